From an optimization exercise on the open Yosys and OpenROAD flow, aimed at small area and a short achievable clock period; shortcuts taken in it are not production practice.
The RTL was checked by simulation tests, not by an equivalence proof against the original design.
Runs are listed by start time; runs that overlapped did not see each other's results, and the first one shown may already differ from the original design.
The series may have gaps, and a smaller design here may also do less where the tests do not look.

`config.mk`:
```
export PLATFORM = sky130hd
export DESIGN_NAME = checkpoint_monitor
export DESIGN_NICKNAME = checkpoint_monitor
export VERILOG_FILES = /design/flow/design.v
export SDC_FILE = /design/flow/constraint.sdc
export NUM_CORES = 4
export LEC_CHECK = 0
export CAP_MARGIN = 20
export CORE_MARGIN = 2
export CORE_UTILIZATION = 40
export SLEW_MARGIN = 20
```
`constraint.sdc`:
```
create_clock -name core_clock -period 7.5 [get_ports {CLK}]
set_input_delay 1.5000 -clock core_clock [delete_from_list [all_inputs] [get_ports {CLK}]]
set_output_delay 1.5000 -clock core_clock [all_outputs]
set_load 0.01 [all_outputs]
```
`run.sh`:
```
#!/bin/bash
# synth_recipe.tcl (not shown) runs the flow's synth.tcl, then flattens the netlist and writes it again
# the make line also repeats each setting of config.mk as NAME=value (left out here)
make -C /OpenROAD-flow-scripts/flow DESIGN_CONFIG=/design/flow/config.mk WORK_HOME=/design/flow/orfs CLKGATE_MAP_FILE= SYNTH_SCRIPT=/design/flow/synth_recipe.tcl finish
```
`design.v`:
```
module checkpoint_monitor #(
  parameter int DATA_W = 16,
  parameter int NUM_CH = 4,
  parameter int SEL_W  = 2,
  parameter int DEPTH  = 64,
  parameter int ADDR_W = 6,
  parameter int CNT_W  = 16
) (
  input  logic                     CLK,
  input  logic                     Reset,
  input  logic                     cfg_we,
  input  logic [ADDR_W-1:0]        cfg_addr,
  input  logic [CNT_W-1:0]         cfg_delay,
  input  logic [SEL_W-1:0]         cfg_ch,
  input  logic [DATA_W-1:0]        cfg_value,
  input  logic [DATA_W-1:0]        cfg_mask,
  input  logic                     cfg_last,
  input  logic                     start,
  input  logic                     abort,
  input  logic [NUM_CH*DATA_W-1:0] probe_data,
  output logic                     busy,
  output logic                     done,
  output logic [CNT_W-1:0]         pass_count,
  output logic [CNT_W-1:0]         fail_count,
  output logic [ADDR_W-1:0]        cur_idx,
  output logic                     check_pulse,
  output logic                     check_pass,
  output logic                     first_fail_valid,
  output logic [ADDR_W-1:0]        first_fail_idx,
  output logic [DATA_W-1:0]        first_fail_actual
);
  typedef enum logic [1:0] {S_IDLE, S_WAIT, S_DONE} state_t;
  typedef struct packed {
    logic [CNT_W-1:0]  delay;
    logic [SEL_W-1:0]  ch;
    logic [DATA_W-1:0] value;
    logic [DATA_W-1:0] mask;
    logic              last;
  } entry_t;
  localparam int ENTRY_W = CNT_W + SEL_W + DATA_W + DATA_W + 1;
  logic [ENTRY_W-1:0] table_q [0:DEPTH-1];
  state_t              state_q, state_d;
  logic [ADDR_W-1:0]   idx_q, idx_d;
  logic [CNT_W-1:0]    timer_q, timer_d;
  logic [CNT_W-1:0]    pass_q, pass_d;
  logic [CNT_W-1:0]    fail_q, fail_d;
  logic                pulse_q, pulse_d;
  logic                cpass_q, cpass_d;
  logic                ffv_q, ffv_d;
  logic [ADDR_W-1:0]   ffi_q, ffi_d;
  logic [DATA_W-1:0]   ffa_q, ffa_d;
  entry_t              cur_e;
  entry_t              nxt_e;
  entry_t              first_e;
  logic [ADDR_W-1:0]   idx_nxt;
  logic [DATA_W-1:0]   probe_sel;
  logic                ch_ok;
  logic                cmp_pass;
  logic                end_run;
  always_ff @(posedge CLK) begin
    if (cfg_we && state_q != S_WAIT && cfg_addr < DEPTH) begin
      table_q[cfg_addr] <= {cfg_delay, cfg_ch, cfg_value, cfg_mask, cfg_last};
    end
  end
  assign cur_e   = table_q[idx_q];
  assign nxt_e   = table_q[idx_nxt];
  assign first_e = table_q[0];
  assign idx_nxt = idx_q + ADDR_W'(1);
  assign end_run = cur_e.last || (idx_q == ADDR_W'(DEPTH - 1));
  always_comb begin
    probe_sel = '0;
    ch_ok     = cur_e.ch < NUM_CH;
    for (int k = 0; k < NUM_CH; k++) begin
      if (cur_e.ch == k) probe_sel = probe_data[k*DATA_W +: DATA_W];
    end
    cmp_pass = ch_ok && (((probe_sel ^ cur_e.value) & cur_e.mask) == '0);
  end
  always_comb begin
    state_d = state_q;
    idx_d   = idx_q;
    timer_d = timer_q;
    pass_d  = pass_q;
    fail_d  = fail_q;
    pulse_d = 1'b0;
    cpass_d = cpass_q;
    ffv_d   = ffv_q;
    ffi_d   = ffi_q;
    ffa_d   = ffa_q;
    case (state_q)
      S_IDLE, S_DONE: begin
        if (start) begin
          state_d = S_WAIT;
          idx_d   = '0;
          timer_d = first_e.delay;
          pass_d  = '0;
          fail_d  = '0;
          cpass_d = 1'b0;
          ffv_d   = 1'b0;
          ffi_d   = '0;
          ffa_d   = '0;
        end
      end
      S_WAIT: begin
        if (abort) begin
          state_d = S_IDLE;
        end else if (timer_q != '0) begin
          timer_d = timer_q - CNT_W'(1);
        end else begin
          pulse_d = 1'b1;
          cpass_d = cmp_pass;
          if (cmp_pass) begin
            if (pass_q != '1) pass_d = pass_q + CNT_W'(1);
          end else begin
            if (fail_q != '1) fail_d = fail_q + CNT_W'(1);
            if (!ffv_q) begin
              ffv_d = 1'b1;
              ffi_d = idx_q;
              ffa_d = probe_sel;
            end
          end
          if (end_run) begin
            state_d = S_DONE;
          end else begin
            idx_d   = idx_nxt;
            timer_d = nxt_e.delay;
          end
        end
      end
      default: state_d = S_IDLE;
    endcase
  end
  always_ff @(posedge CLK or posedge Reset) begin
    if (Reset) begin
      state_q <= S_IDLE;
      idx_q   <= '0;
      timer_q <= '0;
      pass_q  <= '0;
      fail_q  <= '0;
      pulse_q <= 1'b0;
      cpass_q <= 1'b0;
      ffv_q   <= 1'b0;
      ffi_q   <= '0;
      ffa_q   <= '0;
    end else begin
      state_q <= state_d;
      idx_q   <= idx_d;
      timer_q <= timer_d;
      pass_q  <= pass_d;
      fail_q  <= fail_d;
      pulse_q <= pulse_d;
      cpass_q <= cpass_d;
      ffv_q   <= ffv_d;
      ffi_q   <= ffi_d;
      ffa_q   <= ffa_d;
    end
  end
  assign busy              = (state_q == S_WAIT);
  assign done              = (state_q == S_DONE);
  assign pass_count        = pass_q;
  assign fail_count        = fail_q;
  assign cur_idx           = idx_q;
  assign check_pulse       = pulse_q;
  assign check_pass        = cpass_q;
  assign first_fail_valid  = ffv_q;
  assign first_fail_idx    = ffi_q;
  assign first_fail_actual = ffa_q;
endmodule
```
==> results of run 1 <==
[per-layer routing]
metal	up-vias	share of wire (%)	wire (µm)	track usage, %
li1	25160	-	-	-
met1	36250	40	155100	33.11
met3	600	11	41360	5.160
met5	-	0.017	67	0
met2	3975	47	182300	36.40
met4	10	2.6	10160	5.977
[cell families (layout without fill, tap and decap cells)]
group	Yosys count	in the layout	share of synthesized area, %
buffers and inverters	339	1046	1.510
multiplexers	1111	1111	17.75
other	0	6	0
adder cells (fa/ha/maj)	5	5	0.04802
XOR/XNOR	31	31	0.2084
flip-flops	3345	3345	76.79
AO/OA/AOI/OAI	371	371	2.064
AND/OR/NAND/NOR	440	440	1.635
[worst reg2reg max path, delay by kind of cell (launching register included)]
family / cells / cell delay, ps
buf+inv: 3 / 1090
compound gates: 5 / 2180
flops: 1 / 740
simple gates: 2 / 730
mux: 2 / 1140
xor+xnor: 1 / 240
[registers in the layout (all words and copies together), names as in the netlist]
signal / cells
table_q: 3264
cpass_q: 1
state_q: 2
idx_q: 6
ffv_q: 1
ffi_q: 6
ffa_q: 16
fail_q: 16
timer_q: 16
pulse_q: 1
pass_q: 16
[synth_stat cells (7+ instances only)]
cell       count  area, µm²
a21oi_1       49      245.2
mux4_1        34      893.4
dfrtp_1       81       2027
buf_6         44      495.5
o21ai_0       53      265.3
buf_12         7      140.1
buf_2         93      465.5
o2bb2ai_1     21      183.9
edfxtp_1    3264      98010
xor2_1        13      113.9
o221ai_1      12      105.1
nor4_1         8      50.05
nor3_1        24      120.1
nand3_1       36      180.2
mux2_2         9      101.4
a32oi_1        8      70.07
a31oi_1       12      75.07
mux2i_1      154       1541
o211ai_1      16      120.1
a211oi_1      20      150.1
xnor2_1       18      157.7
inv_1         34      127.6
nand2b_1      15      93.84
nand3b_1       7      52.55
mux4_2       914      20580
nand2_1      122      457.9
nand4_1       18      112.6
nor2_1       133      499.2
or3_1         12      75.07
and3_1        15      93.84
nor2b_1       12      75.07
buf_1         23      86.33
a221oi_1      26      227.7
o21ai_1       10      50.05
o22ai_1       20      125.1
a22o_1        16      140.1
buf_4         27      202.7
a22oi_1       44      330.3
clkbuf_1     104      390.4
[how the worst max path moves through the flow]
| stage | startpoint | end | slack (ps) | cells after the start |
|---|---|---|---|---|
| 3_5_place_dp | idx_q[0] | pass_q[15] | 1290 | 13 |
| 3_3_place_gp | idx_q[0] | pass_q[12] | 1250 | 14 |
| 2_1_floorplan | cfg_addr[1] | table_q[50][0] | 2080 | 5 |
| 5_1_grt | idx_q[0] | pass_q[15] | 990 | 13 |
| 4_1_cts | idx_q[0] | pass_q[15] | 1320 | 13 |
| 6_report | idx_q[0] | pass_q[15] | 1290 | 13 |
[cell usage in the layout, fill, tap and decap left out, types with 12 or more instances in the layout]
cell type        Yosys  routed
clkinv_2             0      66
mux4_2             914     914
a221oi_1            26      26
o211ai_1            16      16
nand2b_1            15      14
nor2_4               0      62
a22oi_1             44      44
and3_1              15      14
or3_1               12      12
mux4_1              34      34
buf_2               93      39
nand3_1             36      36
clkbuf_1           104      73
nor3_1              24      24
a21oi_1             49      49
buf_4               27     161
dfrtp_1             81      76
a22o_1              16      16
bufinv_16            0      30
a31oi_1             12      12
clkdlybuf4s50_1      0     139
nand4_1             18      18
o2bb2ai_1           21      21
o221ai_1            12      12
o22ai_1             20      20
buf_12               7      60
nand2_1            122     122
xor2_1              13      13
clkbuf_16            0     345
a211oi_1            20      20
clkinv_1             2      66
xnor2_1             18      14
mux2i_1            154     154
inv_1               34      33
o21ai_0             53      53
nor2_1             133      66
edfxtp_1          3264    3264
[area by class of cell]
class | count | share of cell area, %
Timing Repair Buffer | 400 | 2.697
Clock inverter | 185 | 1.152
Inverter | 37 | 0.09478
Clock buffer | 424 | 6.026
Sequential cell | 3345 | 67.07
Tap cell | 4325 | 3.628
Multi-Input combinational cell | 1958 | 19.32
Antenna cell | 6 | 0.01006
[per-stage QoR]
stage	setup slack [ps]	util [%]	hold slack, ps	cell area, µm²
finish	1294	46.01	486.8	149200
global route	985.8	46.00	525.4	149200
CTS	1321	45.96	496.2	149000
detailed placement	1291	42.66	481.8	138300
global placement	1251	42.66	464.2	138300
floorplan	2077	-	471.8	130300
==> results.py, run 1 <==
metrics = {
    "critical_path": {
        "critical_path.top_delay_family": "compound AO/OA/AOI/OAI gates",
        "slack_of_the_worst_reg_to_reg_path_ps": 1290,
        "critical_path_peak_fanout": 23,
        "cp_data_arrival_time_ps": 6990,
        "worst-endpoint-required_ps": 8290,
        "start_kind": "flop",
        "critical_path.n_buffers_inverters": 3,
        "endpoint_kind": "flop",
        "cp_slowest_stage_delay_ps": 920,
        "timing_worst_setup_path_type": "reg2reg",
        "worst_r2r_startpoint": "idx_q[0]",
        "r2r_cells": 13,
        "crit-reg2reg-capture": "pass_q[15]",
        "critical_path.cell_chain": "buf_12 -> buf_4 -> buf_4 -> mux4_2 -> mux4_2 -> a22oi_1 -> nand2_1 -> xor2_1 -> o32ai_1 -> a211oi_1 -> nand4_2 -> o311a_1 -> a211o_1",
        "slowest_cell_on_the_critical_path": "a22oi_1",
    },
    "synth": {
        "share_of_synthesized_area_occupied_by_flip_flops_and_latches_pct": 76.79,
        "synth_area_per_cell_um2": 23.09,
        "syn-cell-area_um2": 130300,
        "ys_warn_count": 1,
        "synth_cells": 5642,
        "ys_ff_latch": 3345,
        "synth-edff-count": 3264,
        "postSynth.topFlopCell": "edfxtp_1",
        "async_reset_ff_share_pct": 2.422,
        "synth.distinct_cells": 88,
        "postSynthNetCount": 5773,
    },
    "floorplanning": {
        "die_height_um": 574.7,
        "io-pin-count": 191,
        "core_um2": 324300,
        "floorplan.die.width_um": 574.7,
        "std_cell_rows": 209,
        "initial_core_util_pct": 40.18,
        "dieArea_um2": 330300,
    },
    "clock_network": {
        "holdBufCountCts": 0,
        "ctsLongestPathBuffers": 4,
        "tritoncts": "built",
        "clock_tree.root_cell": "clkbuf_16",
        "cts_htree_levels": 5,
        "cts_inserted_buffers": 339,
        "clkSinkCount": 3345,
        "clk_transition_reported_paths_ps": 70,
        "cts_repair_resize_count": 0,
        "clk_latency_ps": 900,
        "buffer_count_from_post_cts_setup_fixing": 0,
    },
    "global_route": {
        "grt_max_degree": 99,
        "grt_pass1_vias": 64000,
        "first_pass_grt_wire_length_um": 531500,
        "number_of_antenna_violations_at_the_first_check_in_global_routing": 38,
        "global_route_overflow": 0,
        "total_grt_usage_pct": 23.23,
    },
    "placement": {
        "place_inst": 10060,
        "port_buffers": 190,
        "gpl.final_weighted_congestion": 0.8530,
        "place.detailed.hpwl_um": 204600,
    },
    "min_path": {
        "worstHoldStart": "cpass_q",
        "hold_end": "cpass_q",
        "hold_class": "reg2reg",
        "min_delay_path_depth": 2,
    },
    "drt": {
        "avgRoutedWirePerCell_um": 36.42,
        "final_antenna_net_count": 0,
        "post-route-drc-count": 0,
        "drt-initial-drc-count": 10090,
        "num_vias": 65990,
        "drt_pass1_iterations": 8,
        "detail_route.vias_per_cell": 6.179,
        "drt-total-wl_um": 388900,
    },
    "timing": {
        "drv_slew": 0,
        "relSlewSlack_pct": 20.88,
        "clock-skew-final_ps": 75.04,
        "timing_worst_slew_pin_value_ps": 1187,
        "setup_repair_after_global_routing_missed_its_margin": "no",
        "final.min_clock_period_ps": 6206,
        "fmax_mhz": 161.1,
        "totalNegativeSetupSlack_ps": 0,
        "finalSetupViolCount": 0,
        "timing_hold_violations_final": 0,
        "fin_crit_sh_pct": 82.74,
    },
    "cells_and_area": {
        "layout-drive-gt1-share_pct": 27.82,
        "final_cells": 10680,
        "fillers": 26600,
        "synthToLayoutAreaGrowth_pct": 14.50,
        "multiInputGateArea_um2": 28820,
        "regArea_um2": 100100,
        "finish.net_count": 6212,
    },
    "status": {
        "status": "finished clean",
    },
    "flow_run": {
        "maxCapViolCount": 0,
    },
}
Power of run 1 is not shown: the default activity estimate is doubtful for this run.
==> inputs of run 2 (changes only) <==
==> design.v (replaced) <==
module checkpoint_monitor #(
  parameter int DATA_W = 16,
  parameter int NUM_CH = 4,
  parameter int SEL_W  = 2,
  parameter int DEPTH  = 64,
  parameter int ADDR_W = 6,
  parameter int CNT_W  = 16
) (
  input  logic                     CLK,
  input  logic                     Reset,
  input  logic                     cfg_we,
  input  logic [ADDR_W-1:0]        cfg_addr,
  input  logic [CNT_W-1:0]         cfg_delay,
  input  logic [SEL_W-1:0]         cfg_ch,
  input  logic [DATA_W-1:0]        cfg_value,
  input  logic [DATA_W-1:0]        cfg_mask,
  input  logic                     cfg_last,
  input  logic                     start,
  input  logic                     abort,
  input  logic [NUM_CH*DATA_W-1:0] probe_data,
  output logic                     busy,
  output logic                     done,
  output logic [CNT_W-1:0]         pass_count,
  output logic [CNT_W-1:0]         fail_count,
  output logic [ADDR_W-1:0]        cur_idx,
  output logic                     check_pulse,
  output logic                     check_pass,
  output logic                     first_fail_valid,
  output logic [ADDR_W-1:0]        first_fail_idx,
  output logic [DATA_W-1:0]        first_fail_actual
);
  localparam int NGRP   = DATA_W / 3;
  localparam int CODE_W = NGRP * 5 + 2 * (DATA_W - NGRP * 3);
  function automatic logic [4:0] enc3(input logic [2:0] k, input logic [2:0] w);
    logic [1:0] t0, t1;
    t0 = {k[0], w[0]};
    t1 = {k[1], w[1]};
    if (!k[2])                 enc3 = {t0, t1, 1'b0};
    else if (!w[2])            enc3 = {t0, t1, 1'b1};
    else if (!k[0])            enc3 = {2'b01, t1, 1'b0};
    else if (!w[0])            enc3 = {2'b01, t1, 1'b1};
    else                       enc3 = {t1, 2'b01, 1'b0};
  endfunction
  function automatic logic [5:0] dec3(input logic [4:0] c);
    logic       a, b;
    logic [1:0] t0, t1, t2;
    a = (c[4:3] == 2'b01);
    b = !a && (c[2:1] == 2'b01);
    if (a) begin
      t0 = c[0] ? 2'b10 : 2'b00;
      t1 = c[2:1];
      t2 = 2'b11;
    end else if (b) begin
      t0 = 2'b11;
      t1 = c[4:3];
      t2 = 2'b11;
    end else begin
      t0 = c[4:3];
      t1 = c[2:1];
      t2 = c[0] ? 2'b10 : 2'b00;
    end
    dec3 = {t2[1] & t2[0], t1[1] & t1[0], t0[1] & t0[0],
            t2[1] & ~t2[0], t1[1] & ~t1[0], t0[1] & ~t0[0]};
  endfunction
  function automatic logic [CODE_W-1:0] enc(input logic [DATA_W-1:0] v,
                                            input logic [DATA_W-1:0] m);
    logic [DATA_W-1:0] w;
    w = m & v;
    for (int g = 0; g < NGRP; g++) enc[g*5 +: 5] = enc3(m[g*3 +: 3], w[g*3 +: 3]);
    for (int i = NGRP * 3; i < DATA_W; i++) begin
      enc[NGRP*5 + 2*(i-NGRP*3)]     = m[i] & ~v[i];
      enc[NGRP*5 + 2*(i-NGRP*3) + 1] = w[i];
    end
  endfunction
  function automatic logic [2*DATA_W-1:0] dec(input logic [CODE_W-1:0] c);
    logic [5:0] d;
    for (int g = 0; g < NGRP; g++) begin
      d = dec3(c[g*5 +: 5]);
      dec[g*3 +: 3]          = d[2:0];
      dec[DATA_W + g*3 +: 3] = d[5:3];
    end
    for (int i = NGRP * 3; i < DATA_W; i++) begin
      dec[i]          = c[NGRP*5 + 2*(i-NGRP*3)];
      dec[DATA_W + i] = c[NGRP*5 + 2*(i-NGRP*3) + 1];
    end
  endfunction
  logic [DEPTH-1:0][CNT_W-1:0]  t_delay;
  logic [DEPTH-1:0][SEL_W-1:0]  t_ch;
  logic [DEPTH-1:0][CODE_W-1:0] t_code;
  logic [DEPTH-2:0]             t_last;    
  logic                busy_q, done_q;
  logic [ADDR_W-1:0]   idx_q;
  logic [CNT_W-1:0]    timer_q;
  logic [CNT_W-1:0]    pass_q, fail_q;
  logic                pulse_q, cpass_q, ffv_q;
  logic [ADDR_W-1:0]   ffi_q;
  logic [DATA_W-1:0]   ffa_q;
  logic [NUM_CH-1:0]   cur_chs_q;
  logic [DATA_W-1:0]   cur_m0_q, cur_m1_q;
  logic                cur_last_q;
  logic                wr_ok;
  logic [CODE_W-1:0]   cfg_code;
  assign wr_ok    = cfg_we & ~busy_q;
  assign cfg_code = enc(cfg_value, cfg_mask);
  for (genvar j = 0; j < DEPTH; j++) begin : g_ent
    always_ff @(posedge CLK) begin
      if (wr_ok && cfg_addr == ADDR_W'(j)) begin
        t_delay[j] <= cfg_delay;
        t_ch[j]    <= cfg_ch;
        t_code[j]  <= cfg_code;
      end
    end
    if (j < DEPTH - 1) begin : g_last
      always_ff @(posedge CLK) begin
        if (wr_ok && cfg_addr == ADDR_W'(j)) t_last[j] <= cfg_last;
      end
    end
  end
  logic [DEPTH-1:1]    ptr_q;
  logic [CNT_W-1:0]    rd_delay;
  logic [SEL_W-1:0]    rd_ch;
  logic [CODE_W-1:0]   rd_code;
  logic                rd_last;
  always_comb begin
    rd_delay = '0;
    rd_ch    = '0;
    rd_code  = '0;
    rd_last  = 1'b0;
    for (int j = 1; j < DEPTH; j++) begin
      rd_delay = rd_delay | ({CNT_W{ptr_q[j]}}  & t_delay[j]);
      rd_ch    = rd_ch    | ({SEL_W{ptr_q[j]}}  & t_ch[j]);
      rd_code  = rd_code  | ({CODE_W{ptr_q[j]}} & t_code[j]);
      rd_last  = rd_last  | (ptr_q[j] & ((j == DEPTH - 1) ? 1'b1 : t_last[j]));
    end
  end
  logic                timer_zero;
  logic                cmp_fire;
  logic                start_fire;
  logic [2*DATA_W-1:0] rd_m;
  logic [2*DATA_W-1:0] t0_m;
  logic [DATA_W-1:0]   probe_sel;
  logic                cmp_pass;
  assign timer_zero = (timer_q == '0);
  assign cmp_fire   = busy_q & ~abort & timer_zero;
  assign start_fire = start & ~busy_q;
  assign rd_m       = dec(rd_code);
  assign t0_m       = dec(t_code[0]);
  logic                wr0;
  logic [SEL_W-1:0]    ch_nxt;
  assign wr0    = cfg_we & (cfg_addr == '0);
  assign ch_nxt = !busy_q ? (wr0 ? cfg_ch : t_ch[0]) : rd_ch;
  always_ff @(posedge CLK) begin
    if (!busy_q || timer_zero) begin
      for (int k = 0; k < NUM_CH; k++) cur_chs_q[k] <= (ch_nxt == SEL_W'(k));
    end
  end
  always_ff @(posedge CLK) begin
    if (busy_q && timer_zero) begin
      cur_last_q <= rd_last;
      {cur_m1_q, cur_m0_q} <= rd_m;
    end
  end
  logic                first_q;
  logic                last_e;
  logic [DATA_W-1:0]   m0_e, m1_e;
  always_ff @(posedge CLK) begin
    if (!busy_q)         first_q <= 1'b1;
    else if (timer_zero) first_q <= 1'b0;
  end
  assign last_e       = first_q ? t_last[0] : cur_last_q;
  assign {m1_e, m0_e} = first_q ? t0_m      : {cur_m1_q, cur_m0_q};
  always_ff @(posedge CLK) begin
    if (!busy_q)         ptr_q <= (DEPTH-1)'(1);
    else if (timer_zero) ptr_q <= {ptr_q[DEPTH-2:1], 1'b0};
  end
  always_ff @(posedge CLK) begin
    if (!busy_q)         timer_q <= t_delay[0];
    else if (timer_zero) timer_q <= rd_delay;
    else                 timer_q <= timer_q - CNT_W'(1);
  end
  always_comb begin
    probe_sel = '0;
    for (int k = 0; k < NUM_CH; k++) begin
      probe_sel = probe_sel | ({DATA_W{cur_chs_q[k]}} & probe_data[k*DATA_W +: DATA_W]);
    end
    cmp_pass = ((probe_sel & m0_e) | (~probe_sel & m1_e)) == '0;
  end
  logic busy_o;
  always_ff @(posedge CLK or posedge Reset) begin
    if (Reset) begin
      busy_o <= 1'b0;
    end else if (start & ~busy_o) begin
      busy_o <= 1'b1;
    end else if (busy_o && (abort || (timer_zero && last_e))) begin
      busy_o <= 1'b0;
    end
  end
  always_ff @(posedge CLK or posedge Reset) begin
    if (Reset) begin
      busy_q  <= 1'b0;
      done_q  <= 1'b0;
      idx_q   <= '0;
      pass_q  <= '0;
      fail_q  <= '0;
      pulse_q <= 1'b0;
      cpass_q <= 1'b0;
      ffv_q   <= 1'b0;
      ffi_q   <= '0;
      ffa_q   <= '0;
    end else begin
      pulse_q <= cmp_fire;
      if (start_fire) begin
        busy_q  <= 1'b1;
        done_q  <= 1'b0;
        idx_q   <= '0;
        pass_q  <= '0;
        fail_q  <= '0;
        cpass_q <= 1'b0;
        ffv_q   <= 1'b0;
        ffi_q   <= '0;
        ffa_q   <= '0;
      end else if (busy_q && abort) begin
        busy_q  <= 1'b0;
      end else if (cmp_fire) begin
        cpass_q <= cmp_pass;
        if (cmp_pass) begin
          if (pass_q != '1) pass_q <= pass_q + CNT_W'(1);
        end else begin
          if (fail_q != '1) fail_q <= fail_q + CNT_W'(1);
          if (!ffv_q) begin
            ffv_q <= 1'b1;
            ffi_q <= idx_q;
            ffa_q <= probe_sel;
          end
        end
        if (last_e) begin
          busy_q <= 1'b0;
          done_q <= 1'b1;
        end else begin
          idx_q  <= idx_q + ADDR_W'(1);
        end
      end
    end
  end
  assign busy              = busy_o;
  assign done              = done_q;
  assign pass_count        = pass_q;
  assign fail_count        = fail_q;
  assign cur_idx           = idx_q;
  assign check_pulse       = pulse_q;
  assign check_pass        = cpass_q;
  assign first_fail_valid  = ffv_q;
  assign first_fail_idx    = ffi_q;
  assign first_fail_actual = ffa_q;
endmodule
--- a/config.mk
+++ b/config.mk
@@ -8,4 +8,5 @@
 export CAP_MARGIN = 20
 export CORE_MARGIN = 2
 export CORE_UTILIZATION = 40
+export SETUP_SLACK_MARGIN = 4.3
 export SLEW_MARGIN = 20
==> run 2 against run 1 <==
Effect of this change: flip-flop and latch count fell by 220; hold slack improved by 2.6 ps; maximum frequency rose by 84%; cell area fell by 9.1%; wire length rose by 33%; count of clock-buffer cells in the layout fell by 24; still clean.
==> results.py, run 2 <==
metrics = {
    "floorplanning": {
        "die_height_um": 536.2,
        "floorplan.die.width_um": 536.2,
        "core_um2": 282000,
        "std_cell_rows": 195,
        "io-pin-count": 191,
        "initial_core_util_pct": 40.17,
        "dieArea_um2": 287500,
    },
    "drt": {
        "post-route-drc-count": 0,
        "drt_pass1_iterations": 9,
        "num_vias": 78810,
        "drt-initial-drc-count": 19220,
        "detail_route.vias_per_cell": 7.273,
        "drt-total-wl_um": 517000,
        "final_antenna_net_count": 0,
        "avgRoutedWirePerCell_um": 47.71,
    },
    "min_path": {
        "hold_class": "reg2reg",
        "hold_end": "timer_q[8]",
        "min_delay_path_depth": 1,
        "worstHoldStart": "t_delay[8]",
    },
    "clock_network": {
        "clkSinkCount": 3125,
        "tritoncts": "built",
        "ctsLongestPathBuffers": 4,
        "cts_inserted_buffers": 329,
        "clk_latency_ps": 990,
        "clock_tree.root_cell": "clkbuf_16",
        "cts_htree_levels": 5,
        "clk_transition_reported_paths_ps": 60,
    },
    "critical_path": {
        "endpoint_kind": "flop",
        "slack_of_the_worst_reg_to_reg_path_ps": 4120,
        "r2r_cells": 6,
        "timing_worst_setup_path_type": "reg2reg",
        "crit-reg2reg-capture": "cur_m0_q[3]",
        "start_kind": "flop",
        "critical_path_peak_fanout": 25,
        "cp_data_arrival_time_ps": 4080,
        "worst-endpoint-required_ps": 8200,
        "worst_r2r_startpoint": "ptr_q[27]",
    },
    "timing": {
        "clock-skew-final_ps": 79.96,
        "setup_repair_after_global_routing_missed_its_margin": "yes",
        "fin_crit_sh_pct": 45.06,
        "timing_worst_slew_pin_value_ps": 1128,
        "final.min_clock_period_ps": 3380,
        "fmax_mhz": 295.9,
        "drv_slew": 0,
        "timing_hold_violations_final": 0,
        "setup_slack_ps": 4120,
        "finalSetupViolCount": 0,
        "totalNegativeSetupSlack_ps": 0,
        "relSlewSlack_pct": 24.82,
    },
    "synth": {
        "synth.largest_area_cell": "edfxtp_1",
        "ys_warn_count": 1,
        "synth_cells": 6172,
        "syn-cell-area_um2": 113300,
        "ys_ff_latch": 3125,
        "share_of_synthesized_area_occupied_by_flip_flops_and_latches_pct": 81.84,
        "postSynthNetCount": 6303,
        "synth_common_cells": "2980 x edfxtp_1, 476 x a221oi_1, 476 x a22o_1, 464 x a22oi_1, 261 x clkbuf_1",
        "synth.distinct_cells": 67,
        "async_reset_ff_share_pct": 2.112,
        "cell_with_the_most_instances_after_synthesis": "edfxtp_1",
        "post_synth_main_area_contributors": "edfxtp_1 79%, a221oi_1 3.7%, a22o_1 3.7%",
        "synth-edff-count": 2980,
        "netlist.area_leader.share_pct": 78.99,
        "postSynth.topFlopCell": "edfxtp_1",
        "synth_area_per_cell_um2": 18.36,
    },
    "cells_and_area": {
        "most_frequent_standard_cell_in_the_layout_excluding_fill_and_tap_cells": "edfxtp_1",
        "final_cell_mix": "2980 x edfxtp_1, 475 x a22o_1, 444 x a22oi_1, 443 x a221oi_1, 354 x buf_4",
        "layout-drive-gt1-share_pct": 18.50,
        "finish.net_count": 6955,
        "synthToLayoutAreaGrowth_pct": 19.71,
        "layout_top_registers": "t_code x1728, t_delay x1024, t_ch x128",
        "largest_reg_flops": 1728,
        "final_cells": 10840,
        "design_area_um2": 135600,
        "register_name_with_the_most_flops": "t_code",
    },
    "placement": {
        "place_area_um2": 122100,
        "place_inst": 10020,
        "gpl.final_weighted_congestion": 0.9110,
        "port_buffers": 190,
        "place.detailed.hpwl_um": 283900,
        "place_worst_setup_slack_ps": 2521,
    },
    "flow_run": {
        "maxCapViolCount": 0,
    },
    "global_route": {
        "total_grt_usage_pct": 34.85,
        "grt_max_degree": 67,
        "number_of_antenna_violations_at_the_first_check_in_global_routing": 50,
        "first_pass_grt_wire_length_um": 666300,
        "grt_pass1_vias": 71070,
        "global_route_overflow": 0,
    },
    "status": {
        "status": "finished clean",
    },
}
-- run 2: worst max-delay path: stages, from the launching register on --
cell and delay, ps:
dfxtp_4 580, buf_6 420, a221oi_1 830, nand4_1 290, or4_4 690, inv_1 130, o22ai_1 80
-- run 2: cells by family after synthesis --
group                    share of synthesized area [%]
buffers and inverters                            1.356
multiplexers                                    0.4429
AND/OR/NAND/NOR                                  3.964
XOR/XNOR                                        0.1546
flip-flops                                       81.84
AO/OA/AOI/OAI                                    12.18
adder cells (fa/ha/maj)                        0.05522
-- run 2: timing repair --
item	4_1_cts	5_1_grt
pin swaps	93	56
resized for setup	270	121
setup endpoints to repair	2059	304
gates cloned	7	4
hold buffers	0	0
setup buffers	156	50
-- run 2: through the flow --
| step | utilization, % | hold slack [ps] |
|---|---|---|
| final | 48.08 | 489.3 |
| after global routing | 48.05 | 490.8 |
| after CTS | 47.68 | 482.7 |
| after detailed placement | 43.31 | 469.8 |
| after global placement | 43.24 | 457.6 |
| after floorplan | - | 449.4 |
-- run 2: layer usage --
metal | vias to the layer above | global-route usage [%] | share of wire, % | routed length, µm
met3 | 2016 | 15.83 | 19 | 100800
li1 | 27510 | - | - | -
met1 | 39380 | 44.73 | 32 | 167700
met4 | 44 | 19.03 | 7.0 | 36010
met5 | - | 0 | 0.078 | 403
met2 | 9864 | 49.02 | 41 | 212100
-- run 2: area by class of cell --
cell class                 instances  area [µm²]
fill                           23200      146400
sequential                      3125       92980
multi-input combinational       2647       20890
clock buffer                     400        8606
timing repair buffer             687        6853
tap                             3743        4683
clock inverter                   162        1390
inverter                          34       128.9
antenna                           39       97.59
-- run 2: how the worst max path moves through the flow --
stage | startpoint | endpoint | slack (ps) | cells past startpoint
finish | ptr_q[27] | cur_m0_q[3] | 4120 | 6
detailed placement | cfg_we | t_last[14] | 2520 | 5
floorplan | cfg_we | t_ch[64] | 3860 | 4
CTS | probe_data[5] | pass_q[6] | 4260 | 11
global placement | cfg_we | t_code[211] | 2370 | 5
global route | cur_chs_q[1] | pass_q[15] | 4140 | 15
Power of run 2 is not shown: the default activity estimate is doubtful for this run.
==> inputs of run 3 (changes only) <==
--- a/design.v
+++ b/design.v
@@ -86,9 +86,10 @@
   endfunction
   logic [DEPTH-1:0][CNT_W-1:0]  t_delay;
   logic [DEPTH-1:0][SEL_W-1:0]  t_ch;
-  logic [DEPTH-1:0][CODE_W-1:0] t_code;
+  logic [DEPTH-1:1][CODE_W-1:0] t_code;
+  logic [2*DATA_W-1:0]          t0_m;
   logic [DEPTH-2:0]             t_last;    
-  logic                busy_q, done_q;
+  logic                busy_q, busy_o, done_q;
   logic [ADDR_W-1:0]   idx_q;
   logic [CNT_W-1:0]    timer_q;
   logic [CNT_W-1:0]    pass_q, fail_q;
@@ -100,14 +101,24 @@
   logic                cur_last_q;
   logic                wr_ok;
   logic [CODE_W-1:0]   cfg_code;
+  logic [2*DATA_W-1:0] cfg_m;
   assign wr_ok    = cfg_we & ~busy_q;
   assign cfg_code = enc(cfg_value, cfg_mask);
+  assign cfg_m    = {cfg_mask & cfg_value, cfg_mask & ~cfg_value};
   for (genvar j = 0; j < DEPTH; j++) begin : g_ent
     always_ff @(posedge CLK) begin
       if (wr_ok && cfg_addr == ADDR_W'(j)) begin
         t_delay[j] <= cfg_delay;
         t_ch[j]    <= cfg_ch;
-        t_code[j]  <= cfg_code;
+      end
+    end
+    if (j == 0) begin : g_m0
+      always_ff @(posedge CLK) begin
+        if (wr_ok && cfg_addr == ADDR_W'(j)) t0_m <= cfg_m;
+      end
+    end else begin : g_code
+      always_ff @(posedge CLK) begin
+        if (wr_ok && cfg_addr == ADDR_W'(j)) t_code[j] <= cfg_code;
       end
     end
     if (j < DEPTH - 1) begin : g_last
@@ -136,15 +147,11 @@
   logic                timer_zero;
   logic                cmp_fire;
   logic                start_fire;
-  logic [2*DATA_W-1:0] rd_m;
-  logic [2*DATA_W-1:0] t0_m;
   logic [DATA_W-1:0]   probe_sel;
   logic                cmp_pass;
   assign timer_zero = (timer_q == '0);
   assign cmp_fire   = busy_q & ~abort & timer_zero;
   assign start_fire = start & ~busy_q;
-  assign rd_m       = dec(rd_code);
-  assign t0_m       = dec(t_code[0]);
   logic                wr0;
   logic [SEL_W-1:0]    ch_nxt;
   assign wr0    = cfg_we & (cfg_addr == '0);
@@ -157,7 +164,7 @@
   always_ff @(posedge CLK) begin
     if (busy_q && timer_zero) begin
       cur_last_q <= rd_last;
-      {cur_m1_q, cur_m0_q} <= rd_m;
+      {cur_m1_q, cur_m0_q} <= dec(rd_code);
     end
   end
   logic                first_q;
@@ -185,19 +192,15 @@
     end
     cmp_pass = ((probe_sel & m0_e) | (~probe_sel & m1_e)) == '0;
   end
-  logic busy_o;
-  always_ff @(posedge CLK or posedge Reset) begin
-    if (Reset) begin
-      busy_o <= 1'b0;
-    end else if (start & ~busy_o) begin
-      busy_o <= 1'b1;
-    end else if (busy_o && (abort || (timer_zero && last_e))) begin
-      busy_o <= 1'b0;
-    end
-  end
+  logic                pass_en, fail_en, cap_en, run_end;
+  assign pass_en = cmp_fire &  cmp_pass & (pass_q != '1);
+  assign fail_en = cmp_fire & ~cmp_pass & (fail_q != '1);
+  assign cap_en  = cmp_fire & ~cmp_pass & ~ffv_q;
+  assign run_end = timer_zero & last_e;
   always_ff @(posedge CLK or posedge Reset) begin
     if (Reset) begin
       busy_q  <= 1'b0;
+      busy_o  <= 1'b0;
       done_q  <= 1'b0;
       idx_q   <= '0;
       pass_q  <= '0;
@@ -208,37 +211,25 @@
       ffi_q   <= '0;
       ffa_q   <= '0;
     end else begin
+      busy_q  <= start_fire | (busy_q & ~abort & ~run_end);
+      busy_o  <= (start & ~busy_o) | (busy_o & ~abort & ~run_end);
+      done_q  <= (cmp_fire & last_e) | (~start_fire & done_q);
       pulse_q <= cmp_fire;
-      if (start_fire) begin
-        busy_q  <= 1'b1;
-        done_q  <= 1'b0;
-        idx_q   <= '0;
-        pass_q  <= '0;
-        fail_q  <= '0;
-        cpass_q <= 1'b0;
-        ffv_q   <= 1'b0;
-        ffi_q   <= '0;
-        ffa_q   <= '0;
-      end else if (busy_q && abort) begin
-        busy_q  <= 1'b0;
-      end else if (cmp_fire) begin
-        cpass_q <= cmp_pass;
-        if (cmp_pass) begin
-          if (pass_q != '1) pass_q <= pass_q + CNT_W'(1);
-        end else begin
-          if (fail_q != '1) fail_q <= fail_q + CNT_W'(1);
-          if (!ffv_q) begin
-            ffv_q <= 1'b1;
-            ffi_q <= idx_q;
-            ffa_q <= probe_sel;
-          end
-        end
-        if (last_e) begin
-          busy_q <= 1'b0;
-          done_q <= 1'b1;
-        end else begin
-          idx_q  <= idx_q + ADDR_W'(1);
-        end
+      if (start_fire)                idx_q <= '0;
+      else if (cmp_fire && !last_e)  idx_q <= idx_q + ADDR_W'(1);
+      if (pass_en)                   pass_q <= pass_q + CNT_W'(1);
+      else if (start_fire)           pass_q <= '0;
+      if (fail_en)                   fail_q <= fail_q + CNT_W'(1);
+      else if (start_fire)           fail_q <= '0;
+      if (cmp_fire)                  cpass_q <= cmp_pass;
+      else if (start_fire)           cpass_q <= 1'b0;
+      ffv_q   <= (cmp_fire & ~cmp_pass) | (~start_fire & ffv_q);
+      if (cap_en) begin
+        ffi_q <= idx_q;
+        ffa_q <= probe_sel;
+      end else if (start_fire) begin
+        ffi_q <= '0;
+        ffa_q <= '0;
       end
     end
   end
==> flow/run.sh (new file) <==
#!/bin/bash
# The standard layout (standard.sh: standard synthesis, then ORFS to
# finish), with two changes to how the layout is made:
#  - every port still gets a buffer, but buffer_ports uses buf_4 instead of
#    its default delay-buffer cell;
#  - clock tree synthesis builds larger sink clusters and inserts no dummy
#    loads.
# All of make's output goes to flow_make.log; ORFS keeps each step's log
# under orfs/logs/.
set -euo pipefail
export BUFFER_PORTS_ARGS="-buffer_cell sky130_fd_sc_hd__buf_4"
export CTS_ARGS="-sink_clustering_enable -repair_clock_nets -dont_use_dummy_load -sink_clustering_size 24 -sink_clustering_max_diameter 80"
bash standard.sh > flow_make.log 2>&1
==> standard.sh (new file) <==
#!/bin/bash
# synth_recipe.tcl (not shown) runs the flow's synth.tcl, then flattens the netlist and writes it again
# the make line also repeats each setting of config.mk as NAME=value (left out here)
make -C /OpenROAD-flow-scripts/flow DESIGN_CONFIG=/design/flow/config.mk WORK_HOME=/design/flow/orfs CLKGATE_MAP_FILE= SYNTH_SCRIPT=/design/flow/synth_recipe.tcl "${@:-finish}"
--- a/config.mk
+++ b/config.mk
@@ -8,5 +8,5 @@
 export CAP_MARGIN = 20
 export CORE_MARGIN = 2
 export CORE_UTILIZATION = 40
-export SETUP_SLACK_MARGIN = 4.3
+export SETUP_SLACK_MARGIN = 4.5
 export SLEW_MARGIN = 20
removed: run.sh
==> run 3 against run 2 <==
Effect of this change: flip-flop and latch count rose by 5; global-route usage fell by 1.4 points; hold slack got worse by 15 ps; first-iteration DRC count fell by 8.4%; synthesized area rose by 0.48%; register-to-register slack improved by 270 ps; worst setup slack improved by 270 ps; critical path depth did not move; utilization fell by 2.5 points; sequential share of layout area rose by 3.7 points; critical endpoint is now cur_last_q.
==> results.py, run 3 <==
metrics = {
    "critical_path": {
        "worst-endpoint-required_ps": 8010,
        "critical_path.cell_chain": "buf_4 -> a22o_1 -> a221oi_1 -> nand4_1 -> nor3_1 -> nand2_1",
        "cp_data_arrival_time_ps": 3620,
        "cp_slowest_stage_delay_ps": 610,
        "start_kind": "flop",
        "critical_path_peak_fanout": 19,
        "endpoint_kind": "flop",
        "timing_worst_setup_path_type": "reg2reg",
        "slowest_cell_on_the_critical_path": "a221oi_1",
    },
    "global_route": {
        "number_of_antenna_violations_at_the_first_check_in_global_routing": 25,
        "met3_usage_pct": 9.701,
        "total_grt_usage_pct": 33.43,
        "grt_util_met1_pct": 43.64,
        "globalRoute.busiestLayer": "met2",
        "grt_max_degree": 67,
        "grt_pass1_vias": 69100,
        "global_route_overflow": 0,
        "first_pass_grt_wire_length_um": 642700,
        "groute.layer.met2.usage_pct": 48.97,
    },
    "drt": {
        "drt-total-wl_um": 498700,
        "final_antenna_net_count": 0,
        "detail_route.vias_per_cell": 7.290,
        "drt-initial-drc-count": 17600,
        "num_vias": 75780,
        "post-route-drc-count": 0,
        "avgRoutedWirePerCell_um": 47.98,
        "drt_pass1_iterations": 9,
    },
    "synth": {
        "synth_common_cells": "2985 x edfxtp_1, 515 x a22oi_1, 479 x a22o_1, 457 x a221oi_1, 250 x clkbuf_1",
        "syn-cell-area_um2": 113800,
        "post_synth_main_area_contributors": "edfxtp_1 79%, a22o_1 3.7%, a221oi_1 3.5%",
        "netlist.area_leader.share_pct": 78.75,
        "synth_area_per_cell_um2": 18.27,
        "postSynthNetCount": 6360,
        "postSynth.topFlopCell": "edfxtp_1",
        "synth_cells": 6229,
        "synth-edff-count": 2985,
        "ys_warn_count": 1,
        "ys_ff_latch": 3130,
        "share_of_synthesized_area_occupied_by_flip_flops_and_latches_pct": 81.59,
        "synth.distinct_cells": 61,
        "cell_with_the_most_instances_after_synthesis": "edfxtp_1",
        "synth.largest_area_cell": "edfxtp_1",
        "async_reset_ff_share_pct": 2.109,
    },
    "timing": {
        "clock-skew-final_ps": 107.8,
        "fmax_mhz": 321.3,
        "finalSetupViolCount": 0,
        "totalNegativeSetupSlack_ps": 0,
        "relSlewSlack_pct": 26.96,
        "drv_slew": 0,
        "timing_hold_violations_final": 0,
        "timing_worst_slew_pin_value_ps": 1096,
        "setup_slack_ps": 4388,
        "setup_repair_after_global_routing_missed_its_margin": "yes",
        "fin_crit_sh_pct": 41.49,
        "final.min_clock_period_ps": 3112,
    },
    "cells_and_area": {
        "largest_reg_flops": 1701,
        "register_name_with_the_most_flops": "t_code",
        "most_frequent_standard_cell_in_the_layout_excluding_fill_and_tap_cells": "edfxtp_1",
        "layout_top_registers": "t_code x1701, t_delay x1024, t_ch x128",
        "layout-drive-gt1-share_pct": 17.56,
        "finish.net_count": 6763,
        "final_cell_mix": "2985 x edfxtp_1, 505 x a22oi_1, 478 x a22o_1, 473 x buf_4, 420 x a221oi_1",
        "synthToLayoutAreaGrowth_pct": 13.20,
    },
    "clock_network": {
        "cts_inserted_buffers": 151,
        "clk_transition_reported_paths_ps": 100,
        "clkSinkCount": 3130,
        "clk_latency_ps": 900,
        "clock_tree.root_cell": "clkbuf_16",
        "cts_htree_levels": 4,
        "ctsLongestPathBuffers": 3,
        "tritoncts": "built",
    },
    "placement": {
        "place_worst_setup_slack_ps": 3060,
        "port_buffers": 190,
        "place.detailed.hpwl_um": 273300,
        "gpl.final_weighted_congestion": 0.8993,
    },
    "floorplanning": {
        "std_cell_rows": 195,
        "initial_core_util_pct": 40.25,
        "core_um2": 282800,
        "floorplan.die.width_um": 537.5,
        "io-pin-count": 191,
        "die_height_um": 537.5,
        "dieArea_um2": 288900,
    },
    "status": {
        "status": "finished clean",
    },
    "min_path": {
        "hold_class": "reg2reg",
    },
    "flow_run": {
        "maxCapViolCount": 0,
    },
}
-- run 3: critical path: cells and delay by family (launching register included) --
family / cells / cell delay (ps)
DFF: 1 / 460
and+or+nand+nor: 3 / 980
AOI/OAI and AO/OA: 2 / 900
buffers and inverters: 1 / 360
-- run 3: final cells by class --
type,count,area [µm²]
timing repair buffer,623,5846
antenna,22,55.05
multi-input combinational,2687,21190
sequential,3130,93140
clock buffer,151,3779
tap,3743,4683
fill,23760,153900
inverter,39,150.1
-- run 3: metal layers --
metal  part of all wire [%]  up-vias
met5                  0.048        -
met4                    8.0       24
met3                     16     1808
met2                     43     8336
met1                     33    38750
li1                       -    26860
-- run 3: repair_timing --
action / 4_1_cts / 5_1_grt
hold buffers: 0 / 0
setup buffers: 121 / 45
pin swaps: 51 / 28
cloned: 2 / 2
setup endpoints to repair: 1445 / 174
resized for setup: 227 / 92
-- run 3: cell families (layout without fill, tap and decap cells) --
group / Yosys count / after routing / share of synthesized area, %
DFF: 3130 / 3130 / 81.59
AOI/OAI and AO/OA: 1710 / 1710 / 12.26
and+or+nand+nor: 892 / 894 / 4.016
buffers and inverters: 414 / 813 / 1.399
muxes: 52 / 52 / 0.4781
xor gates and xnor gates: 26 / 26 / 0.2001
adders and majority gates: 5 / 5 / 0.05496
other: 0 / 22 / 0
-- run 3: worst paths after layout --
check / start / to / slack [ps] / depth (start not counted)
setup / recovery: ptr_q[49] / cur_last_q / 4390 / 6
hold / removal: t_delay[2] / timer_q[2] / 470 / 1
setup reg to reg: ptr_q[49] / cur_last_q / 4390 / 6
hold reg to reg: t_delay[2] / timer_q[2] / 470 / 1
max in group asynchronous: Reset / busy_q / 5840 / 3
min in group asynchronous: Reset / ffa_q[6] / 910 / 3
-- run 3: through the flow --
| step | area (µm²) | hold slack [ps] | util, % | cells |
|---|---|---|---|---|
| 6_report | 128900 | 474.1 | 45.57 | 10400 |
| 5_1_grt | 128800 | 501.6 | 45.55 | 10370 |
| 4_1_cts | 127900 | 477.6 | 45.23 | 10330 |
| 3_5_place_dp | 122000 | 457.8 | 43.14 | 10050 |
| 3_3_place_gp | 121800 | 456.5 | 43.09 | 10050 |
| 2_1_floorplan | 114700 | 449.4 | - | 6229 |
Power of run 3 is not shown: the default activity estimate is doubtful for this run.
==> inputs of run 4 (changes only) <==
--- a/design.v
+++ b/design.v
@@ -99,10 +99,12 @@
   logic [NUM_CH-1:0]   cur_chs_q;
   logic [DATA_W-1:0]   cur_m0_q, cur_m1_q;
   logic                cur_last_q;
-  logic                wr_ok;
+  logic                busy_w;
+  logic                wr_ok, wr_ok_c;
   logic [CODE_W-1:0]   cfg_code;
   logic [2*DATA_W-1:0] cfg_m;
   assign wr_ok    = cfg_we & ~busy_q;
+  assign wr_ok_c  = cfg_we & ~busy_w;
   assign cfg_code = enc(cfg_value, cfg_mask);
   assign cfg_m    = {cfg_mask & cfg_value, cfg_mask & ~cfg_value};
   for (genvar j = 0; j < DEPTH; j++) begin : g_ent
@@ -114,11 +116,11 @@
     end
     if (j == 0) begin : g_m0
       always_ff @(posedge CLK) begin
-        if (wr_ok && cfg_addr == ADDR_W'(j)) t0_m <= cfg_m;
+        if (wr_ok_c && cfg_addr == ADDR_W'(j)) t0_m <= cfg_m;
       end
     end else begin : g_code
       always_ff @(posedge CLK) begin
-        if (wr_ok && cfg_addr == ADDR_W'(j)) t_code[j] <= cfg_code;
+        if (wr_ok_c && cfg_addr == ADDR_W'(j)) t_code[j] <= cfg_code;
       end
     end
     if (j < DEPTH - 1) begin : g_last
@@ -138,18 +140,17 @@
     rd_code  = '0;
     rd_last  = 1'b0;
     for (int j = 1; j < DEPTH; j++) begin
-      rd_delay = rd_delay | ({CNT_W{ptr_q[j]}}  & t_delay[j]);
+      if (j < DEPTH - 1) rd_delay = rd_delay | ({CNT_W{ptr_q[j]}} & t_delay[j+1]);
       rd_ch    = rd_ch    | ({SEL_W{ptr_q[j]}}  & t_ch[j]);
       rd_code  = rd_code  | ({CODE_W{ptr_q[j]}} & t_code[j]);
       rd_last  = rd_last  | (ptr_q[j] & ((j == DEPTH - 1) ? 1'b1 : t_last[j]));
     end
   end
-  logic                timer_zero;
+  logic                timer_zero;    
   logic                cmp_fire;
   logic                start_fire;
   logic [DATA_W-1:0]   probe_sel;
   logic                cmp_pass;
-  assign timer_zero = (timer_q == '0);
   assign cmp_fire   = busy_q & ~abort & timer_zero;
   assign start_fire = start & ~busy_q;
   logic                wr0;
@@ -180,10 +181,23 @@
     if (!busy_q)         ptr_q <= (DEPTH-1)'(1);
     else if (timer_zero) ptr_q <= {ptr_q[DEPTH-2:1], 1'b0};
   end
-  always_ff @(posedge CLK) begin
-    if (!busy_q)         timer_q <= t_delay[0];
-    else if (timer_zero) timer_q <= rd_delay;
-    else                 timer_q <= timer_q - CNT_W'(1);
+  logic [CNT_W-1:0]    nd_q;
+  logic [CNT_W-1:0]    nd_e;
+  assign nd_e = first_q ? t_delay[1] : nd_q;
+  always_ff @(posedge CLK) begin
+    if (busy_q && timer_zero) nd_q <= rd_delay;
+  end
+  always_ff @(posedge CLK) begin
+    if (!busy_q) begin
+      timer_q    <= t_delay[0];
+      timer_zero <= (t_delay[0] == '0);
+    end else if (timer_zero) begin
+      timer_q    <= nd_e;
+      timer_zero <= (nd_e == '0);
+    end else begin
+      timer_q    <= timer_q - CNT_W'(1);
+      timer_zero <= (timer_q == CNT_W'(1));
+    end
   end
   always_comb begin
     probe_sel = '0;
@@ -192,15 +206,28 @@
     end
     cmp_pass = ((probe_sel & m0_e) | (~probe_sel & m1_e)) == '0;
   end
-  logic                pass_en, fail_en, cap_en, run_end;
-  assign pass_en = cmp_fire &  cmp_pass & (pass_q != '1);
-  assign fail_en = cmp_fire & ~cmp_pass & (fail_q != '1);
-  assign cap_en  = cmp_fire & ~cmp_pass & ~ffv_q;
+  logic                fail, run_end;
+  logic [CNT_W-1:0]    pass_h, fail_h, pass_p, fail_f;
+  logic                cpass_h, ffv_h;
+  logic [ADDR_W-1:0]   ffi_h, ffi_f;
+  logic [DATA_W-1:0]   ffa_h, ffa_f;
+  assign fail    = ~cmp_pass;
   assign run_end = timer_zero & last_e;
+  assign pass_h  = start_fire ? '0 : pass_q;
+  assign fail_h  = start_fire ? '0 : fail_q;
+  assign cpass_h = ~start_fire & cpass_q;
+  assign ffv_h   = ~start_fire & ffv_q;
+  assign ffi_h   = start_fire ? '0 : ffi_q;
+  assign ffa_h   = start_fire ? '0 : ffa_q;
+  assign pass_p  = (cmp_fire && pass_q != '1) ? pass_q + CNT_W'(1) : pass_h;
+  assign fail_f  = (cmp_fire && fail_q != '1) ? fail_q + CNT_W'(1) : fail_h;
+  assign ffi_f   = (cmp_fire && !ffv_q) ? idx_q     : ffi_h;
+  assign ffa_f   = (cmp_fire && !ffv_q) ? probe_sel : ffa_h;
   always_ff @(posedge CLK or posedge Reset) begin
     if (Reset) begin
       busy_q  <= 1'b0;
       busy_o  <= 1'b0;
+      busy_w  <= 1'b0;
       done_q  <= 1'b0;
       idx_q   <= '0;
       pass_q  <= '0;
@@ -213,24 +240,17 @@
     end else begin
       busy_q  <= start_fire | (busy_q & ~abort & ~run_end);
       busy_o  <= (start & ~busy_o) | (busy_o & ~abort & ~run_end);
+      busy_w  <= (start & ~busy_w) | (busy_w & ~abort & ~run_end);
       done_q  <= (cmp_fire & last_e) | (~start_fire & done_q);
       pulse_q <= cmp_fire;
       if (start_fire)                idx_q <= '0;
       else if (cmp_fire && !last_e)  idx_q <= idx_q + ADDR_W'(1);
-      if (pass_en)                   pass_q <= pass_q + CNT_W'(1);
-      else if (start_fire)           pass_q <= '0;
-      if (fail_en)                   fail_q <= fail_q + CNT_W'(1);
-      else if (start_fire)           fail_q <= '0;
-      if (cmp_fire)                  cpass_q <= cmp_pass;
-      else if (start_fire)           cpass_q <= 1'b0;
-      ffv_q   <= (cmp_fire & ~cmp_pass) | (~start_fire & ffv_q);
-      if (cap_en) begin
-        ffi_q <= idx_q;
-        ffa_q <= probe_sel;
-      end else if (start_fire) begin
-        ffi_q <= '0;
-        ffa_q <= '0;
-      end
+      pass_q  <= fail ? pass_h : pass_p;
+      fail_q  <= fail ? fail_f : fail_h;
+      cpass_q <= fail ? (~cmp_fire & cpass_h) : (cmp_fire | cpass_h);
+      ffv_q   <= fail ? (cmp_fire | ffv_h) : ffv_h;
+      ffi_q   <= fail ? ffi_f : ffi_h;
+      ffa_q   <= fail ? ffa_f : ffa_h;
     end
   end
   assign busy              = busy_o;
==> run 4 against run 3 <==
Effect of this change: synthesized area increased by 0.72%; wire length decreased by 3.0%; synthesized cell count about the same; flip-flop and latch count increased by 18; non-clock buffer count increased by 5; via count decreased by 0.77%; global-route usage decreased by 1.4 points; critical path type is now in2reg.
==> results.py, run 4 <==
metrics = {
    "global_route": {
        "grt_max_degree": 68,
        "total_grt_usage_pct": 31.98,
        "global_route_overflow": 0,
        "number_of_antenna_violations_at_the_first_check_in_global_routing": 47,
        "first_pass_grt_wire_length_um": 626200,
        "grt_pass1_vias": 67820,
    },
    "placement": {
        "gpl.final_weighted_congestion": 0.9230,
        "port_buffers": 190,
        "place_worst_setup_slack_ps": 2912,
        "place.detailed.hpwl_um": 269700,
    },
    "drt": {
        "num_vias": 75190,
        "avgRoutedWirePerCell_um": 46.32,
        "final_antenna_net_count": 0,
        "drt_pass1_iterations": 7,
        "drt-initial-drc-count": 17910,
        "detail_route.vias_per_cell": 7.201,
        "post-route-drc-count": 0,
        "drt-total-wl_um": 483700,
    },
    "timing": {
        "finalSetupViolCount": 0,
        "fmax_mhz": 306.2,
        "timing_worst_slew_pin_value_ps": 1128,
        "fin_crit_sh_pct": 43.55,
        "timing_hold_violations_final": 0,
        "drv_slew": 0,
        "setup_repair_after_global_routing_missed_its_margin": "yes",
        "relSlewSlack_pct": 24.61,
        "setup_slack_ps": 4234,
        "clock-skew-final_ps": 49.90,
        "final.min_clock_period_ps": 3266,
        "totalNegativeSetupSlack_ps": 0,
    },
    "critical_path": {
        "cp_data_arrival_time_ps": 3740,
        "worst-endpoint-required_ps": 7980,
        "endpoint_kind": "flop",
        "critical_path_peak_fanout": 13,
        "timing_worst_setup_path_type": "in2reg",
        "slack_of_the_worst_reg_to_reg_path_ps": 4400,
        "start_kind": "input pin",
    },
    "clock_network": {
        "clk_transition_reported_paths_ps": 90,
        "cts_htree_levels": 4,
        "ctsLongestPathBuffers": 4,
        "clk_latency_ps": 860,
        "clkSinkCount": 3148,
        "cts_inserted_buffers": 161,
        "tritoncts": "built",
        "clock_tree.root_cell": "clkbuf_16",
        "holdBufCountCts": 0,
    },
    "cells_and_area": {
        "finish.net_count": 6785,
        "largest_reg_flops": 1701,
        "layout_top_registers": "t_code x1701, t_delay x1024, t_ch x128",
        "most_frequent_standard_cell_in_the_layout_excluding_fill_and_tap_cells": "edfxtp_1",
        "synthToLayoutAreaGrowth_pct": 13.45,
        "final_cell_mix": "3001 x edfxtp_1, 505 x buf_4, 503 x a22o_1, 467 x a221oi_1, 406 x a22oi_1",
        "layout-drive-gt1-share_pct": 18.04,
        "register_name_with_the_most_flops": "t_code",
    },
    "synth": {
        "share_of_synthesized_area_occupied_by_flip_flops_and_latches_pct": 81.46,
        "synth-edff-count": 3001,
        "synth_area_per_cell_um2": 18.40,
        "postSynthNetCount": 6363,
        "async_reset_ff_share_pct": 2.128,
        "ys_ff_latch": 3148,
        "synth_cells": 6232,
        "syn-cell-area_um2": 114600,
        "ys_warn_count": 1,
        "postSynth.topFlopCell": "edfxtp_1",
        "synth_common_cells": "3001 x edfxtp_1, 503 x a22o_1, 497 x a221oi_1, 419 x a22oi_1, 230 x clkbuf_1",
        "post_synth_main_area_contributors": "edfxtp_1 79%, a22o_1 3.8%, a221oi_1 3.8%",
        "synth.largest_area_cell": "edfxtp_1",
        "netlist.area_leader.share_pct": 78.60,
        "synth.distinct_cells": 61,
        "cell_with_the_most_instances_after_synthesis": "edfxtp_1",
    },
    "floorplanning": {
        "dieArea_um2": 290900,
        "initial_core_util_pct": 40.20,
        "floorplan.die.width_um": 539.4,
        "die_height_um": 539.4,
        "io-pin-count": 191,
        "core_um2": 285200,
        "std_cell_rows": 196,
    },
    "min_path": {
        "hold_class": "reg2reg",
    },
    "status": {
        "status": "finished clean",
    },
    "flow_run": {
        "maxCapViolCount": 0,
    },
}
[run 4: cell types whose count changed in the layout (fill, tap and decap cells not counted), moves of 32 or more]
cell,delta
a22oi_1,-99
nand2_1,-99
mux2i_1,+91
nor2b_1,+65
a21boi_0,-63
nor2_4,+61
a221oi_1,+47
buf_6,-34
inv_1,+34
buf_4,+32
nand3_1,-32
[run 4: final cells by class]
class,instances,area (µm²)
fillers,23980,155100
clock buffers,161,4029
inverters,73,279.0
flip-flops and latches,3148,93660
repair buffers,628,5894
well taps,3762,4707
multi-input cells,2642,21430
diodes,28,70.07
[run 4: per-stage QoR]
step	hold WS [ps]	utilization [%]	instances	area [µm²]
global route	554.6	45.58	10420	130000
floorplan	477.5	-	6232	115200
finish	528.7	45.61	10440	130100
detailed placement	498.2	43.08	10070	122900
global placement	498.4	42.98	10050	122600
CTS	521.0	45.20	10350	128900
[run 4: cell families after synthesis]
logic type      after synthesis  synth area share, %
mux                         136                1.204
compound gates             1606                11.57
buf+inv                     446                1.547
flops                      3148                81.46
xor+xnor                     24               0.1833
fa+ha+maj                     5              0.05457
simple gates                867                3.984
[run 4: final timing paths]
check / from / depth (start not counted) / endpoint
setup / recovery: cfg_addr[0] / 5 / t_delay[922]
hold / removal: done_q / 1 / done_q
setup reg to reg: ptr_q[11] / 7 / cur_m1_q[7]
hold reg to reg: done_q / 1 / done_q
max in group asynchronous: Reset / 3 / pass_q[12]
min in group asynchronous: Reset / 3 / ffa_q[15]
[run 4: what timing repair did]
item                                   in CTS  in global routing
pin swaps                                  61                 39
cloned                                      1                  5
gates resized for setup                   150                 77
setup buffers                             124                 57
setup endpoints to repair                1247                836
endpoints found under the hold margin       0                  0
[run 4: routing by layer]
layer | share of wire [%] | GRT usage, % | vias up
met5 | 0.028 | 0 | -
met1 | 33 | 42.00 | 38470
met3 | 17 | 10.30 | 1637
li1 | - | - | 26840
met4 | 7.5 | 18.86 | 20
met2 | 42 | 46.45 | 8217
[run 4: critical path, stage by stage]
cell and delay, ps:
buf_4 130, nor2b_1 340, nand2_1 630, nor2_4 560
buf_4 540
Power of run 4 is not shown: the default activity estimate is doubtful for this run.
==> inputs of run 5 (changes only) <==
==> design.v: back to that of run 3 <==
--- a/config.mk
+++ b/config.mk
@@ -8,5 +8,5 @@
 export CAP_MARGIN = 20
 export CORE_MARGIN = 2
 export CORE_UTILIZATION = 40
-export SETUP_SLACK_MARGIN = 4.5
+export SETUP_SLACK_MARGIN = 4.7
 export SLEW_MARGIN = 20
==> run 5 against run 4 <==
Effect of this change: global-route usage increased by 2.9 points; first-iteration DRC count increased by 1.1%; clock skew increased by 22 ps.
==> results.py, run 5 <==
metrics = {
    "floorplanning": {
        "die_height_um": 537.5,
        "floorplan.die.width_um": 537.5,
        "io-pin-count": 191,
        "std_cell_rows": 195,
        "initial_core_util_pct": 40.25,
        "core_um2": 282800,
        "dieArea_um2": 288900,
    },
    "synth": {
        "postSynthNetCount": 6360,
        "synth.distinct_cells": 61,
        "ys_ff_latch": 3130,
        "synth.largest_area_cell": "edfxtp_1",
        "postSynth.topFlopCell": "edfxtp_1",
        "netlist.area_leader.share_pct": 78.75,
        "ys_warn_count": 1,
        "synth_area_per_cell_um2": 18.27,
        "cell_with_the_most_instances_after_synthesis": "edfxtp_1",
        "synth_common_cells": "2985 x edfxtp_1, 515 x a22oi_1, 479 x a22o_1, 457 x a221oi_1, 250 x clkbuf_1",
        "post_synth_main_area_contributors": "edfxtp_1 79%, a22o_1 3.7%, a221oi_1 3.5%",
        "share_of_synthesized_area_occupied_by_flip_flops_and_latches_pct": 81.59,
        "async_reset_ff_share_pct": 2.109,
        "synth-edff-count": 2985,
        "syn-cell-area_um2": 113800,
        "synth_cells": 6229,
    },
    "critical_path": {
        "critical_path_peak_fanout": 9,
        "endpoint_kind": "flop",
        "start_kind": "input pin",
        "critical_path.cell_chain": "buf_4 -> a22o_1 -> nor2_1 -> mux2i_1 -> and3_2 -> and3_4 -> or4_4 -> mux2_4",
        "r2r_cells": 9,
        "worst-endpoint-required_ps": 8190,
        "critical_path_depth": 8,
        "cp_data_arrival_time_ps": 3800,
        "timing_worst_setup_path_type": "in2reg",
        "slowest_cell_on_the_critical_path": "and3_2",
        "cp_slowest_stage_delay_ps": 400,
        "critical_path.top_delay_family": "simple AND/OR/NAND/NOR gates",
        "critical_path.n_buffers_inverters": 1,
    },
    "clock_network": {
        "clk_transition_reported_paths_ps": 100,
        "clock_tree.root_cell": "clkbuf_16",
        "clkSinkCount": 3130,
        "cts_inserted_buffers": 153,
        "ctsLongestPathBuffers": 3,
        "cts_htree_levels": 4,
        "clk_latency_ps": 880,
        "tritoncts": "built",
        "holdBufCountCts": 0,
    },
    "timing": {
        "final.min_clock_period_ps": 3111,
        "fin_crit_sh_pct": 41.48,
        "fmax_mhz": 321.4,
        "timing_hold_violations_final": 0,
        "relSlewSlack_pct": 32.68,
        "timing_worst_slew_pin_value_ps": 1010,
        "clock-skew-final_ps": 72.29,
        "finalSetupViolCount": 0,
        "drv_slew": 0,
        "totalNegativeSetupSlack_ps": 0,
        "setup_repair_after_global_routing_missed_its_margin": "yes",
    },
    "cells_and_area": {
        "finish.net_count": 6908,
        "largest_reg_flops": 1701,
        "synthToLayoutAreaGrowth_pct": 15.52,
        "register_name_with_the_most_flops": "t_code",
        "fillers": 23580,
        "layout-drive-gt1-share_pct": 19.69,
        "layout_top_registers": "t_code x1701, t_delay x1024, t_ch x128",
        "final_cell_mix": "2985 x edfxtp_1, 509 x a22oi_1, 475 x a22o_1, 469 x buf_4, 401 x a221oi_1",
        "most_frequent_standard_cell_in_the_layout_excluding_fill_and_tap_cells": "edfxtp_1",
    },
    "global_route": {
        "grt_max_degree": 66,
        "total_grt_usage_pct": 34.87,
        "grt_pass1_vias": 69750,
        "global_route_overflow": 0,
        "number_of_antenna_violations_at_the_first_check_in_global_routing": 49,
        "first_pass_grt_wire_length_um": 664700,
    },
    "drt": {
        "num_vias": 78080,
        "drt_pass1_iterations": 7,
        "post-route-drc-count": 0,
        "drt-initial-drc-count": 18100,
        "final_antenna_net_count": 0,
        "drt-total-wl_um": 519800,
        "detail_route.vias_per_cell": 7.388,
        "avgRoutedWirePerCell_um": 49.18,
    },
    "min_path": {
        "hold_class": "reg2reg",
        "min_delay_path_depth": 1,
    },
    "placement": {
        "place.detailed.hpwl_um": 267500,
        "gpl.final_weighted_congestion": 0.8906,
        "port_buffers": 190,
    },
    "status": {
        "status": "finished clean",
    },
    "flow_run": {
        "maxCapViolCount": 0,
    },
}
run 5: cell families after synthesis:
logic type / after synthesis / synth area share, %
adder cells (fa/ha/maj): 5 / 0.05496
XOR/XNOR: 26 / 0.2001
flip-flops: 3130 / 81.59
multiplexers: 52 / 0.4781
AND/OR/NAND/NOR: 892 / 4.016
AO/OA/AOI/OAI: 1710 / 12.26
buffers and inverters: 414 / 1.399
run 5: final cells by class:
cell class / count / area [µm²] / area share [%]
inverter: 39 / 152.6 / 0.1161
timing repair buffer: 757 / 8103 / 6.162
clock buffer: 153 / 3829 / 2.912
sequential: 3130 / 93150 / 70.83
antenna: 50 / 125.1 / 0.09515
multi-input combinational: 2696 / 21460 / 16.32
tap: 3743 / 4683 / 3.561
run 5: routing by layer:
layer  track usage (%)  wire (µm)  up-vias
met3             12.67      90650     1919
li1                  -          -    27220
met1             45.04     170100    39870
met4             22.57      40500       34
met2             49.54     218300     9032
met5            0.1151        210        -
run 5: path summary, 6_finish.rpt:
check,from,to,slack (ps)
worst min register to register,t_delay[0],timer_q[0],480
worst min-delay path,t_delay[0],timer_q[0],480
worst max register to register,timer_q[7],ffa_q[13],4400
max in group asynchronous,Reset,pass_q[12],5810
worst max-delay path,probe_data[2],ffa_q[13],4390
min in group asynchronous,Reset,ffa_q[12],510
run 5: timing repair:
item | CTS | global route
gates resized for setup | 441 | 122
setup buffers | 251 | 67
endpoints found under the setup margin | 2051 | 622
gates cloned | 12 | 6
pin swaps | 91 | 54
run 5: stage by stage:
stage / hold WS (ps) / std cells / util (%) / instance area, µm² / setup slack (ps)
floorplan: 449.4 / 6229 / - / 114700 / 3891
global placement: 453.9 / 10020 / 43.00 / 121600 / 2860
detailed placement: 457.3 / 10030 / 43.05 / 121700 / 2819
CTS: 467.3 / 10440 / 46.03 / 130200 / 4287
global route: 489.9 / 10520 / 46.46 / 131400 / 4365
finish: 479.5 / 10570 / 46.50 / 131500 / 4389
Power of run 5 is not shown: the default activity estimate is doubtful for this run.
==> inputs of run 6 (changes only) <==
==> design.v: back to that of run 4 <==
--- a/config.mk
+++ b/config.mk
@@ -7,6 +7,6 @@
 export LEC_CHECK = 0
 export CAP_MARGIN = 20
 export CORE_MARGIN = 2
-export CORE_UTILIZATION = 40
+export CORE_UTILIZATION = 41
 export SETUP_SLACK_MARGIN = 4.7
 export SLEW_MARGIN = 20
==> run 6 against run 5 <==
Effect of this change: still clean on timing, DRC and antenna; flip-flop and latch count grew 18; synthesized cell count is essentially flat; utilization grew 0.71 points; non-clock buffer count shrank 79; die area shrank 1.7%; clock skew grew 43 ps.
==> results.py, run 6 <==
metrics = {
    "status": {
        "status": "finished clean",
    },
    "timing": {
        "drv_slew": 0,
        "timing_hold_violations_final": 0,
        "finalSetupViolCount": 0,
        "setup_repair_after_global_routing_missed_its_margin": "yes",
        "relSlewSlack_pct": 19.80,
        "fin_crit_sh_pct": 40.15,
        "timing_worst_slew_pin_value_ps": 1200,
        "final.min_clock_period_ps": 3011,
        "clock-skew-final_ps": 115.3,
        "post_route_hold_slack_ps": 533.9,
        "fmax_mhz": 332.1,
        "totalNegativeSetupSlack_ps": 0,
    },
    "cells_and_area": {
        "finish.net_count": 6840,
        "layout_top_registers": "t_code x1701, t_delay x1024, t_ch x128",
        "final_cells": 10450,
        "final_cell_mix": "3001 x edfxtp_1, 501 x a22o_1, 464 x a221oi_1, 435 x buf_4, 408 x a22oi_1",
        "layout-drive-gt1-share_pct": 19.08,
        "register_name_with_the_most_flops": "t_code",
        "synthToLayoutAreaGrowth_pct": 14.75,
        "most_frequent_standard_cell_in_the_layout_excluding_fill_and_tap_cells": "edfxtp_1",
        "largest_reg_flops": 1701,
    },
    "synth": {
        "ys_ff_latch": 3148,
        "netlist.area_leader.share_pct": 78.60,
        "share_of_synthesized_area_occupied_by_flip_flops_and_latches_pct": 81.46,
        "synth.largest_area_cell": "edfxtp_1",
        "postSynth.topFlopCell": "edfxtp_1",
        "synth_common_cells": "3001 x edfxtp_1, 503 x a22o_1, 497 x a221oi_1, 419 x a22oi_1, 230 x clkbuf_1",
        "post_synth_main_area_contributors": "edfxtp_1 79%, a22o_1 3.8%, a221oi_1 3.8%",
        "async_reset_ff_share_pct": 2.128,
        "ys_warn_count": 1,
        "synth_cells": 6232,
        "syn-cell-area_um2": 114600,
        "synth-edff-count": 3001,
        "synth.distinct_cells": 61,
        "postSynthNetCount": 6363,
        "cell_with_the_most_instances_after_synthesis": "edfxtp_1",
        "synth_area_per_cell_um2": 18.40,
    },
    "critical_path": {
        "critPathMostFrequentCell": "buf_6",
        "start_kind": "flop",
        "cp_slowest_stage_delay_ps": 640,
        "critical_path.cell_chain": "buf_12 -> buf_6 -> buf_6 -> a22oi_2 -> a21boi_1 -> a211oi_1 -> nand4_1 -> or4_4 -> buf_4 -> nand3_4 -> nor2_1 -> a211o_1",
        "timing_worst_setup_path_type": "reg2reg",
        "critical_path.n_buffers_inverters": 4,
        "critical_path.top_delay_family": "simple AND/OR/NAND/NOR gates",
        "endpoint_kind": "flop",
        "cp_data_arrival_time_ps": 3720,
        "critical_path_peak_fanout": 15,
        "slowest_cell_on_the_critical_path": "or4_4",
        "worst-endpoint-required_ps": 8200,
    },
    "clock_network": {
        "clkSinkCount": 3148,
        "clk_latency_ps": 900,
        "cts_inserted_buffers": 164,
        "ctsLongestPathBuffers": 4,
        "holdBufCountCts": 0,
        "clk_transition_reported_paths_ps": 90,
        "tritoncts": "built",
        "cts_htree_levels": 4,
        "clock_tree.root_cell": "clkbuf_16",
    },
    "placement": {
        "place.detailed.hpwl_um": 244700,
        "gpl.final_weighted_congestion": 0.8719,
        "place_inst": 9999,
        "port_buffers": 190,
    },
    "floorplanning": {
        "initial_core_util_pct": 41.14,
        "io-pin-count": 191,
        "core_um2": 278700,
        "die_height_um": 532.8,
        "floorplan.die.width_um": 532.8,
        "std_cell_rows": 194,
        "dieArea_um2": 283900,
    },
    "drt": {
        "detail_route.vias_per_cell": 7.136,
        "num_vias": 74590,
        "post-route-drc-count": 0,
        "drt-total-wl_um": 480800,
        "final_antenna_net_count": 0,
        "drt_pass1_iterations": 6,
        "avgRoutedWirePerCell_um": 46.00,
        "drt-initial-drc-count": 16770,
    },
    "flow_run": {
        "maxCapViolCount": 0,
    },
    "global_route": {
        "first_pass_grt_wire_length_um": 619200,
        "grt_max_degree": 95,
        "grt_pass1_vias": 67470,
        "global_route_overflow": 0,
        "number_of_antenna_violations_at_the_first_check_in_global_routing": 45,
        "total_grt_usage_pct": 32.42,
    },
    "min_path": {
        "hold_class": "reg2reg",
    },
}
## run 6: kinds of logic (layout without fill, tap and decap cells)
family	Yosys count	after routing	synth area share, %
buffers and inverters	446	915	1.547
and+or+nand+nor	867	871	3.984
AOI/OAI and AO/OA	1606	1608	11.57
DFF	3148	3148	81.46
muxes	136	136	1.204
xor gates and xnor gates	24	24	0.1833
adders and majority gates	5	5	0.05457
other	0	21	0
## run 6: worst paths after layout
| check | cells past startpoint | startpoint | to | slack [ps] |
|---|---|---|---|---|
| setup / recovery | 12 | cur_chs_q[1] | fail_q[10] | 4490 |
| hold / removal | 2 | ptr_q[39] | ptr_q[40] | 530 |
| setup reg to reg | 12 | cur_chs_q[1] | fail_q[10] | 4490 |
| hold reg to reg | 2 | ptr_q[39] | ptr_q[40] | 530 |
| max in group asynchronous | 3 | Reset | busy_q | 5880 |
| min in group asynchronous | 3 | Reset | fail_q[11] | 900 |
## run 6: layer usage
| layer | wire length, µm | vias up | GRT usage [%] |
|---|---|---|---|
| li1 | - | 26930 | - |
| met1 | 157500 | 38000 | 42.27 |
| met2 | 204800 | 8014 | 47.73 |
| met3 | 87750 | 1598 | 12.07 |
| met4 | 30300 | 42 | 15.83 |
| met5 | 512 | - | 0 |
## run 6: worst min-delay path, delay by kind of cell (launching register included)
family / cells / cell delay [ps]
mux: 1 / 70
simple gates: 1 / 90
flops: 1 / 390
## run 6: stage by stage
step / util (%) / setup slack [ps] / area [µm²]
global placement: 43.97 / 2908 / 122500
finish: 47.21 / 4489 / 131600
CTS: 46.72 / 4349 / 130200
global route: 47.20 / 4400 / 131500
floorplan: - / 4167 / 116200
detailed placement: 44.05 / 2921 / 122700
## run 6: final cells by class
class	instances	area [µm²]
multi-input combinational	2644	21730
inverter	73	277.8
tap	3724	4659
fill	23110	147100
clock buffer	164	4104
sequential	3148	93660
antenna	21	52.55
timing repair buffer	678	7079
## run 6: timing repair
item                       4_1_cts  5_1_grt
pin swaps                       56       35
setup endpoints to repair      720      723
setup buffers                  184       73
gates resized for setup        283      119
cloned                           8        2
Power of run 6 is not shown: the default activity estimate is doubtful for this run.

==> afterwards: timing with drivers on the ports <==
In the flow no input, the clock included, has a driving cell. The finished layouts below were timed again as built, in two steps.
Step 1 (the two cells are an assumption about what drives the block):
set clk [get_ports {CLK}]
set_driving_cell -lib_cell sky130_fd_sc_hd__clkbuf_16 $clk
set_driving_cell -lib_cell sky130_fd_sc_hd__buf_2 [delete_from_list [all_inputs] $clk]
Step 2 moves the port delays by t, midway between the first and last clock arrival at a register: inputs arrive t later, outputs are due t later. That takes back most of the time a late clock gives input paths.
Three values: no drivers, after step 1, after step 2; two values: the first two.
run | t (ns) | setup slack, ns | clock arrival spread, ns | worst data-port slew with drivers (ns)
run 1 | 0.965 | 1.294 / 1.294 / 1.294 | 0.082 / 0.082 | 0.26
run 2 | 1.048 | 4.120 / 4.120 / 3.161 | 0.098 / 0.098 | 0.17
run 3 | 0.960 | 4.388 / 4.369 / 3.474 | 0.109 / 0.109 | 0.12
run 4 | 0.958 | 4.234 / 4.113 / 3.156 | 0.082 / 0.081 | 0.26
run 5 | 0.954 | 4.389 / 4.298 / 3.519 | 0.083 / 0.084 | 0.24
run 6 | 0.944 | 4.489 / 4.430 / 3.654 | 0.130 / 0.130 | 0.14
After both steps setup and hold are still met in every run listed. The setup slack of run 4, which loses most, moves by -0.121 ns with the drivers and by -1.078 ns with both steps.
